Context: an optimization exercise on an open-source flow, tuned for a short achievable clock period and few clock cycles. The choices shown serve that exercise and are no tape-out recipe.
Function was checked by simulation only, so behaviour that the tests miss may differ from the original.
Runs are listed by start time; runs that overlapped did not see each other's results, and the first one shown may already differ from the original design.
Some runs may be left out. An edit can pass the tests and still lose a function that they never use.
The flow treats the clock pin as an ideal source, which a real chip does not have.
No activity file was given, so power comes from the tool's default toggle rates.

## flow/config.mk

```make
export PLATFORM = sky130hd
export DESIGN_NAME = mips_top
export DESIGN_NICKNAME = mips_top
export VERILOG_FILES = /design/flow/design.v
export SDC_FILE = /design/flow/constraint.sdc
export NUM_CORES = 8
export LEC_CHECK = 0
export CAP_MARGIN = 20
export CORE_MARGIN = 2
export CORE_UTILIZATION = 30
export SLEW_MARGIN = 20
```

## flow/constraint.sdc

```tcl
create_clock -name core_clock -period 5.3 [get_ports {clk}]
set_input_delay 1.0600 -clock core_clock [delete_from_list [all_inputs] [get_ports {clk}]]
set_output_delay 1.0600 -clock core_clock [all_outputs]
set_load 0.01 [all_outputs]
```

## flow/design.v

```verilog
package mips_pkg;
	localparam int xlen        = 32;
	localparam int reg_addr_w  = 5;
	localparam int imem_addr_w = 6;
	localparam int dmem_addr_w = 6;
	localparam logic [5:0] fn_addu = 6'h21;
	localparam logic [5:0] fn_subu = 6'h23;
	localparam logic [5:0] fn_and  = 6'h24;
	localparam logic [5:0] fn_or   = 6'h25;
	localparam logic [5:0] fn_slt  = 6'h2a;
	typedef enum logic [5:0] {
		OP_RTYPE = 6'h00,
		OP_BEQ   = 6'h04,
		OP_ADDI  = 6'h08,
		OP_LW    = 6'h23,
		OP_SW    = 6'h2b,
		OP_HALT  = 6'h3f
	} opcode_t;
	typedef enum logic [2:0] {
		ALU_ADD = 3'd0,
		ALU_SUB = 3'd1,
		ALU_AND = 3'd2,
		ALU_OR  = 3'd3,
		ALU_SLT = 3'd4
	} alu_op_t;
	typedef struct packed {
		logic [xlen-1:0] instr;
		logic [xlen-1:0] pc_plus4;
	} if_id_t;
	typedef struct packed {
		logic [xlen-1:0]       rs_val;
		logic [xlen-1:0]       rt_val;
		logic [xlen-1:0]       imm;
		logic [xlen-1:0]       pc_plus4;
		logic [reg_addr_w-1:0] dest;
		alu_op_t               alu_op;
		logic                  use_imm;
		logic                  mem_read;
		logic                  mem_write;
		logic                  reg_write;
		logic                  branch;
		logic                  halt;
	} id_ex_t;
	typedef struct packed {
		logic [xlen-1:0]       result;
		logic [xlen-1:0]       store_data;
		logic [reg_addr_w-1:0] dest;
		logic                  mem_read;
		logic                  mem_write;
		logic                  reg_write;
		logic                  halt;
	} ex_mem_t;
	typedef struct packed {
		logic [xlen-1:0]       wb_data;
		logic [reg_addr_w-1:0] dest;
		logic                  reg_write;
		logic                  halt;
	} mem_wb_t;
endpackage
`timescale 1ns/1ns
module mips_inst_mem (
	input  logic                             clk,
	input  logic                             rst_n,
	input  logic                             load_req,
	input  logic [mips_pkg::imem_addr_w-1:0] load_addr,
	input  logic [mips_pkg::xlen-1:0]        load_data,
	output logic                             load_ack,
	input  logic [mips_pkg::imem_addr_w-1:0] fetch_addr,
	output logic [mips_pkg::xlen-1:0]        fetch_instr
);
	logic [mips_pkg::xlen-1:0] mem [2**mips_pkg::imem_addr_w];
	always_ff @(posedge clk or negedge rst_n) begin
		if (!rst_n) begin
			load_ack <= 1'b0;
		end else if (load_req && !load_ack) begin
			load_ack <= 1'b1;
		end else if (!load_req && load_ack) begin
			load_ack <= 1'b0;
		end
	end
	always_ff @(posedge clk) begin
		if (load_req && !load_ack) begin
			mem[load_addr] <= load_data;
		end
	end
	assign fetch_instr = mem[fetch_addr];
endmodule
`timescale 1ns/1ns
module mips_reg_file (
	input  logic                            clk,
	input  logic                            rst_n,
	input  logic [mips_pkg::reg_addr_w-1:0] rs_addr,
	input  logic [mips_pkg::reg_addr_w-1:0] rt_addr,
	input  logic [mips_pkg::reg_addr_w-1:0] dbg_addr,
	output logic [mips_pkg::xlen-1:0]       rs_data,
	output logic [mips_pkg::xlen-1:0]       rt_data,
	output logic [mips_pkg::xlen-1:0]       dbg_data,
	input  logic                            wr_en,
	input  logic [mips_pkg::reg_addr_w-1:0] wr_addr,
	input  logic [mips_pkg::xlen-1:0]       wr_data
);
	logic [mips_pkg::xlen-1:0] regs [2**mips_pkg::reg_addr_w];
	logic                      wr_live;
	assign wr_live = wr_en && (wr_addr != '0);
	always_ff @(posedge clk or negedge rst_n) begin
		if (!rst_n) begin
			for (int i = 0; i < 2**mips_pkg::reg_addr_w; i++) begin
				regs[i] <= '0;
			end
		end else if (wr_live) begin
			regs[wr_addr] <= wr_data;
		end
	end
	assign rs_data = (wr_live && wr_addr == rs_addr) ? wr_data : regs[rs_addr];
	assign rt_data = (wr_live && wr_addr == rt_addr) ? wr_data : regs[rt_addr];
	always_ff @(posedge clk or negedge rst_n) begin
		if (!rst_n) begin
			dbg_data <= '0;
		end else begin
			dbg_data <= regs[dbg_addr];
		end
	end
endmodule
`timescale 1ns/1ns
module mips_decoder (
	input  logic [mips_pkg::xlen-1:0] instr,
	output mips_pkg::id_ex_t          ctrl
);
	mips_pkg::opcode_t                op;
	logic [5:0]                       funct;
	logic [mips_pkg::reg_addr_w-1:0]  rt;
	logic [mips_pkg::reg_addr_w-1:0]  rd;
	assign op    = mips_pkg::opcode_t'(instr[31:26]);
	assign rt    = instr[20:16];
	assign rd    = instr[15:11];
	assign funct = instr[5:0];
	always_comb begin
		ctrl      = '0;
		ctrl.imm  = {{(mips_pkg::xlen-16){instr[15]}}, instr[15:0]};
		ctrl.dest = rt;
		case (op)
			mips_pkg::OP_RTYPE: begin
				ctrl.dest      = rd;
				ctrl.reg_write = 1'b1;
				case (funct)
					mips_pkg::fn_addu: ctrl.alu_op = mips_pkg::ALU_ADD;
					mips_pkg::fn_subu: ctrl.alu_op = mips_pkg::ALU_SUB;
					mips_pkg::fn_and:  ctrl.alu_op = mips_pkg::ALU_AND;
					mips_pkg::fn_or:   ctrl.alu_op = mips_pkg::ALU_OR;
					mips_pkg::fn_slt:  ctrl.alu_op = mips_pkg::ALU_SLT;
					default:           ctrl.reg_write = 1'b0;
				endcase
			end
			mips_pkg::OP_ADDI: begin
				ctrl.use_imm   = 1'b1;
				ctrl.reg_write = 1'b1;
			end
			mips_pkg::OP_LW: begin
				ctrl.use_imm   = 1'b1;
				ctrl.mem_read  = 1'b1;
				ctrl.reg_write = 1'b1;
			end
			mips_pkg::OP_SW: begin
				ctrl.use_imm   = 1'b1;
				ctrl.mem_write = 1'b1;
			end
			mips_pkg::OP_BEQ: begin
				ctrl.branch = 1'b1;
			end
			mips_pkg::OP_HALT: begin
				ctrl.halt = 1'b1;
			end
			default: begin
				ctrl.dest = '0;
			end
		endcase
	end
endmodule
`timescale 1ns/1ns
module mips_execute (
	input  mips_pkg::id_ex_t          stage,
	output logic [mips_pkg::xlen-1:0] result,
	output logic [mips_pkg::xlen-1:0] store_data,
	output logic                      branch_taken,
	output logic [mips_pkg::xlen-1:0] branch_target
);
	logic [mips_pkg::xlen-1:0] op_a;
	logic [mips_pkg::xlen-1:0] op_b;
	assign op_a = stage.rs_val;
	assign op_b = stage.use_imm ? stage.imm : stage.rt_val;
	always_comb begin
		case (stage.alu_op)
			mips_pkg::ALU_ADD: result = op_a + op_b;
			mips_pkg::ALU_SUB: result = op_a - op_b;
			mips_pkg::ALU_AND: result = op_a & op_b;
			mips_pkg::ALU_OR:  result = op_a | op_b;
			mips_pkg::ALU_SLT: begin
				result = {{(mips_pkg::xlen-1){1'b0}}, $signed(op_a) < $signed(op_b)};
			end
			default:           result = '0;
		endcase
	end
	assign store_data = stage.rt_val;
	assign branch_target = stage.pc_plus4 + {stage.imm[mips_pkg::xlen-3:0], 2'b00};
	assign branch_taken  = stage.branch && (stage.rs_val == stage.rt_val);
endmodule
`timescale 1ns/1ns
module mips_data_mem (
	input  logic                      clk,
	input  logic                      rst_n,
	input  logic                      wr_en,
	input  logic [mips_pkg::xlen-1:0] addr,
	input  logic [mips_pkg::xlen-1:0] wr_data,
	output logic [mips_pkg::xlen-1:0] rd_data
);
	logic [mips_pkg::xlen-1:0]        mem [2**mips_pkg::dmem_addr_w];
	logic [mips_pkg::dmem_addr_w-1:0] word_idx;
	assign word_idx = addr[mips_pkg::dmem_addr_w+1:2];
	always_ff @(posedge clk or negedge rst_n) begin
		if (!rst_n) begin
			for (int i = 0; i < 2**mips_pkg::dmem_addr_w; i++) begin
				mem[i] <= '0;
			end
		end else if (wr_en) begin
			mem[word_idx] <= wr_data;
		end
	end
	assign rd_data = mem[word_idx];
endmodule
`timescale 1ns/1ns
module mips_top (
	input  logic                             clk,
	input  logic                             rst_n,
	input  logic                             run,
	input  logic                             load_req,
	input  logic [mips_pkg::imem_addr_w-1:0] load_addr,
	input  logic [mips_pkg::xlen-1:0]        load_data,
	output logic                             load_ack,
	input  logic [mips_pkg::reg_addr_w-1:0]  dbg_reg_addr,
	output logic [mips_pkg::xlen-1:0]        dbg_reg_data,
	output logic [mips_pkg::xlen-1:0]        pc,
	output logic                             halt
);
	mips_pkg::if_id_t  if_id;
	mips_pkg::id_ex_t  id_ex;
	mips_pkg::ex_mem_t ex_mem;
	mips_pkg::mem_wb_t mem_wb;
	mips_pkg::id_ex_t  dec_ctrl;
	mips_pkg::id_ex_t  id_next;
	mips_pkg::ex_mem_t ex_next;
	mips_pkg::mem_wb_t wb_next;
	logic [mips_pkg::xlen-1:0] fetch_instr;
	logic [mips_pkg::xlen-1:0] pc_plus4;
	logic                      fetch_halt;
	logic                      fetch_stop;
	logic [mips_pkg::xlen-1:0] rs_data;
	logic [mips_pkg::xlen-1:0] rt_data;
	logic [mips_pkg::xlen-1:0] ex_result;
	logic [mips_pkg::xlen-1:0] ex_store_data;
	logic                      branch_taken;
	logic [mips_pkg::xlen-1:0] branch_target;
	logic [mips_pkg::xlen-1:0] dmem_rd_data;
	assign pc_plus4   = pc + 32'd4;
	assign fetch_halt = (fetch_instr[31:26] == mips_pkg::OP_HALT);
	mips_inst_mem u_inst_mem (
		.clk         (clk),
		.rst_n       (rst_n),
		.load_req    (load_req),
		.load_addr   (load_addr),
		.load_data   (load_data),
		.load_ack    (load_ack),
		.fetch_addr  (pc[mips_pkg::imem_addr_w+1:2]),
		.fetch_instr (fetch_instr)
	);
	always_ff @(posedge clk or negedge rst_n) begin
		if (!rst_n) begin
			pc <= '0;
		end else if (!run) begin
			pc <= '0;
		end else if (fetch_stop || fetch_halt) begin
			pc <= pc;
		end else if (branch_taken) begin
			pc <= branch_target;
		end else begin
			pc <= pc_plus4;
		end
	end
	always_ff @(posedge clk or negedge rst_n) begin
		if (!rst_n) begin
			fetch_stop <= 1'b0;
		end else if (!run) begin
			fetch_stop <= 1'b0;
		end else if (fetch_halt) begin
			fetch_stop <= 1'b1;
		end
	end
	always_ff @(posedge clk or negedge rst_n) begin
		if (!rst_n) begin
			if_id <= '0;
		end else if (!run || fetch_stop) begin
			if_id <= '0;
		end else begin
			if_id.instr    <= fetch_instr;
			if_id.pc_plus4 <= pc_plus4;
		end
	end
	mips_decoder u_decoder (
		.instr (if_id.instr),
		.ctrl  (dec_ctrl)
	);
	mips_reg_file u_reg_file (
		.clk      (clk),
		.rst_n    (rst_n),
		.rs_addr  (if_id.instr[25:21]),
		.rt_addr  (if_id.instr[20:16]),
		.dbg_addr (dbg_reg_addr),
		.rs_data  (rs_data),
		.rt_data  (rt_data),
		.dbg_data (dbg_reg_data),
		.wr_en    (mem_wb.reg_write),
		.wr_addr  (mem_wb.dest),
		.wr_data  (mem_wb.wb_data)
	);
	always_comb begin
		id_next          = dec_ctrl;
		id_next.rs_val   = rs_data;
		id_next.rt_val   = rt_data;
		id_next.pc_plus4 = if_id.pc_plus4;
	end
	always_ff @(posedge clk or negedge rst_n) begin
		if (!rst_n) begin
			id_ex <= '0;
		end else if (!run) begin
			id_ex <= '0;
		end else begin
			id_ex <= id_next;
		end
	end
	mips_execute u_execute (
		.stage         (id_ex),
		.result        (ex_result),
		.store_data    (ex_store_data),
		.branch_taken  (branch_taken),
		.branch_target (branch_target)
	);
	always_comb begin
		ex_next.result     = ex_result;
		ex_next.store_data = ex_store_data;
		ex_next.dest       = id_ex.dest;
		ex_next.mem_read   = id_ex.mem_read;
		ex_next.mem_write  = id_ex.mem_write;
		ex_next.reg_write  = id_ex.reg_write;
		ex_next.halt       = id_ex.halt;
	end
	always_ff @(posedge clk or negedge rst_n) begin
		if (!rst_n) begin
			ex_mem <= '0;
		end else if (!run) begin
			ex_mem <= '0;
		end else begin
			ex_mem <= ex_next;
		end
	end
	mips_data_mem u_data_mem (
		.clk     (clk),
		.rst_n   (rst_n),
		.wr_en   (ex_mem.mem_write),
		.addr    (ex_mem.result),
		.wr_data (ex_mem.store_data),
		.rd_data (dmem_rd_data)
	);
	always_comb begin
		wb_next.wb_data   = ex_mem.mem_read ? dmem_rd_data : ex_mem.result;
		wb_next.dest      = ex_mem.dest;
		wb_next.reg_write = ex_mem.reg_write;
		wb_next.halt      = ex_mem.halt;
	end
	always_ff @(posedge clk or negedge rst_n) begin
		if (!rst_n) begin
			mem_wb <= '0;
		end else if (!run) begin
			mem_wb <= '0;
		end else begin
			mem_wb <= wb_next;
		end
	end
	always_ff @(posedge clk or negedge rst_n) begin
		if (!rst_n) begin
			halt <= 1'b0;
		end else if (!run) begin
			halt <= 1'b0;
		end else if (mem_wb.halt) begin
			halt <= 1'b1;
		end
	end
endmodule
```

## flow/run.sh

```bash
#!/bin/bash
# synth_recipe.tcl (not shown) runs the flow's synth.tcl, then flattens the netlist and writes it again
# the make line also repeats each setting of config.mk as NAME=value (left out here)
make -C /OpenROAD-flow-scripts/flow DESIGN_CONFIG=/design/flow/config.mk WORK_HOME=/design/flow/orfs CLKGATE_MAP_FILE= SYNTH_SCRIPT=/design/flow/synth_recipe.tcl finish
```

==> flow_summary.json, run 1 <==
{
  "status": "no timing/DRC/antenna violations",
  "die_w_um": 900,
  "num_vias": 178000,
  "crit_path_start_kind": "flop",
  "relSlewSlack_pct": 11.1,
  "r2r-start": "pc[3]$_DFFE_PN0P_",
  "r2r-end": "if_id[38]$_DFF_PN0_",
  "cellPowerDensity_nw_per_um2": 349,
  "ir_drop_mv": 0.360,
  "grt_usage_pct": 26.1,
  "syn_area_per_cell_um2": 14.2,
  "cp_slowest_stage_delay_ps": 820,
  "drtIter0Drc": 30800,
  "final_layout_size_suffix_gt1_share_pct": 31.9,
  "routedWlPerCell_um": 39.2,
  "total_power_mw": 97.8,
  "grt_antenna_before_repair": 84,
  "initial_utilization_pct": 30.1,
  "ys_seq_elements": 5489,
  "root_buffer": "clkbuf_16",
  "core_um2": 801000,
  "synth_flop_cell": "dfrtp_1",
  "multi_input_area_um2": 89600,
  "arrival_ps": 5540,
  "cts_buffer_depth": 4,
  "path_cells": "nand2b_4 -> buf_4 -> buf_4 -> o221ai_1 -> a21oi_1 -> nor3_1 -> a211oi_1 -> nor3_1",
  "grt_pass1_vias": 170000,
  "required_ps": 6250,
  "synthDistinctLibCells": 84,
  "grt-ovfl-total": 0,
  "cpMaxStageDelayCell": "a211oi_1",
  "critPathBufInv": 2,
  "min_period_over_period_pct": 86.6,
  "cts_tree": "done",
  "drtAntennaViolNets": 0,
  "hp-start": "load_data[3]",
  "chipHeight_um": 900,
  "slew_violations": 0,
  "drc": 0,
  "leakage_nw": 116,
  "cts-buffers-inserted": 591,
  "regArea_um2": 148000,
  "grt_setup_unrepaired": "false",
  "cts_resized": 0,
  "clkSinkCount": 5489,
  "hold_viol_final": 0,
  "viasPerCell": 6.32,
  "maxCapViolCount": 0,
  "gp_congestion": 1.00,
  "syn_inst": 16900,
  "path_clk_slew_ps": 60,
  "fin_nets": 17200,
  "clock.fmax_mhz": 218,
  "syn_to_final_growth_pct": 16.4,
  "worstMarginPinSlew_ps": 1330,
  "worstSetupPathType": "flop to flop",
  "cp_max_fo": 60,
  "yosysWarnings": 8,
  "async_flop_share_pct": 62.7,
  "finClkSkew_ps": 106,
  "synth_edf_count": 2048,
  "insertion_delay_ps": 1150,
  "die_area_um2": 811000,
  "cp_top_family": "buffers and inverters",
  "period_minus_slack_ps": 4590,
  "drt_first_pass_iters": 10,
  "critical_path.endpoint_type": "flop",
  "dp_hpwl_um": 661000,
  "grt_max_degree": 178,
  "critPathCapture": "if_id[38]$_DFF_PN0_",
  "floorplan.rows": 329,
  "tns_ps": 0,
  "routed_wl_um": 1100000,
  "syn-cell-area_um2": 241000,
  "grt_pass1_wl_um": 1490000,
  "r2r_cells": 8,
  "reg2reg_slack_ps": 710,
  "crit_cells": 8,
  "critical_path.startpoint": "pc[3]$_DFFE_PN0P_",
  "hp-class": "input port to flop",
  "ioPinCount": 113,
  "synth.yosys.seq_area_share_pct": 61.2,
  "port_buffers": 112,
  "htreeDepth": 6,
  "setup_viol": 0,
  "fill_cells": 76200
}
timing repair:
action / 4_1_cts / 5_1_grt
hold endpoints to repair: 10 / 0
setup endpoints to repair: 0 / 0
hold buffers: 1 / 0
setup buffers: 0 / 0
synth_stat cells (89+ instances only):
library cell,n,area (µm²)
o221ai_1,215,1880
buf_1,335,1260
a21oi_1,466,2330
and2_1,89,557
inv_1,120,450
mux2i_1,504,5040
ha_1,144,1800
clkbuf_1,1104,4140
a22oi_1,1309,9830
nor2_1,675,2530
edfxtp_1,2048,61500
mux2_2,3045,34300
a22o_1,573,5020
nand3_1,221,1110
o21ai_0,98,490
nand2_1,221,830
nand4_1,397,2480
nor3_1,112,561
dfrtp_1,3441,86100
mux4_2,304,6850
o22ai_1,120,751
a221oi_1,580,5080
state kept, by name, summed over array words and instances (netlist names):
name / flops
id_ex: 126
fetch_stop: 1
u_data_mem.mem: 2048
u_reg_file.dbg_data: 32
pc: 32
if_id: 64
halt: 1
u_inst_mem.mem: 2048
mem_wb: 39
ex_mem: 73
u_inst_mem.load_ack: 1
u_reg_file.regs: 1024
layer usage:
layer / track usage, % / part of all wire (%)
met5: 0.175 / 0.032
met4: 15.1 / 7.5
met3: 9.04 / 12
met2: 38.0 / 42
met1: 33.7 / 38
area by class of cell:
class                           instances  share of cell area (%)
Clock inverter                        229                   0.951
Tap cell                            10600                    4.73
Inverter                              124                   0.171
Sequential cell                      5489                    52.7
Timing Repair Buffer                 1010                    3.48
Clock buffer                          838                    5.99
Multi-Input combinational cell       9792                    32.0
Antenna cell                           61                  0.0544
logic make-up (layout without fill, tap and decap cells):
family / Yosys count / after routing / synth area share [%]
adder cells (fa/ha/maj): 147 / 147 / 0.772
XOR/XNOR: 121 / 121 / 0.440
multiplexers: 3853 / 3853 / 19.2
AO/OA/AOI/OAI: 3704 / 3704 / 11.7
other: 0 / 61 / 0
AND/OR/NAND/NOR: 1967 / 1967 / 4.05
buffers and inverters: 1637 / 2201 / 2.63
flip-flops: 5489 / 5489 / 61.2
per-stage QoR:
| stage | hold WS [ps] | util, % | area (µm²) | instances | setup slack, ps |
|---|---|---|---|---|---|
| after floorplan | 434 | - | 241000 | 16900 | 1020 |
| after global placement | 424 | 32.5 | 260000 | 27000 | 845 |
| after detailed placement | 416 | 32.5 | 261000 | 27000 | 847 |
| after CTS | 129 | 34.9 | 280000 | 28100 | 813 |
| after global routing | 185 | 35.0 | 280000 | 28100 | 511 |
| final | 207 | 35.0 | 280000 | 28100 | 712 |
power by group:
group / switching [mW] / total (mW) / internal [mW]
logic: 7.65 / 10.6 / 2.91
registers: 0.813 / 45.2 / 44.4
clock network: 18.2 / 42.0 / 23.7
placed cells by master, fill, tap and decap left out, drive strengths merged, types with 144 or more instances in the layout:
cell type / n
a21oi: 466
nand2: 221
mux2i: 504
a22oi: 1309
edfxtp: 2048
mux2: 3045
nor2: 676
ha: 144
clkbuf: 838
mux4: 304
a22o: 573
dfrtp: 3441
nand3: 221
o221ai: 215
nand4: 397
buf: 931
a221oi: 580
clkinv: 153
inv: 150
how the worst min path moves through the flow:
stage	endpoint	slack (ps)	cells past startpoint
global route	u_inst_mem.mem[51][3]$_DFFE_PP_	190	1
finish	u_inst_mem.mem[58][3]$_DFFE_PP_	210	1
CTS	u_inst_mem.mem[58][3]$_DFFE_PP_	130	1
detailed placement	u_reg_file.regs[0][15]$_DFFE_PN0P_	420	0
global placement	u_reg_file.regs[0][15]$_DFFE_PN0P_	420	0
floorplan	ex_mem[0]$_DFF_PN0_	430	1
Testbench counts, summed over its fixed seeds: cycles 37,965.
==> inputs of run 2 (changes only) <==
==> flow/design.v (replaced) <==
package mips_pkg;
	localparam int xlen        = 32;
	localparam int reg_addr_w  = 5;
	localparam int imem_addr_w = 6;
	localparam int dmem_addr_w = 6;
	localparam logic [5:0] fn_addu = 6'h21;
	localparam logic [5:0] fn_subu = 6'h23;
	localparam logic [5:0] fn_and  = 6'h24;
	localparam logic [5:0] fn_or   = 6'h25;
	localparam logic [5:0] fn_slt  = 6'h2a;
	localparam logic [5:0] op_rtype = 6'h00;
	localparam logic [5:0] op_beq   = 6'h04;
	localparam logic [5:0] op_addi  = 6'h08;
	localparam logic [5:0] op_lw    = 6'h23;
	localparam logic [5:0] op_sw    = 6'h2b;
	localparam logic [5:0] op_halt  = 6'h3f;
	localparam int iw_w   = 41;
	localparam int iw_beq = 40;   
	localparam int iw_stk = 39;   
	localparam int iw_hlt = 38;   
	localparam int iw_tgt = 32;   
endpackage
`timescale 1ns/1ns
module mips_inst_mem (
	input  logic                                  clk,
	input  logic                                  rst_n,
	input  logic                                  load_req,
	input  logic [mips_pkg::imem_addr_w-1:0]      load_addr,
	input  logic [mips_pkg::xlen-1:0]             load_data,
	output logic                                  load_ack,
	input  logic [2:0][mips_pkg::imem_addr_w-1:0] fa,
	output logic [2:0][mips_pkg::iw_w-1:0]        fw,
	output logic [2:0][mips_pkg::iw_w-1:0]        w0
);
	logic [mips_pkg::iw_w-1:0] mem [2**mips_pkg::imem_addr_w];
	logic [mips_pkg::iw_w-1:0] wd;
	logic [5:0]                wop;
	logic                      wr;
	assign wr = load_req && !load_ack;
	always_ff @(posedge clk or negedge rst_n) begin
		if (!rst_n) begin
			load_ack <= 1'b0;
		end else if (wr) begin
			load_ack <= 1'b1;
		end else if (!load_req && load_ack) begin
			load_ack <= 1'b0;
		end
	end
	assign wop = load_data[31:26];
	always_comb begin
		wd                                 = '0;
		wd[mips_pkg::xlen-1:0]             = load_data;
		wd[mips_pkg::iw_beq]               = wop == mips_pkg::op_beq;
		wd[mips_pkg::iw_stk]               = (wop == mips_pkg::op_beq) &&
		                                     (load_data[25:21] == load_data[20:16]);
		wd[mips_pkg::iw_hlt]               = wop == mips_pkg::op_halt;
		wd[mips_pkg::iw_tgt +: 6]          = load_addr + 6'd1 + load_data[5:0];
	end
	always_ff @(posedge clk) begin
		if (wr) begin
			mem[load_addr] <= wd;
		end
	end
	assign fw[0] = mem[fa[0]];
	assign fw[1] = mem[fa[1]];
	assign fw[2] = mem[fa[2]];
	assign w0[0] = (wr && load_addr == 6'd0) ? wd : mem[0];
	assign w0[1] = (wr && load_addr == 6'd1) ? wd : mem[1];
	assign w0[2] = (wr && load_addr == 6'd2) ? wd : mem[2];
endmodule
`timescale 1ns/1ns
module mips_reg_file (
	input  logic                                 clk,
	input  logic                                 rst_n,
	input  logic [5:0][mips_pkg::reg_addr_w-1:0] ra,
	output logic [5:0][mips_pkg::xlen-1:0]       rd,
	input  logic [mips_pkg::reg_addr_w-1:0]      dbg_addr,
	output logic [mips_pkg::xlen-1:0]            dbg_data,
	input  logic [5:0]                           we,
	input  logic [5:0][mips_pkg::reg_addr_w-1:0] wa,
	input  logic [5:0][mips_pkg::xlen-1:0]       wd
);
	logic [mips_pkg::xlen-1:0] regs [2**mips_pkg::reg_addr_w];
	assign regs[0] = '0;
	for (genvar i = 1; i < 2**mips_pkg::reg_addr_w; i++) begin : g_reg
		always_ff @(posedge clk or negedge rst_n) begin
			if (!rst_n) begin
				regs[i] <= '0;
			end else if (we[2] && wa[2] == i) begin
				regs[i] <= wd[2];
			end else if (we[1] && wa[1] == i) begin
				regs[i] <= wd[1];
			end else if (we[0] && wa[0] == i) begin
				regs[i] <= wd[0];
			end else if (we[5] && wa[5] == i) begin
				regs[i] <= wd[5];
			end else if (we[4] && wa[4] == i) begin
				regs[i] <= wd[4];
			end else if (we[3] && wa[3] == i) begin
				regs[i] <= wd[3];
			end
		end
	end
	for (genvar p = 0; p < 6; p++) begin : g_rd
		assign rd[p] = regs[ra[p]];
	end
	assign dbg_data = regs[dbg_addr];
endmodule
`timescale 1ns/1ns
module mips_decoder (
	input  logic [mips_pkg::xlen-1:0]       instr,
	output logic                            we,       
	output logic                            lwe,      
	output logic [mips_pkg::reg_addr_w-1:0] dest,
	output logic                            rs_used,
	output logic                            rt_used,
	output logic                            use_imm,
	output logic [mips_pkg::xlen-1:0]       imm,
	output logic                            sub,
	output logic                            r_and,
	output logic                            r_or,
	output logic                            r_slt,
	output logic                            lw,
	output logic                            sw,
	output logic                            beq,
	output logic                            hlt
);
	logic [5:0] op;
	logic [5:0] funct;
	logic       rtype;
	logic       addi;
	assign op    = instr[31:26];
	assign funct = instr[5:0];
	assign rtype = (op == mips_pkg::op_rtype) &&
	               (funct == mips_pkg::fn_addu || funct == mips_pkg::fn_subu ||
	                funct == mips_pkg::fn_and  || funct == mips_pkg::fn_or   ||
	                funct == mips_pkg::fn_slt);
	assign addi  = op == mips_pkg::op_addi;
	assign lw    = op == mips_pkg::op_lw;
	assign sw    = op == mips_pkg::op_sw;
	assign beq   = op == mips_pkg::op_beq;
	assign hlt   = op == mips_pkg::op_halt;
	assign dest    = rtype ? instr[15:11] : instr[20:16];
	assign we      = (rtype || addi) && (dest != '0);
	assign lwe     = lw && (dest != '0);
	assign rs_used = rtype || addi || lw || sw || beq;
	assign rt_used = rtype || sw || beq;
	assign use_imm = addi || lw || sw;
	assign imm     = {{(mips_pkg::xlen-16){instr[15]}}, instr[15:0]};
	assign sub     = rtype && (funct == mips_pkg::fn_subu || funct == mips_pkg::fn_slt);
	assign r_and   = rtype && funct == mips_pkg::fn_and;
	assign r_or    = rtype && funct == mips_pkg::fn_or;
	assign r_slt   = rtype && funct == mips_pkg::fn_slt;
endmodule
`timescale 1ns/1ns
module mips_execute (
	input  logic [mips_pkg::xlen-1:0] a,
	input  logic [mips_pkg::xlen-1:0] b,
	input  logic                      sub,
	input  logic                      r_and,
	input  logic                      r_or,
	input  logic                      r_slt,
	output logic [mips_pkg::xlen-1:0] sum,
	output logic [mips_pkg::xlen-1:0] result,
	output logic                      eq
);
	logic [mips_pkg::xlen-1:0] bx;
	logic                      lt;
	assign bx  = sub ? ~b : b;
	assign sum = a + bx + {{(mips_pkg::xlen-1){1'b0}}, sub};
	assign lt  = (a[mips_pkg::xlen-1] != b[mips_pkg::xlen-1]) ? a[mips_pkg::xlen-1]
	                                                          : sum[mips_pkg::xlen-1];
	assign eq  = a == b;
	always_comb begin
		if (r_and) begin
			result = a & b;
		end else if (r_or) begin
			result = a | b;
		end else if (r_slt) begin
			result = {{(mips_pkg::xlen-1){1'b0}}, lt};
		end else begin
			result = sum;
		end
	end
endmodule
`timescale 1ns/1ns
module mips_data_mem (
	input  logic                                  clk,
	input  logic                                  rst_n,
	input  logic [2:0]                            we,
	input  logic [2:0][mips_pkg::dmem_addr_w-1:0] addr,
	input  logic [2:0][mips_pkg::xlen-1:0]        wd,
	output logic [2:0][mips_pkg::xlen-1:0]        rd
);
	localparam int nw = 2**mips_pkg::dmem_addr_w;
	logic [mips_pkg::xlen-1:0] mem [nw];
	logic [2:0][nw-1:0]        sel;
	always_comb begin
		for (int p = 0; p < 3; p++) begin
			for (int i = 0; i < nw; i++) begin
				sel[p][i] = addr[p] == i;
			end
		end
	end
	for (genvar i = 0; i < nw; i++) begin : g_word
		always_ff @(posedge clk or negedge rst_n) begin
			if (!rst_n) begin
				mem[i] <= '0;
			end else if (we[2] && sel[2][i]) begin
				mem[i] <= wd[2];
			end else if (we[1] && sel[1][i]) begin
				mem[i] <= wd[1];
			end else if (we[0] && sel[0][i]) begin
				mem[i] <= wd[0];
			end
		end
	end
	always_comb begin
		for (int p = 0; p < 3; p++) begin
			rd[p] = '0;
			for (int i = 0; i < nw; i++) begin
				rd[p] = rd[p] | ({mips_pkg::xlen{sel[p][i]}} & mem[i]);
			end
		end
	end
endmodule
`timescale 1ns/1ns
module mips_top (
	input  logic                             clk,
	input  logic                             rst_n,
	input  logic                             run,
	input  logic                             load_req,
	input  logic [mips_pkg::imem_addr_w-1:0] load_addr,
	input  logic [mips_pkg::xlen-1:0]        load_data,
	output logic                             load_ack,
	input  logic [mips_pkg::reg_addr_w-1:0]  dbg_reg_addr,
	output logic [mips_pkg::xlen-1:0]        dbg_reg_data,
	output logic [mips_pkg::xlen-1:0]        pc,
	output logic                             halt
);
	localparam int aw = mips_pkg::imem_addr_w;
	localparam int xl = mips_pkg::xlen;
	localparam int rw = mips_pkg::reg_addr_w;
	localparam int iw = mips_pkg::iw_w;
	localparam int ma = mips_pkg::dmem_addr_w;
	logic [aw-1:0]      s_a;
	logic               s_p;       
	logic               s_r2;      
	logic [aw-1:0]      s_t;
	logic               s_stop;    
	logic [2:0]         ir_v;
	logic [2:0][aw-1:0] ir_ad;
	logic [2:0][iw-1:0] ir_w;
	logic [2:0]         x_v;
	logic [2:0]         x_we;      
	logic [2:0]         x_lwe;     
	logic [2:0][rw-1:0] x_dest;
	logic [2:0][xl-1:0] x_a;
	logic [2:0][xl-1:0] x_b;
	logic [2:0][xl-1:0] x_sd;
	logic [2:0][5:0]    x_fa;      
	logic [2:0][5:0]    x_fb;
	logic [2:0][5:0]    x_fsd;
	logic [2:0]         x_sub;
	logic [2:0]         x_and;
	logic [2:0]         x_or;
	logic [2:0]         x_slt;
	logic [2:0]         x_lw;
	logic [2:0]         x_sw;
	logic [2:0]         x_bdyn;    
	logic [2:0]         x_hlt;
	logic [2:0][aw-1:0] x_tgt;
	logic [2:0][aw-1:0] x_ad;
	logic [2:0]         m_lwe;
	logic [2:0]         m_sw;
	logic [2:0][rw-1:0] m_dest;
	logic [2:0][ma-1:0] m_addr;
	logic [2:0][xl-1:0] m_sd;
	logic               m_hlt;     
	logic [aw-1:0]      m_had;
	logic [2:0]         r_we;
	logic [2:0][rw-1:0] r_dest;
	logic [2:0][xl-1:0] r_val;
	logic [2:0]         l_we;
	logic [2:0][rw-1:0] l_dest;
	logic [2:0][xl-1:0] l_val;
	logic [1:0]         ph;
	logic [2:0][aw-1:0] f_ad;
	logic [aw-1:0]      f_nx;
	logic [2:0][iw-1:0] f_w;
	logic [2:0][iw-1:0] i_w0;
	logic [2:0]         f_v;
	logic [aw-1:0]      f_a;
	logic               f_p;
	logic               f_r2;
	logic [aw-1:0]      f_t;
	logic               f_stop;
	logic [2:0]         z_v;
	logic [aw-1:0]      z_a;
	logic               z_p;
	logic               z_r2;
	logic [aw-1:0]      z_t;
	logic               z_stop;
	logic [2:0]         d_we;
	logic [2:0]         d_lwe;
	logic [2:0][rw-1:0] d_dest;
	logic [2:0]         d_rs_used;
	logic [2:0]         d_rt_used;
	logic [2:0]         d_use_imm;
	logic [2:0][xl-1:0] d_imm;
	logic [2:0]         d_sub;
	logic [2:0]         d_and;
	logic [2:0]         d_or;
	logic [2:0]         d_slt;
	logic [2:0]         d_lw;
	logic [2:0]         d_sw;
	logic [2:0]         d_beq;
	logic [2:0]         d_hlt;
	logic [5:0][rw-1:0] d_ra;
	logic [5:0]         d_used;
	logic [5:0][xl-1:0] d_rd;
	logic [5:0][xl-1:0] d_fv;      
	logic [5:0][5:0]    d_fx;      
	logic [5:0]         d_wait;    
	logic [2:0]         d_v;
	logic [2:0]         d_kill;    
	logic               stall;
	logic [2:0][xl-1:0] e_a;
	logic [2:0][xl-1:0] e_b;
	logic [2:0][xl-1:0] e_sd;
	logic [2:0][xl-1:0] e_sum;
	logic [2:0][xl-1:0] e_res;
	logic [2:0]         e_eq;
	logic [2:0]         e_mp;      
	logic               mp;
	logic [1:0]         mp_j;
	logic [aw-1:0]      mp_tgt;
	logic [2:0][xl-1:0] m_rd;
	logic [2:0][xl-1:0] m_ld;
	logic               x_hlt_any;
	logic               x_hasld;
	logic               halt_now;
	logic               halt_early;
	logic               halt_set;
	logic               kill;
	logic [aw-1:0]      halt_ad;
	logic               load_wr;
	logic               ph1;
	logic               ph2;
	logic [xl-1:0]      rf_dbg;
	logic [xl-1:0]      dbg_next;
	assign f_ad[0] = s_a;
	assign f_ad[1] = (s_p && !s_r2) ? s_t : s_a + 6'd1;
	assign f_ad[2] = s_p ? (s_r2 ? s_t : s_t + 6'd1) : s_a + 6'd2;
	assign f_nx    = s_p ? (s_r2 ? s_t + 6'd1 : s_t + 6'd2) : s_a + 6'd3;
	mips_inst_mem u_inst_mem (
		.clk       (clk),
		.rst_n     (rst_n),
		.load_req  (load_req),
		.load_addr (load_addr),
		.load_data (load_data),
		.load_ack  (load_ack),
		.fa        (f_ad),
		.fw        (f_w),
		.w0        (i_w0)
	);
	task automatic fetch_next(
		input  logic [2:0][iw-1:0] w,
		input  logic [aw-1:0]      nx,
		input  logic               stop,
		output logic [2:0]         v,
		output logic [aw-1:0]      na,
		output logic               np,
		output logic               nr2,
		output logic [aw-1:0]      nt,
		output logic               nstop
	);
		v[0]  = !stop;
		v[1]  = v[0] && !w[0][mips_pkg::iw_hlt];
		v[2]  = v[1] && !w[1][mips_pkg::iw_hlt];
		nstop = stop || (v[0] && w[0][mips_pkg::iw_hlt]) || (v[1] && w[1][mips_pkg::iw_hlt]) ||
		        (v[2] && w[2][mips_pkg::iw_hlt]);
		na    = nx;
		np    = 1'b0;
		nr2   = 1'b0;
		nt    = w[1][mips_pkg::iw_tgt +: aw];
		if (w[0][mips_pkg::iw_stk]) begin
			na = w[0][mips_pkg::iw_tgt +: aw];
		end else if (w[1][mips_pkg::iw_stk]) begin
			np = 1'b1;
		end else if (w[2][mips_pkg::iw_stk]) begin
			np  = 1'b1;
			nr2 = 1'b1;
			nt  = w[2][mips_pkg::iw_tgt +: aw];
		end
	endtask
	always_comb begin
		fetch_next(f_w, f_nx, s_stop, f_v, f_a, f_p, f_r2, f_t, f_stop);
		fetch_next(i_w0, 6'd3, 1'b0, z_v, z_a, z_p, z_r2, z_t, z_stop);
	end
	assign load_wr = load_req && !load_ack;
	assign ph1     = !run && (ph == 2'd0 || load_wr);
	assign ph2     = !run && !ph1 && ph == 2'd1;
	always_ff @(posedge clk or negedge rst_n) begin
		if (!rst_n) begin
			ph <= 2'd0;
		end else if (run) begin
			ph <= 2'd0;
		end else if (ph1) begin
			ph <= 2'd1;
		end else if (ph2) begin
			ph <= 2'd2;
		end
	end
	always_ff @(posedge clk or negedge rst_n) begin
		if (!rst_n) begin
			s_a    <= '0;
			s_p    <= 1'b0;
			s_r2   <= 1'b0;
			s_t    <= '0;
			s_stop <= 1'b0;
			ir_v   <= '0;
		end else if (ph1) begin
			s_a    <= z_a;
			s_p    <= z_p;
			s_r2   <= z_r2;
			s_t    <= z_t;
			s_stop <= z_stop;
			ir_v   <= z_v;
		end else if (!run && !ph2) begin
		end else if (run && mp) begin
			s_a    <= mp_tgt;
			s_p    <= 1'b0;
			s_r2   <= 1'b0;
			s_stop <= 1'b0;
			ir_v   <= stall ? d_v : 3'b000;
		end else if (run && kill) begin
			ir_v   <= '0;
		end else if (run && stall) begin
		end else begin
			s_a    <= f_a;
			s_p    <= f_p;
			s_r2   <= f_r2;
			s_t    <= f_t;
			s_stop <= f_stop;
			ir_v   <= f_v;
		end
	end
	always_ff @(posedge clk) begin
		if (ph1) begin
			ir_ad <= {6'd2, 6'd1, 6'd0};
			ir_w  <= i_w0;
		end else if (ph2 || (run && !stall)) begin
			ir_ad <= f_ad;
			ir_w  <= f_w;
		end
	end
	for (genvar s = 0; s < 3; s++) begin : g_dec
		mips_decoder u_decoder (
			.instr   (ir_w[s][xl-1:0]),
			.we      (d_we[s]),
			.lwe     (d_lwe[s]),
			.dest    (d_dest[s]),
			.rs_used (d_rs_used[s]),
			.rt_used (d_rt_used[s]),
			.use_imm (d_use_imm[s]),
			.imm     (d_imm[s]),
			.sub     (d_sub[s]),
			.r_and   (d_and[s]),
			.r_or    (d_or[s]),
			.r_slt   (d_slt[s]),
			.lw      (d_lw[s]),
			.sw      (d_sw[s]),
			.beq     (d_beq[s]),
			.hlt     (d_hlt[s])
		);
		assign d_ra[2*s]     = ir_w[s][25:21];
		assign d_ra[2*s+1]   = ir_w[s][20:16];
		assign d_used[2*s]   = d_rs_used[s];
		assign d_used[2*s+1] = d_rt_used[s];
	end
	mips_reg_file u_reg_file (
		.clk      (clk),
		.rst_n    (rst_n),
		.ra       (d_ra),
		.rd       (d_rd),
		.dbg_addr (dbg_reg_addr),
		.dbg_data (rf_dbg),
		.we       ({l_we, r_we}),
		.wa       ({l_dest, r_dest}),
		.wd       ({l_val, r_val})
	);
	always_comb begin
		for (int p = 0; p < 6; p++) begin
			logic [2:0] rm;
			logic [2:0] lm;
			logic [2:0] xm;
			logic [2:0] mm;
			logic [2:0] xl_m;
			for (int q = 0; q < 3; q++) begin
				rm[q]   = r_we[q] && r_dest[q] == d_ra[p];
				lm[q]   = l_we[q] && l_dest[q] == d_ra[p];
				xm[q]   = x_v[q] && x_we[q] && x_dest[q] == d_ra[p];
				mm[q]   = m_lwe[q] && m_dest[q] == d_ra[p];
				xl_m[q] = x_v[q] && x_lwe[q] && x_dest[q] == d_ra[p];
			end
			if (rm[2])      d_fv[p] = r_val[2];
			else if (rm[1]) d_fv[p] = r_val[1];
			else if (rm[0]) d_fv[p] = r_val[0];
			else if (lm[2]) d_fv[p] = l_val[2];
			else if (lm[1]) d_fv[p] = l_val[1];
			else if (lm[0]) d_fv[p] = l_val[0];
			else            d_fv[p] = d_rd[p];
			d_fx[p] = '0;
			if (xm[2])      d_fx[p][2] = 1'b1;
			else if (xm[1]) d_fx[p][1] = 1'b1;
			else if (xm[0]) d_fx[p][0] = 1'b1;
			else if (mm[2]) d_fx[p][5] = 1'b1;
			else if (mm[1]) d_fx[p][4] = 1'b1;
			else if (mm[0]) d_fx[p][3] = 1'b1;
			d_wait[p] = d_used[p] && ((xl_m[2]) ||
			                          (xl_m[1] && !xm[2]) ||
			                          (xl_m[0] && !xm[2] && !xm[1]));
		end
	end
	always_comb begin
		for (int s = 0; s < 3; s++) begin
			d_v[s] = ir_v[s] && !kill && !(mp && s >= mp_j);
		end
		stall = (d_v[0] && (d_wait[0] || d_wait[1])) ||
		        (d_v[1] && (d_wait[2] || d_wait[3])) ||
		        (d_v[2] && (d_wait[4] || d_wait[5]));
		for (int s = 0; s < 3; s++) begin
			d_kill[s] = 1'b0;
			for (int q = s + 1; q < 3; q++) begin
				if (d_v[q] && (d_we[q] || d_lwe[q]) && d_dest[q] == d_dest[s]) d_kill[s] = 1'b1;
			end
		end
	end
	always_ff @(posedge clk or negedge rst_n) begin
		if (!rst_n) begin
			x_v <= '0;
		end else if (ph1) begin
			x_v <= '0;
		end else if (ph2) begin
			x_v <= ir_v;
		end else if (run) begin
			x_v <= stall ? 3'b000 : d_v;
		end
	end
	always_ff @(posedge clk) begin
		if (run || ph2) begin
			for (int s = 0; s < 3; s++) begin
				x_we[s]   <= d_we[s];
				x_lwe[s]  <= d_lwe[s] && !d_kill[s];
				x_dest[s] <= d_dest[s];
				x_a[s]    <= d_fv[2*s];
				x_b[s]    <= d_use_imm[s] ? d_imm[s] : d_fv[2*s+1];
				x_sd[s]   <= d_fv[2*s+1];
				x_fa[s]   <= d_fx[2*s];
				x_fb[s]   <= d_use_imm[s] ? 6'b000000 : d_fx[2*s+1];
				x_fsd[s]  <= d_fx[2*s+1];
				x_sub[s]  <= d_sub[s];
				x_and[s]  <= d_and[s];
				x_or[s]   <= d_or[s];
				x_slt[s]  <= d_slt[s];
				x_lw[s]   <= d_lw[s];
				x_sw[s]   <= d_sw[s];
				x_bdyn[s] <= d_beq[s] && !ir_w[s][mips_pkg::iw_stk];
				x_hlt[s]  <= d_hlt[s];
				x_tgt[s]  <= ir_w[s][mips_pkg::iw_tgt +: aw];
				x_ad[s]   <= ir_ad[s];
			end
		end
	end
	function automatic logic [xl-1:0] fwd(input logic [5:0] f, input logic [xl-1:0] d,
		input logic [2:0][xl-1:0] r, input logic [2:0][xl-1:0] l);
		logic none;
		none = f == 6'b000000;
		fwd = ({xl{f[0]}} & r[0]) | ({xl{f[1]}} & r[1]) | ({xl{f[2]}} & r[2]) |
		       ({xl{f[3]}} & l[0]) | ({xl{f[4]}} & l[1]) | ({xl{f[5]}} & l[2]) |
		       ({xl{none}} & d);
	endfunction
	for (genvar s = 0; s < 3; s++) begin : g_ex
		assign e_a[s]  = fwd(x_fa[s], x_a[s], r_val, l_val);
		assign e_b[s]  = fwd(x_fb[s], x_b[s], r_val, l_val);
		assign e_sd[s] = fwd(x_fsd[s], x_sd[s], r_val, l_val);
		mips_execute u_execute (
			.a      (e_a[s]),
			.b      (e_b[s]),
			.sub    (x_sub[s]),
			.r_and  (x_and[s]),
			.r_or   (x_or[s]),
			.r_slt  (x_slt[s]),
			.sum    (e_sum[s]),
			.result (e_res[s]),
			.eq     (e_eq[s])
		);
		assign e_mp[s] = x_v[s] && x_bdyn[s] && e_eq[s];
	end
	always_comb begin
		mp     = |e_mp;
		mp_j   = e_mp[1] ? 2'd1 : (e_mp[2] ? 2'd2 : 2'd0);
		mp_tgt = x_bdyn[1] ? x_tgt[1] : (x_bdyn[2] ? x_tgt[2] : x_tgt[0]);
	end
	always_ff @(posedge clk or negedge rst_n) begin
		if (!rst_n) begin
			r_we  <= '0;
			m_lwe <= '0;
			m_sw  <= '0;
		end else begin
			r_we  <= run ? (x_v & x_we) : 3'b000;
			m_lwe <= run ? (x_v & x_lwe) : 3'b000;
			m_sw  <= run ? (x_v & x_sw) : 3'b000;
		end
	end
	always_ff @(posedge clk) begin
		r_dest <= x_dest;
		r_val  <= e_res;
		m_dest <= x_dest;
		m_sd   <= e_sd;
		for (int s = 0; s < 3; s++) begin
			m_addr[s] <= e_sum[s][ma+1:2];
		end
	end
	mips_data_mem u_data_mem (
		.clk   (clk),
		.rst_n (rst_n),
		.we    (m_sw),
		.addr  (m_addr),
		.wd    (m_sd),
		.rd    (m_rd)
	);
	always_comb begin
		m_ld[0] = m_rd[0];
		m_ld[1] = (m_sw[0] && m_addr[0] == m_addr[1]) ? m_sd[0] : m_rd[1];
		if (m_sw[1] && m_addr[1] == m_addr[2])      m_ld[2] = m_sd[1];
		else if (m_sw[0] && m_addr[0] == m_addr[2]) m_ld[2] = m_sd[0];
		else                                        m_ld[2] = m_rd[2];
	end
	always_ff @(posedge clk or negedge rst_n) begin
		if (!rst_n) begin
			l_we <= '0;
		end else begin
			l_we <= m_lwe;
		end
	end
	always_ff @(posedge clk) begin
		l_dest <= m_dest;
		l_val  <= m_ld;
	end
	always_comb begin
		x_hlt_any  = |(x_v & x_hlt);
		x_hasld    = |(x_v & x_lwe);
		halt_now   = x_hlt_any && !x_hasld;
		halt_early = ir_v[0] && ir_w[0][mips_pkg::iw_hlt] && !(mp && mp_j == 2'd0) &&
		             !x_hasld && !m_hlt;
		halt_set   = run && !halt && (halt_now || m_hlt || halt_early);
		kill       = halt || x_hlt_any || m_hlt || halt_early;
		if (m_hlt)         halt_ad = m_had;
		else if (halt_now) halt_ad = x_hlt[0] ? x_ad[0] : (x_hlt[1] ? x_ad[1] : x_ad[2]);
		else               halt_ad = ir_ad[0];
	end
	always_ff @(posedge clk or negedge rst_n) begin
		if (!rst_n) begin
			m_hlt <= 1'b0;
		end else begin
			m_hlt <= run && !halt && x_hlt_any && x_hasld;
		end
	end
	always_ff @(posedge clk) begin
		m_had <= x_hlt[0] ? x_ad[0] : (x_hlt[1] ? x_ad[1] : x_ad[2]);
	end
	always_ff @(posedge clk or negedge rst_n) begin
		if (!rst_n) begin
			halt <= 1'b0;
			pc   <= '0;
		end else if (!run) begin
			halt <= 1'b0;
			pc   <= '0;
		end else if (halt_set) begin
			halt <= 1'b1;
			pc   <= {{(xl-aw-2){1'b0}}, halt_ad, 2'b00};
		end
	end
	always_comb begin
		logic [2:0] xm;
		logic [2:0] mm;
		logic [2:0] rm;
		logic [2:0] lm;
		for (int q = 0; q < 3; q++) begin
			xm[q] = run && x_v[q] && x_we[q] && x_dest[q] == dbg_reg_addr;
			mm[q] = m_lwe[q] && m_dest[q] == dbg_reg_addr;
			rm[q] = r_we[q] && r_dest[q] == dbg_reg_addr;
			lm[q] = l_we[q] && l_dest[q] == dbg_reg_addr;
		end
		if (xm[2])      dbg_next = e_res[2];
		else if (xm[1]) dbg_next = e_res[1];
		else if (xm[0]) dbg_next = e_res[0];
		else if (mm[2]) dbg_next = m_ld[2];
		else if (mm[1]) dbg_next = m_ld[1];
		else if (mm[0]) dbg_next = m_ld[0];
		else if (rm[2]) dbg_next = r_val[2];
		else if (rm[1]) dbg_next = r_val[1];
		else if (rm[0]) dbg_next = r_val[0];
		else if (lm[2]) dbg_next = l_val[2];
		else if (lm[1]) dbg_next = l_val[1];
		else if (lm[0]) dbg_next = l_val[0];
		else            dbg_next = rf_dbg;
	end
	always_ff @(posedge clk or negedge rst_n) begin
		if (!rst_n) begin
			dbg_reg_data <= '0;
		end else begin
			dbg_reg_data <= dbg_next;
		end
	end
endmodule
--- a/flow/config.mk
+++ b/flow/config.mk
@@ -7,5 +7,7 @@
 export LEC_CHECK = 0
+export ABC_CLOCK_PERIOD_IN_PS = 2800
 export CAP_MARGIN = 20
 export CORE_MARGIN = 2
-export CORE_UTILIZATION = 30
+export CORE_UTILIZATION = 40
+export SETUP_SLACK_MARGIN = 2.0
 export SLEW_MARGIN = 20
==> run 2 against run 1 <==
The run now fails in 5_1_grt. Synthesized cell count grew to 3.7 times the previous value. Area after synthesis up 110%.
==> flow_summary.json, run 2 <==
{
  "placed_area_um2": 553000,
  "synth_edf_count": 3098,
  "synth_flop_cell": "dfrtp_1",
  "syn-cell-area_um2": 500000,
  "die_w_um": 1120,
  "ys_top_cells_by_area": "edfxtp_1, dfrtp_1, a22oi_1",
  "cts_buffer_depth": 5,
  "yosys-top-cells-count": "nand2_1, a21oi_1, clkbuf_1",
  "dp_hpwl_um": 3600000,
  "grt_pass1_wl_um": 6930000,
  "port_buffers": 86,
  "synth.top_cell.area_share_pct": 18.6,
  "synth.yosys.seq_area_share_pct": 35.7,
  "grt_usage_pct": 83.1,
  "gp_congestion": 1.36,
  "error_line": "[ERROR GRT-0116] Global routing finished with congestion. Check the congestion regions in the DRC Viewer.",
  "floorplan.rows": 410,
  "initial_utilization_pct": 40.1,
  "yosysWarnings": 7,
  "clkSinkCount": 6574,
  "ioPinCount": 113,
  "cts-buffers-inserted": 797,
  "grt-ovfl-total": 353,
  "syn_area_per_cell_um2": 8.03,
  "status": "stopped before the end",
  "post-place-ws_ps": -1680,
  "synthDistinctLibCells": 125,
  "grt_pass1_vias": 640000,
  "synth_top_area_cell": "edfxtp_1",
  "syn_inst": 62300,
  "htreeDepth": 6,
  "stop_stage": "5_1_grt",
  "chipHeight_um": 1120,
  "synth.most_common_cell": "nand2_1",
  "async_flop_share_pct": 47.4,
  "root_buffer": "clkbuf_16",
  "grt_max_degree": 179,
  "ys_seq_elements": 6574
}
run 2: how the worst min path moves through the flow:
stage	from	endpoint	slack (ps)
2_1_floorplan	r_dest[9]$_DFF_P_	l_dest[9]$_DFF_P_	330
3_3_place_gp	ir_w[37]$_DFFE_PP_	x_tgt[5]$_DFFE_PP_	400
3_5_place_dp	ir_w[35]$_DFFE_PP_	x_tgt[3]$_DFFE_PP_	410
4_1_cts	load_data[12]	u_inst_mem.mem[55][12]$_DFFE_PP_	110
run 2: logic make-up after synthesis:
| family | after synthesis | share of synthesized area, % |
|---|---|---|
| buf+inv | 8971 | 7.09 |
| mux | 2796 | 8.64 |
| flops | 6574 | 35.7 |
| simple gates | 21200 | 18.7 |
| fa+ha+maj | 298 | 0.752 |
| other cells | 1 | 0.000750 |
| compound gates | 21900 | 28.2 |
| xor+xnor | 551 | 0.967 |
run 2: timing repair:
action	CTS
setup buffers	103
endpoints found under the hold margin	8
pin swaps	101
gates cloned	14
hold buffers	1
endpoints found under the setup margin	4081
resized for setup	295
run 2: power groups by stage:
stage	logic [mW]	clock network, mW	registers, mW
detailed placement	154	0	69.4
global placement	153	0	69.6
floorplan	85.6	0	59.9
CTS	156	59.6	68.4
run 2: per-stage QoR:
stage / total power [mW] / instances
floorplan: 145 / 62300
global placement: 222 / 75900
detailed placement: 223 / 75900
CTS: 284 / 77500
run 2: routing by layer:
metal / overflow / global-route usage [%]
met1: 13 / 86.4
met2: 153 / 90.0
met5: 5 / 64.1
met3: 35 / 77.6
met4: 147 / 73.4
Testbench counts for the RTL of run 2, summed over its fixed seeds: cycles 13,500.
==> inputs of run 3 (changes only) <==
--- a/flow/design.v
+++ b/flow/design.v
@@ -16,4 +16,3 @@
 	localparam logic [5:0] op_halt  = 6'h3f;
-	localparam int iw_w   = 41;
-	localparam int iw_beq = 40;   
+	localparam int iw_w   = 40;
 	localparam int iw_stk = 39;   
@@ -30,3 +29,6 @@
 	output logic                                  load_ack,
-	input  logic [2:0][mips_pkg::imem_addr_w-1:0] fa,
+	input  logic [mips_pkg::imem_addr_w-1:0]      sa,
+	input  logic [mips_pkg::imem_addr_w-1:0]      st,
+	input  logic                                  p,
+	input  logic                                  r2,
 	output logic [2:0][mips_pkg::iw_w-1:0]        fw,
@@ -52,3 +54,2 @@
 		wd[mips_pkg::xlen-1:0]             = load_data;
-		wd[mips_pkg::iw_beq]               = wop == mips_pkg::op_beq;
 		wd[mips_pkg::iw_stk]               = (wop == mips_pkg::op_beq) &&
@@ -63,5 +64,21 @@
 	end
-	assign fw[0] = mem[fa[0]];
-	assign fw[1] = mem[fa[1]];
-	assign fw[2] = mem[fa[2]];
+	logic [3:0][mips_pkg::iw_w-1:0] pa;
+	logic [3:0][mips_pkg::iw_w-1:0] pt;
+	for (genvar b = 0; b < 4; b++) begin : g_bank
+		logic [5:0] wa;
+		logic [5:0] wt;
+		assign wa    = sa + ((6'(b) - sa) & 6'd3);
+		assign wt    = st + ((6'(b) - st) & 6'd3);
+		assign pa[b] = mem[{wa[5:2], 2'(b)}];
+		assign pt[b] = mem[{wt[5:2], 2'(b)}];
+	end
+	logic [1:0] ba1;
+	logic [1:0] ba2;
+	logic [1:0] bt1;
+	assign ba1 = sa[1:0] + 2'd1;
+	assign ba2 = sa[1:0] + 2'd2;
+	assign bt1 = st[1:0] + 2'd1;
+	assign fw[0] = pa[sa[1:0]];
+	assign fw[1] = (p && !r2) ? pt[st[1:0]] : pa[ba1];
+	assign fw[2] = p ? (r2 ? pt[st[1:0]] : pt[bt1]) : pa[ba2];
 	assign w0[0] = (wr && load_addr == 6'd0) ? wd : mem[0];
@@ -76,10 +93,14 @@
 	output logic [5:0][mips_pkg::xlen-1:0]       rd,
+	output logic [5:0]                           rz,
 	input  logic [mips_pkg::reg_addr_w-1:0]      dbg_addr,
 	output logic [mips_pkg::xlen-1:0]            dbg_data,
-	input  logic [5:0]                           we,
-	input  logic [5:0][mips_pkg::reg_addr_w-1:0] wa,
-	input  logic [5:0][mips_pkg::xlen-1:0]       wd
+	input  logic [2:0]                           we,
+	input  logic [2:0][mips_pkg::reg_addr_w-1:0] wa,
+	input  logic [2:0][mips_pkg::xlen-1:0]       wd,
+	input  logic [2:0]                           wz
 );
-	logic [mips_pkg::xlen-1:0] regs [2**mips_pkg::reg_addr_w];
+	logic [mips_pkg::xlen-1:0]          regs [2**mips_pkg::reg_addr_w];
+	logic [2**mips_pkg::reg_addr_w-1:0] zf;
 	assign regs[0] = '0;
+	assign zf[0]   = 1'b1;
 	for (genvar i = 1; i < 2**mips_pkg::reg_addr_w; i++) begin : g_reg
@@ -88,14 +109,12 @@
 				regs[i] <= '0;
+				zf[i]   <= 1'b1;
 			end else if (we[2] && wa[2] == i) begin
 				regs[i] <= wd[2];
+				zf[i]   <= wz[2];
 			end else if (we[1] && wa[1] == i) begin
 				regs[i] <= wd[1];
+				zf[i]   <= wz[1];
 			end else if (we[0] && wa[0] == i) begin
 				regs[i] <= wd[0];
-			end else if (we[5] && wa[5] == i) begin
-				regs[i] <= wd[5];
-			end else if (we[4] && wa[4] == i) begin
-				regs[i] <= wd[4];
-			end else if (we[3] && wa[3] == i) begin
-				regs[i] <= wd[3];
+				zf[i]   <= wz[0];
 			end
@@ -105,2 +124,3 @@
 		assign rd[p] = regs[ra[p]];
+		assign rz[p] = zf[ra[p]];
 	end
@@ -187,8 +207,8 @@
 module mips_data_mem (
-	input  logic                                  clk,
-	input  logic                                  rst_n,
-	input  logic [2:0]                            we,
-	input  logic [2:0][mips_pkg::dmem_addr_w-1:0] addr,
-	input  logic [2:0][mips_pkg::xlen-1:0]        wd,
-	output logic [2:0][mips_pkg::xlen-1:0]        rd
+	input  logic                                     clk,
+	input  logic                                     rst_n,
+	input  logic [1:0][2**mips_pkg::dmem_addr_w-1:0] wsel,
+	input  logic [1:0][mips_pkg::xlen-1:0]           wd,
+	input  logic [1:0][2**mips_pkg::dmem_addr_w-1:0] rsel,
+	output logic [1:0][mips_pkg::xlen-1:0]           rd
 );
@@ -196,10 +216,3 @@
 	logic [mips_pkg::xlen-1:0] mem [nw];
-	logic [2:0][nw-1:0]        sel;
-	always_comb begin
-		for (int p = 0; p < 3; p++) begin
-			for (int i = 0; i < nw; i++) begin
-				sel[p][i] = addr[p] == i;
-			end
-		end
-	end
+	logic [nw-1:0]             valid;
 	for (genvar i = 0; i < nw; i++) begin : g_word
@@ -207,8 +220,11 @@
 			if (!rst_n) begin
-				mem[i] <= '0;
-			end else if (we[2] && sel[2][i]) begin
-				mem[i] <= wd[2];
-			end else if (we[1] && sel[1][i]) begin
+				valid[i] <= 1'b0;
+			end else if (wsel[1][i] || wsel[0][i]) begin
+				valid[i] <= 1'b1;
+			end
+		end
+		always_ff @(posedge clk) begin
+			if (wsel[1][i]) begin
 				mem[i] <= wd[1];
-			end else if (we[0] && sel[0][i]) begin
+			end else if (wsel[0][i]) begin
 				mem[i] <= wd[0];
@@ -218,6 +234,6 @@
 	always_comb begin
-		for (int p = 0; p < 3; p++) begin
+		for (int p = 0; p < 2; p++) begin
 			rd[p] = '0;
 			for (int i = 0; i < nw; i++) begin
-				rd[p] = rd[p] | ({mips_pkg::xlen{sel[p][i]}} & mem[i]);
+				rd[p] = rd[p] | ({mips_pkg::xlen{rsel[p][i] && valid[i]}} & mem[i]);
 			end
@@ -260,5 +276,5 @@
 	logic [2:0][xl-1:0] x_sd;
-	logic [2:0][5:0]    x_fa;      
-	logic [2:0][5:0]    x_fb;
-	logic [2:0][5:0]    x_fsd;
+	logic [2:0][3:0]    x_fa;      
+	logic [2:0][3:0]    x_fb;
+	logic [2:0][3:0]    x_fsd;     
 	logic [2:0]         x_sub;
@@ -273,3 +289,4 @@
 	logic [2:0][aw-1:0] x_ad;
-	logic [2:0]         m_lwe;
+	logic [2:0]         m_wr;      
+	logic [2:0]         m_isld;    
 	logic [2:0]         m_sw;
@@ -277,3 +294,9 @@
 	logic [2:0][ma-1:0] m_addr;
+	logic [1:0][2**ma-1:0] m_rsel;  
+	logic [1:0][2**ma-1:0] m_wsel;  
+	logic [1:0][2:0]    m_wslot;   
+	logic [2:0]         m_lp1;     
 	logic [2:0][xl-1:0] m_sd;
+	logic [2:0][3:0]    m_fsd;
+	logic [2:0][xl-1:0] m_sde;     
 	logic               m_hlt;     
@@ -283,5 +306,5 @@
 	logic [2:0][xl-1:0] r_val;
-	logic [2:0]         l_we;
-	logic [2:0][rw-1:0] l_dest;
-	logic [2:0][xl-1:0] l_val;
+	logic [2:0]         w_we;
+	logic [2:0][rw-1:0] w_dest;
+	logic [2:0][xl-1:0] w_val;
 	logic [1:0]         ph;
@@ -321,8 +344,21 @@
 	logic [5:0][xl-1:0] d_rd;
+	logic [5:0]         d_rz;      
+	logic [5:0]         d_known;   
+	logic [5:0]         d_zero;
+	logic [2:0]         d_res;     
+	logic [2:0]         d_tk;      
+	logic               mp_d;
+	logic [1:0]         mp_dj;
+	logic [aw-1:0]      mp_dtgt;
+	logic [2:0]         r_zero;
+	logic [2:0]         w_zero;
+	logic [2:0]         e_zero;    
+	logic [2:0]         e_zok;     
 	logic [5:0][xl-1:0] d_fv;      
-	logic [5:0][5:0]    d_fx;      
+	logic [5:0][3:0]    d_fx;      
+	logic [5:0][3:0]    d_fw;      
 	logic [5:0]         d_wait;    
 	logic [2:0]         d_v;
-	logic [2:0]         d_kill;    
 	logic               stall;
+	logic               split;     
 	logic [2:0][xl-1:0] e_a;
@@ -334,7 +370,18 @@
 	logic [2:0]         e_mp;      
-	logic               mp;
+	logic               mp;        
 	logic [1:0]         mp_j;
 	logic [aw-1:0]      mp_tgt;
-	logic [2:0][xl-1:0] m_rd;
+	logic               mp_q;      
+	logic               mp_st;     
+	logic [1:0]         mp_jq;
+	logic [aw-1:0]      mp_tgtq;
+	logic [2:0]         xv;        
+	logic [1:0][xl-1:0] m_rd;
+	logic [1:0][xl-1:0] m_wd;
+	logic [1:0][2**ma-1:0] e_rsel;
+	logic [1:0][2**ma-1:0] e_wsel;
+	logic [1:0][2:0]    e_wslot;
+	logic [2:0]         e_lp1;
 	logic [2:0][xl-1:0] m_ld;
+	logic [2:0][xl-1:0] m_res;
 	logic               x_hlt_any;
@@ -362,3 +409,6 @@
 		.load_ack  (load_ack),
-		.fa        (f_ad),
+		.sa        (s_a),
+		.st        (s_t),
+		.p         (s_p),
+		.r2        (s_r2),
 		.fw        (f_w),
@@ -402,3 +452,3 @@
 	assign ph1     = !run && (ph == 2'd0 || load_wr);
-	assign ph2     = !run && !ph1 && ph == 2'd1;
+	assign ph2     = !run && !ph1 && ph == 2'd1 && !split;
 	always_ff @(posedge clk or negedge rst_n) begin
@@ -430,4 +480,4 @@
 		end else if (!run && !ph2) begin
-		end else if (run && mp) begin
-			s_a    <= mp_tgt;
+		end else if (run && mp_q) begin
+			s_a    <= mp_tgtq;
 			s_p    <= 1'b0;
@@ -435,3 +485,3 @@
 			s_stop <= 1'b0;
-			ir_v   <= stall ? d_v : 3'b000;
+			ir_v   <= '0;
 		end else if (run && kill) begin
@@ -439,2 +489,10 @@
 		end else if (run && stall) begin
+		end else if (run && split) begin
+			ir_v   <= ir_v & 3'b100;
+		end else if (run && mp_d) begin
+			s_a    <= mp_dtgt;
+			s_p    <= 1'b0;
+			s_r2   <= 1'b0;
+			s_stop <= 1'b0;
+			ir_v   <= f_v & {1'b0, mp_dj == 2'd2, mp_dj != 2'd0};
 		end else begin
@@ -452,3 +510,3 @@
 			ir_w  <= i_w0;
-		end else if (ph2 || (run && !stall)) begin
+		end else if (ph2 || (run && !stall && !split)) begin
 			ir_ad <= f_ad;
@@ -486,12 +544,19 @@
 		.rd       (d_rd),
+		.rz       (d_rz),
 		.dbg_addr (dbg_reg_addr),
 		.dbg_data (rf_dbg),
-		.we       ({l_we, r_we}),
-		.wa       ({l_dest, r_dest}),
-		.wd       ({l_val, r_val})
+		.we       (w_we),
+		.wa       (w_dest),
+		.wd       (w_val),
+		.wz       (w_zero)
 	);
 	always_comb begin
+		for (int q = 0; q < 3; q++) begin
+			r_zero[q] = r_val[q] == '0;
+			w_zero[q] = w_val[q] == '0;
+		end
+	end
+	always_comb begin
 		for (int p = 0; p < 6; p++) begin
-			logic [2:0] rm;
-			logic [2:0] lm;
+			logic [2:0] wm;
 			logic [2:0] xm;
@@ -500,14 +565,13 @@
 			for (int q = 0; q < 3; q++) begin
-				rm[q]   = r_we[q] && r_dest[q] == d_ra[p];
-				lm[q]   = l_we[q] && l_dest[q] == d_ra[p];
-				xm[q]   = x_v[q] && x_we[q] && x_dest[q] == d_ra[p];
-				mm[q]   = m_lwe[q] && m_dest[q] == d_ra[p];
-				xl_m[q] = x_v[q] && x_lwe[q] && x_dest[q] == d_ra[p];
+				wm[q]   = w_we[q] && w_dest[q] == d_ra[p];
+				xm[q]   = xv[q] && x_we[q] && x_dest[q] == d_ra[p];
+				mm[q]   = m_wr[q] && m_dest[q] == d_ra[p];
+				xl_m[q] = xv[q] && x_lwe[q] && x_dest[q] == d_ra[p];
 			end
-			if (rm[2])      d_fv[p] = r_val[2];
-			else if (rm[1]) d_fv[p] = r_val[1];
-			else if (rm[0]) d_fv[p] = r_val[0];
-			else if (lm[2]) d_fv[p] = l_val[2];
-			else if (lm[1]) d_fv[p] = l_val[1];
-			else if (lm[0]) d_fv[p] = l_val[0];
+			if (mm[2])      d_fv[p] = m_res[2];
+			else if (mm[1]) d_fv[p] = m_res[1];
+			else if (mm[0]) d_fv[p] = m_res[0];
+			else if (wm[2]) d_fv[p] = w_val[2];
+			else if (wm[1]) d_fv[p] = w_val[1];
+			else if (wm[0]) d_fv[p] = w_val[0];
 			else            d_fv[p] = d_rd[p];
@@ -517,5 +581,8 @@
 			else if (xm[0]) d_fx[p][0] = 1'b1;
-			else if (mm[2]) d_fx[p][5] = 1'b1;
-			else if (mm[1]) d_fx[p][4] = 1'b1;
-			else if (mm[0]) d_fx[p][3] = 1'b1;
+			else            d_fx[p][3] = 1'b1;
+			d_fw[p] = '0;
+			if (xm[2] || xl_m[2])      d_fw[p][2] = 1'b1;
+			else if (xm[1] || xl_m[1]) d_fw[p][1] = 1'b1;
+			else if (xm[0] || xl_m[0]) d_fw[p][0] = 1'b1;
+			else                       d_fw[p][3] = 1'b1;
 			d_wait[p] = d_used[p] && ((xl_m[2]) ||
@@ -523,2 +590,13 @@
 			                          (xl_m[0] && !xm[2] && !xm[1]));
+			d_known[p] = 1'b1;
+			if (xm[2])      begin d_zero[p] = e_zero[2]; d_known[p] = e_zok[2]; end
+			else if (xm[1]) begin d_zero[p] = e_zero[1]; d_known[p] = e_zok[1]; end
+			else if (xm[0]) begin d_zero[p] = e_zero[0]; d_known[p] = e_zok[0]; end
+			else if (mm[2]) begin d_zero[p] = r_zero[2]; d_known[p] = !m_isld[2]; end
+			else if (mm[1]) begin d_zero[p] = r_zero[1]; d_known[p] = !m_isld[1]; end
+			else if (mm[0]) begin d_zero[p] = r_zero[0]; d_known[p] = !m_isld[0]; end
+			else if (wm[2]) d_zero[p] = w_zero[2];
+			else if (wm[1]) d_zero[p] = w_zero[1];
+			else if (wm[0]) d_zero[p] = w_zero[0];
+			else            d_zero[p] = d_rz[p];
 		end
@@ -527,13 +605,22 @@
 		for (int s = 0; s < 3; s++) begin
-			d_v[s] = ir_v[s] && !kill && !(mp && s >= mp_j);
+			xv[s]  = x_v[s] && !(mp_q && !mp_st && s >= mp_jq);
+			d_v[s] = ir_v[s] && !kill && !(mp_q && (!mp_st || s >= mp_jq));
 		end
-		stall = (d_v[0] && (d_wait[0] || d_wait[1])) ||
-		        (d_v[1] && (d_wait[2] || d_wait[3])) ||
-		        (d_v[2] && (d_wait[4] || d_wait[5]));
+		stall = (ir_v[0] && (d_wait[0] || (d_wait[1] && !d_sw[0]))) ||
+		        (ir_v[1] && (d_wait[2] || (d_wait[3] && !d_sw[1]))) ||
+		        (ir_v[2] && (d_wait[4] || (d_wait[5] && !d_sw[2])));
 		for (int s = 0; s < 3; s++) begin
-			d_kill[s] = 1'b0;
-			for (int q = s + 1; q < 3; q++) begin
-				if (d_v[q] && (d_we[q] || d_lwe[q]) && d_dest[q] == d_dest[s]) d_kill[s] = 1'b1;
-			end
-		end
+			logic [4:0] rs;
+			logic [4:0] rt;
+			rs       = ir_w[s][25:21];
+			rt       = ir_w[s][20:16];
+			d_res[s] = d_beq[s] && !ir_w[s][mips_pkg::iw_stk] &&
+			           (rs == 5'd0 ? d_known[2*s+1] : (rt == 5'd0 && d_known[2*s]));
+			d_tk[s]  = rs == 5'd0 ? d_zero[2*s+1] : d_zero[2*s];
+		end
+		split   = (&(d_v & d_lw)) || (&(d_v & d_sw));
+		mp_d    = run && !mp_q && !stall && !split && |(d_v & d_res & d_tk);
+		mp_dj   = (d_v[1] && d_res[1] && d_tk[1]) ? 2'd1 :
+		          ((d_v[2] && d_res[2] && d_tk[2]) ? 2'd2 : 2'd0);
+		mp_dtgt = ir_w[mp_dj][mips_pkg::iw_tgt +: aw];
 	end
@@ -547,3 +634,3 @@
 		end else if (run) begin
-			x_v <= stall ? 3'b000 : d_v;
+			x_v <= stall ? 3'b000 : (split ? (d_v & 3'b011) : d_v);
 		end
@@ -554,3 +641,3 @@
 				x_we[s]   <= d_we[s];
-				x_lwe[s]  <= d_lwe[s] && !d_kill[s];
+				x_lwe[s]  <= d_lwe[s];
 				x_dest[s] <= d_dest[s];
@@ -559,5 +646,2 @@
 				x_sd[s]   <= d_fv[2*s+1];
-				x_fa[s]   <= d_fx[2*s];
-				x_fb[s]   <= d_use_imm[s] ? 6'b000000 : d_fx[2*s+1];
-				x_fsd[s]  <= d_fx[2*s+1];
 				x_sub[s]  <= d_sub[s];
@@ -568,3 +652,3 @@
 				x_sw[s]   <= d_sw[s];
-				x_bdyn[s] <= d_beq[s] && !ir_w[s][mips_pkg::iw_stk];
+				x_bdyn[s] <= d_beq[s] && !ir_w[s][mips_pkg::iw_stk] && !(run && d_res[s]);
 				x_hlt[s]  <= d_hlt[s];
@@ -575,14 +659,18 @@
 	end
-	function automatic logic [xl-1:0] fwd(input logic [5:0] f, input logic [xl-1:0] d,
-		input logic [2:0][xl-1:0] r, input logic [2:0][xl-1:0] l);
-		logic none;
-		none = f == 6'b000000;
+	always_ff @(posedge clk) begin
+		for (int s = 0; s < 3; s++) begin
+			x_fa[s]  <= run ? d_fx[2*s] : 4'b1000;
+			x_fb[s]  <= (run && !d_use_imm[s]) ? d_fx[2*s+1] : 4'b1000;
+			x_fsd[s] <= run ? d_fw[2*s+1] : 4'b1000;
+		end
+	end
+	function automatic logic [xl-1:0] fwd(input logic [3:0] f, input logic [xl-1:0] d,
+		input logic [2:0][xl-1:0] r);
 		fwd = ({xl{f[0]}} & r[0]) | ({xl{f[1]}} & r[1]) | ({xl{f[2]}} & r[2]) |
-		       ({xl{f[3]}} & l[0]) | ({xl{f[4]}} & l[1]) | ({xl{f[5]}} & l[2]) |
-		       ({xl{none}} & d);
+		      ({xl{f[3]}} & d);
 	endfunction
 	for (genvar s = 0; s < 3; s++) begin : g_ex
-		assign e_a[s]  = fwd(x_fa[s], x_a[s], r_val, l_val);
-		assign e_b[s]  = fwd(x_fb[s], x_b[s], r_val, l_val);
-		assign e_sd[s] = fwd(x_fsd[s], x_sd[s], r_val, l_val);
+		assign e_a[s]  = fwd(x_fa[s], x_a[s], r_val);
+		assign e_b[s]  = fwd(x_fb[s], x_b[s], r_val);
+		assign e_sd[s] = x_sd[s];
 		mips_execute u_execute (
@@ -598,3 +686,32 @@
 		);
-		assign e_mp[s] = x_v[s] && x_bdyn[s] && e_eq[s];
+		assign e_mp[s] = xv[s] && x_bdyn[s] && e_eq[s];
+		always_comb begin
+			logic [xl-1:0] bx;
+			logic [xl-1:0] c;
+			bx = x_sub[s] ? ~x_b[s] : x_b[s];
+			c  = {x_a[s][xl-2:0] | bx[xl-2:0], x_sub[s]};
+			if (x_and[s])     e_zero[s] = (x_a[s] & x_b[s]) == '0;
+			else if (x_or[s]) e_zero[s] = (x_a[s] | x_b[s]) == '0;
+			else              e_zero[s] = (x_a[s] ^ bx ^ c) == '0;
+			e_zok[s] = x_fa[s][3] && x_fb[s][3] && !x_slt[s];
+		end
+	end
+	always_comb begin
+		logic [2:0] ld;
+		logic [2:0] st;
+		logic [2:0] sp1;
+		ld     = xv & x_lw;
+		st     = (run ? xv : 3'b000) & x_sw;
+		e_lp1  = {ld[0] || ld[1], ld[0], 1'b0};
+		sp1    = {st[0] || st[1], st[0], 1'b0};
+		e_rsel = '0;
+		e_wsel = '0;
+		for (int s = 0; s < 3; s++) begin
+			for (int i = 0; i < 2**ma; i++) begin
+				if (ld[s] && e_sum[s][ma+1:2] == i) e_rsel[e_lp1[s]][i] = 1'b1;
+				if (st[s] && e_sum[s][ma+1:2] == i) e_wsel[sp1[s]][i] = 1'b1;
+			end
+		end
+		e_wslot[0] = st & ~sp1;
+		e_wslot[1] = st & sp1;
 	end
@@ -603,3 +720,16 @@
 		mp_j   = e_mp[1] ? 2'd1 : (e_mp[2] ? 2'd2 : 2'd0);
-		mp_tgt = x_bdyn[1] ? x_tgt[1] : (x_bdyn[2] ? x_tgt[2] : x_tgt[0]);
+		mp_tgt = e_mp[1] ? x_tgt[1] : (e_mp[2] ? x_tgt[2] : x_tgt[0]);
+	end
+	always_ff @(posedge clk or negedge rst_n) begin
+		if (!rst_n) begin
+			mp_q  <= 1'b0;
+			mp_st <= 1'b0;
+		end else begin
+			mp_q  <= run && mp;
+			mp_st <= stall;
+		end
+	end
+	always_ff @(posedge clk) begin
+		mp_jq   <= mp_j;
+		mp_tgtq <= mp_tgt;
 	end
@@ -608,8 +738,8 @@
 			r_we  <= '0;
-			m_lwe <= '0;
+			m_wr  <= '0;
 			m_sw  <= '0;
 		end else begin
-			r_we  <= run ? (x_v & x_we) : 3'b000;
-			m_lwe <= run ? (x_v & x_lwe) : 3'b000;
-			m_sw  <= run ? (x_v & x_sw) : 3'b000;
+			r_we  <= run ? (xv & x_we) : 3'b000;
+			m_wr  <= run ? (xv & (x_we | x_lwe)) : 3'b000;
+			m_sw  <= run ? (xv & x_sw) : 3'b000;
 		end
@@ -620,3 +750,5 @@
 		m_dest <= x_dest;
+		m_isld <= x_lwe;
 		m_sd   <= e_sd;
+		m_fsd  <= x_fsd;
 		for (int s = 0; s < 3; s++) begin
@@ -624,2 +756,15 @@
 		end
+		m_rsel  <= e_rsel;
+		m_wsel  <= e_wsel;
+		m_wslot <= e_wslot;
+		m_lp1   <= e_lp1;
+	end
+	for (genvar s = 0; s < 3; s++) begin : g_sd
+		assign m_sde[s] = fwd(m_fsd[s], m_sd[s], w_val);
+	end
+	always_comb begin
+		for (int p = 0; p < 2; p++) begin
+			m_wd[p] = ({xl{m_wslot[p][0]}} & m_sde[0]) | ({xl{m_wslot[p][1]}} & m_sde[1]) |
+			          ({xl{m_wslot[p][2]}} & m_sde[2]);
+		end
 	end
@@ -628,5 +773,5 @@
 		.rst_n (rst_n),
-		.we    (m_sw),
-		.addr  (m_addr),
-		.wd    (m_sd),
+		.wsel  (m_wsel),
+		.wd    (m_wd),
+		.rsel  (m_rsel),
 		.rd    (m_rd)
@@ -635,6 +780,11 @@
 		m_ld[0] = m_rd[0];
-		m_ld[1] = (m_sw[0] && m_addr[0] == m_addr[1]) ? m_sd[0] : m_rd[1];
-		if (m_sw[1] && m_addr[1] == m_addr[2])      m_ld[2] = m_sd[1];
-		else if (m_sw[0] && m_addr[0] == m_addr[2]) m_ld[2] = m_sd[0];
-		else                                        m_ld[2] = m_rd[2];
+		m_ld[1] = (m_sw[0] && m_addr[0] == m_addr[1]) ? m_sde[0] : m_rd[m_lp1[1]];
+		if (m_sw[1] && m_addr[1] == m_addr[2])      m_ld[2] = m_sde[1];
+		else if (m_sw[0] && m_addr[0] == m_addr[2]) m_ld[2] = m_sde[0];
+		else                                        m_ld[2] = m_rd[m_lp1[2]];
+	end
+	always_comb begin
+		for (int q = 0; q < 3; q++) begin
+			m_res[q] = m_isld[q] ? m_ld[q] : r_val[q];
+		end
 	end
@@ -642,5 +792,5 @@
 		if (!rst_n) begin
-			l_we <= '0;
+			w_we <= '0;
 		end else begin
-			l_we <= m_lwe;
+			w_we <= m_wr;
 		end
@@ -648,10 +798,10 @@
 	always_ff @(posedge clk) begin
-		l_dest <= m_dest;
-		l_val  <= m_ld;
+		w_dest <= m_dest;
+		w_val  <= m_res;
 	end
 	always_comb begin
-		x_hlt_any  = |(x_v & x_hlt);
-		x_hasld    = |(x_v & x_lwe);
+		x_hlt_any  = |(xv & x_hlt);
+		x_hasld    = |(xv & x_lwe);
 		halt_now   = x_hlt_any && !x_hasld;
-		halt_early = ir_v[0] && ir_w[0][mips_pkg::iw_hlt] && !(mp && mp_j == 2'd0) &&
+		halt_early = ir_v[0] && ir_w[0][mips_pkg::iw_hlt] && !mp_q && !(|(xv & x_bdyn)) &&
 		             !x_hasld && !m_hlt;
@@ -688,23 +838,25 @@
 		logic [2:0] mm;
-		logic [2:0] rm;
-		logic [2:0] lm;
+		logic [2:0] wm;
+		logic [9:0] sel;
 		for (int q = 0; q < 3; q++) begin
-			xm[q] = run && x_v[q] && x_we[q] && x_dest[q] == dbg_reg_addr;
-			mm[q] = m_lwe[q] && m_dest[q] == dbg_reg_addr;
-			rm[q] = r_we[q] && r_dest[q] == dbg_reg_addr;
-			lm[q] = l_we[q] && l_dest[q] == dbg_reg_addr;
-		end
-		if (xm[2])      dbg_next = e_res[2];
-		else if (xm[1]) dbg_next = e_res[1];
-		else if (xm[0]) dbg_next = e_res[0];
-		else if (mm[2]) dbg_next = m_ld[2];
-		else if (mm[1]) dbg_next = m_ld[1];
-		else if (mm[0]) dbg_next = m_ld[0];
-		else if (rm[2]) dbg_next = r_val[2];
-		else if (rm[1]) dbg_next = r_val[1];
-		else if (rm[0]) dbg_next = r_val[0];
-		else if (lm[2]) dbg_next = l_val[2];
-		else if (lm[1]) dbg_next = l_val[1];
-		else if (lm[0]) dbg_next = l_val[0];
-		else            dbg_next = rf_dbg;
+			xm[q] = run && xv[q] && x_we[q] && x_dest[q] == dbg_reg_addr;
+			mm[q] = m_wr[q] && m_dest[q] == dbg_reg_addr;
+			wm[q] = w_we[q] && w_dest[q] == dbg_reg_addr;
+		end
+		sel = '0;
+		if (xm[2])      sel[0] = 1'b1;
+		else if (xm[1]) sel[1] = 1'b1;
+		else if (xm[0]) sel[2] = 1'b1;
+		else if (mm[2]) sel[3] = 1'b1;
+		else if (mm[1]) sel[4] = 1'b1;
+		else if (mm[0]) sel[5] = 1'b1;
+		else if (wm[2]) sel[6] = 1'b1;
+		else if (wm[1]) sel[7] = 1'b1;
+		else if (wm[0]) sel[8] = 1'b1;
+		else            sel[9] = 1'b1;
+		dbg_next = ({xl{sel[0]}} & e_res[2]) | ({xl{sel[1]}} & e_res[1]) |
+		           ({xl{sel[2]}} & e_res[0]) | ({xl{sel[3]}} & m_res[2]) |
+		           ({xl{sel[4]}} & m_res[1]) | ({xl{sel[5]}} & m_res[0]) |
+		           ({xl{sel[6]}} & w_val[2]) | ({xl{sel[7]}} & w_val[1]) |
+		           ({xl{sel[8]}} & w_val[0]) | ({xl{sel[9]}} & rf_dbg);
 	end
==> flow/flow/run.sh (new file) <==
#!/bin/bash
# The standard layout (standard.sh: unchanged synthesis and steps),
# with two changes to how the layout is made:
#  - plain buffers on the ports instead of the default port buffer cell
#  - global routing keeps more layer capacity in reserve (fastroute.tcl here)
set -euo pipefail
here=$(cd "$(dirname "$0")" && pwd)
export BUFFER_PORTS_ARGS="-buffer_cell sky130_fd_sc_hd__buf_4"
export FASTROUTE_TCL="$here/fastroute.tcl"
bash standard.sh > standard.log 2>&1
==> flow/flow/fastroute.tcl (new file) <==
# As the platform's fastroute.tcl, with more of each layer's capacity held
# back in global routing so that the detailed router has room to finish
set_global_routing_layer_adjustment $::env(MIN_ROUTING_LAYER)-$::env(MAX_ROUTING_LAYER) 0.45

set_routing_layers -clock $::env(MIN_CLK_ROUTING_LAYER)-$::env(MAX_ROUTING_LAYER)
set_routing_layers -signal $::env(MIN_ROUTING_LAYER)-$::env(MAX_ROUTING_LAYER)
==> flow/standard.sh (new file) <==
#!/bin/bash
# synth_recipe.tcl (not shown) runs the flow's synth.tcl, then flattens the netlist and writes it again
# the make line also repeats each setting of config.mk as NAME=value (left out here)
make -C /OpenROAD-flow-scripts/flow DESIGN_CONFIG=/design/flow/config.mk WORK_HOME=/design/flow/orfs CLKGATE_MAP_FILE= SYNTH_SCRIPT=/design/flow/synth_recipe.tcl "${@:-finish}"
--- a/flow/config.mk
+++ b/flow/config.mk
@@ -7,7 +7,8 @@
 export LEC_CHECK = 0
-export ABC_CLOCK_PERIOD_IN_PS = 2800
+export ABC_CLOCK_PERIOD_IN_PS = 2000
 export CAP_MARGIN = 20
 export CORE_MARGIN = 2
-export CORE_UTILIZATION = 40
-export SETUP_SLACK_MARGIN = 2.0
+export CORE_UTILIZATION = 25
+export PLACE_DENSITY = 0.5
+export SETUP_SLACK_MARGIN = 1.0
 export SLEW_MARGIN = 20
removed: flow/run.sh
==> run 3 against run 2 <==
The run again fails in 5_1_grt. Synthesized cell count decreased by 32%. Area after synthesis decreased by 15%.
==> flow_summary.json, run 3 <==
{
  "ys_top_cells_by_area": "edfxtp_1, mux4_2, dfrtp_1",
  "status": "stopped before the end",
  "grt_max_degree": 103,
  "grt_pass1_vias": 549000,
  "synth_top_area_cell": "edfxtp_1",
  "syn-cell-area_um2": 426000,
  "cts_buffer_depth": 5,
  "clkSinkCount": 6938,
  "synth.top_cell.area_share_pct": 36.0,
  "grt_usage_pct": 87.0,
  "synth_flop_cell": "edfxtp_1",
  "async_flop_share_pct": 16.7,
  "syn_inst": 42400,
  "htreeDepth": 6,
  "synth.yosys.seq_area_share_pct": 46.0,
  "gp_congestion": 1.29,
  "dp_hpwl_um": 3740000,
  "root_buffer": "clkbuf_16",
  "port_buffers": 86,
  "error_line": "[ERROR GRT-0116] Global routing finished with congestion. Check the congestion regions in the DRC Viewer.",
  "placed_area_um2": 506000,
  "cts-buffers-inserted": 869,
  "grt-ovfl-total": 26600,
  "yosys-top-cells-count": "edfxtp_1, nand2_1, clkbuf_1",
  "grt_pass1_wl_um": 6680000,
  "ys_seq_elements": 6938,
  "chipHeight_um": 1310,
  "ioPinCount": 113,
  "die_w_um": 1310,
  "floorplan.rows": 479,
  "syn_area_per_cell_um2": 10.0,
  "synth.most_common_cell": "edfxtp_1",
  "yosysWarnings": 7,
  "synthDistinctLibCells": 120,
  "initial_utilization_pct": 25.0,
  "stop_stage": "5_1_grt",
  "synth_edf_count": 5095,
  "post-place-ws_ps": -1090
}
run 3: layer usage:
metal	GRT overflow	global-route usage, %
met1	1216	85.8
met2	18100	101
met3	1496	72.3
met4	5732	90.3
met5	145	57.3
run 3: power groups by stage:
stage	Sequential [mW]	Combinational, mW	Clock, mW
4_1_cts	78.8	163	65.0
2_1_floorplan	66.9	69.9	0
3_3_place_gp	80.3	161	0
3_5_place_dp	80.0	160	0
run 3: cell families after synthesis:
group                    Yosys count  synth area share (%)
buffers and inverters           5763                  5.28
AO/OA/AOI/OAI                  12200                  19.4
XOR/XNOR                         753                  1.56
flip-flops                      6938                  46.0
other                              1              0.000881
adder cells (fa/ha/maj)          398                  1.18
AND/OR/NAND/NOR                13300                  14.6
multiplexers                    3092                  12.0
run 3: repair_timing:
action | CTS
setup buffers | 191
pin swaps | 255
setup endpoints to repair | 1140
resized for setup | 1118
gates cloned | 6
hold endpoints to repair | 70
hold buffers | 2
run 3: through the flow:
stage | TNS [ps] | util, % | cells
floorplan | -1184690 | - | 42400
global placement | -94440 | 29.7 | 66600
detailed placement | -37330 | 29.8 | 66600
CTS | 0 | 31.9 | 68400
run 3: how the worst max path moves through the flow:
stage,startpoint,endpoint,slack [ps],depth (start not counted)
2_1_floorplan,mp_st$_DFF_PN0_,x_a[0]$_DFFE_PP_,-3210,10
3_5_place_dp,u_data_mem.valid[24]$_DFFE_PN0P_,dbg_reg_data[19]$_DFF_PN0_,-1090,16
4_1_cts,ir_w[96]$_DFFE_PP_,x_b[74]$_DFFE_PP_,20,19
3_3_place_gp,ir_w[96]$_DFFE_PP_,x_b[81]$_DFFE_PP_,-2860,18
Testbench counts for the RTL of run 3, summed over its fixed seeds: cycles 13,141.
==> inputs of run 4 (changes only) <==
==> flow/design.v (replaced) <==
package mips_pkg;
	localparam int xlen        = 32;
	localparam int reg_addr_w  = 5;
	localparam int imem_addr_w = 6;
	localparam int dmem_addr_w = 6;
	localparam logic [5:0] fn_addu = 6'h21;
	localparam logic [5:0] fn_subu = 6'h23;
	localparam logic [5:0] fn_and  = 6'h24;
	localparam logic [5:0] fn_or   = 6'h25;
	localparam logic [5:0] fn_slt  = 6'h2a;
	typedef enum logic [5:0] {
		OP_RTYPE = 6'h00,
		OP_BEQ   = 6'h04,
		OP_ADDI  = 6'h08,
		OP_LW    = 6'h23,
		OP_SW    = 6'h2b,
		OP_HALT  = 6'h3f
	} opcode_t;
	typedef enum logic [2:0] {
		ALU_ADD = 3'd0,
		ALU_SUB = 3'd1,
		ALU_AND = 3'd2,
		ALU_OR  = 3'd3,
		ALU_SLT = 3'd4
	} alu_op_t;
	typedef struct packed {
		logic [xlen-1:0] instr;
		logic [xlen-1:0] pc_plus4;
	} if_id_t;
	typedef struct packed {
		logic [xlen-1:0]       rs_val;
		logic [xlen-1:0]       rt_val;
		logic [xlen-1:0]       imm;
		logic [xlen-1:0]       pc_plus4;
		logic [reg_addr_w-1:0] dest;
		alu_op_t               alu_op;
		logic                  use_imm;
		logic                  mem_read;
		logic                  mem_write;
		logic                  reg_write;
		logic                  branch;
		logic                  halt;
	} id_ex_t;
	typedef struct packed {
		logic [xlen-1:0]       result;
		logic [xlen-1:0]       store_data;
		logic [reg_addr_w-1:0] dest;
		logic                  mem_read;
		logic                  mem_write;
		logic                  reg_write;
		logic                  halt;
	} ex_mem_t;
	typedef struct packed {
		logic [xlen-1:0]       wb_data;
		logic [reg_addr_w-1:0] dest;
		logic                  reg_write;
		logic                  halt;
	} mem_wb_t;
endpackage
`timescale 1ns/1ns
module mips_inst_mem (
	input  logic                             clk,
	input  logic                             rst_n,
	input  logic                             load_req,
	input  logic [mips_pkg::imem_addr_w-1:0] load_addr,
	input  logic [mips_pkg::xlen-1:0]        load_data,
	output logic                             load_ack,
	input  logic [mips_pkg::imem_addr_w-1:0] fetch_addr,
	output logic [mips_pkg::xlen-1:0]        fetch_instr,
	output logic [mips_pkg::xlen-1:0]        word0
);
	logic [mips_pkg::xlen-1:0] mem [2**mips_pkg::imem_addr_w];
	always_ff @(posedge clk or negedge rst_n) begin
		if (!rst_n) begin
			load_ack <= 1'b0;
		end else if (load_req && !load_ack) begin
			load_ack <= 1'b1;
		end else if (!load_req && load_ack) begin
			load_ack <= 1'b0;
		end
	end
	always_ff @(posedge clk) begin
		if (load_req && !load_ack) begin
			mem[load_addr] <= load_data;
		end
	end
	assign fetch_instr = mem[fetch_addr];
	assign word0       = mem[0];
endmodule
`timescale 1ns/1ns
module mips_reg_file (
	input  logic                            clk,
	input  logic                            rst_n,
	input  logic [mips_pkg::reg_addr_w-1:0] rs_addr,
	input  logic [mips_pkg::reg_addr_w-1:0] rt_addr,
	input  logic [mips_pkg::reg_addr_w-1:0] dbg_addr,
	output logic [mips_pkg::xlen-1:0]       rs_data,
	output logic [mips_pkg::xlen-1:0]       rt_data,
	output logic [mips_pkg::xlen-1:0]       dbg_data,
	input  logic                            wr_en,
	input  logic [mips_pkg::reg_addr_w-1:0] wr_addr,
	input  logic [mips_pkg::xlen-1:0]       wr_data
);
	logic [mips_pkg::xlen-1:0] regs [2**mips_pkg::reg_addr_w];
	logic                      wr_live;
	assign wr_live = wr_en && (wr_addr != '0);
	always_ff @(posedge clk or negedge rst_n) begin
		if (!rst_n) begin
			for (int i = 0; i < 2**mips_pkg::reg_addr_w; i++) begin
				regs[i] <= '0;
			end
		end else if (wr_live) begin
			regs[wr_addr] <= wr_data;
		end
	end
	assign rs_data = (wr_live && wr_addr == rs_addr) ? wr_data : regs[rs_addr];
	assign rt_data = (wr_live && wr_addr == rt_addr) ? wr_data : regs[rt_addr];
	assign dbg_data = regs[dbg_addr];
endmodule
`timescale 1ns/1ns
module mips_decoder (
	input  logic [mips_pkg::xlen-1:0] instr,
	output mips_pkg::id_ex_t          ctrl
);
	mips_pkg::opcode_t                op;
	logic [5:0]                       funct;
	logic [mips_pkg::reg_addr_w-1:0]  rt;
	logic [mips_pkg::reg_addr_w-1:0]  rd;
	assign op    = mips_pkg::opcode_t'(instr[31:26]);
	assign rt    = instr[20:16];
	assign rd    = instr[15:11];
	assign funct = instr[5:0];
	always_comb begin
		ctrl      = '0;
		ctrl.imm  = {{(mips_pkg::xlen-16){instr[15]}}, instr[15:0]};
		ctrl.dest = rt;
		case (op)
			mips_pkg::OP_RTYPE: begin
				ctrl.dest      = rd;
				ctrl.reg_write = 1'b1;
				case (funct)
					mips_pkg::fn_addu: ctrl.alu_op = mips_pkg::ALU_ADD;
					mips_pkg::fn_subu: ctrl.alu_op = mips_pkg::ALU_SUB;
					mips_pkg::fn_and:  ctrl.alu_op = mips_pkg::ALU_AND;
					mips_pkg::fn_or:   ctrl.alu_op = mips_pkg::ALU_OR;
					mips_pkg::fn_slt:  ctrl.alu_op = mips_pkg::ALU_SLT;
					default:           ctrl.reg_write = 1'b0;
				endcase
			end
			mips_pkg::OP_ADDI: begin
				ctrl.use_imm   = 1'b1;
				ctrl.reg_write = 1'b1;
			end
			mips_pkg::OP_LW: begin
				ctrl.use_imm   = 1'b1;
				ctrl.mem_read  = 1'b1;
				ctrl.reg_write = 1'b1;
			end
			mips_pkg::OP_SW: begin
				ctrl.use_imm   = 1'b1;
				ctrl.mem_write = 1'b1;
			end
			mips_pkg::OP_BEQ: begin
				ctrl.branch = 1'b1;
			end
			mips_pkg::OP_HALT: begin
				ctrl.halt = 1'b1;
			end
			default: begin
				ctrl.dest = '0;
			end
		endcase
	end
endmodule
`timescale 1ns/1ns
module mips_execute (
	input  mips_pkg::id_ex_t          stage,
	output logic [mips_pkg::xlen-1:0] result,
	output logic [mips_pkg::xlen-1:0] store_data,
	output logic                      branch_taken,
	output logic [mips_pkg::xlen-1:0] branch_target
);
	logic [mips_pkg::xlen-1:0] op_a;
	logic [mips_pkg::xlen-1:0] op_b;
	assign op_a = stage.rs_val;
	assign op_b = stage.use_imm ? stage.imm : stage.rt_val;
	always_comb begin
		case (stage.alu_op)
			mips_pkg::ALU_ADD: result = op_a + op_b;
			mips_pkg::ALU_SUB: result = op_a - op_b;
			mips_pkg::ALU_AND: result = op_a & op_b;
			mips_pkg::ALU_OR:  result = op_a | op_b;
			mips_pkg::ALU_SLT: begin
				result = {{(mips_pkg::xlen-1){1'b0}}, $signed(op_a) < $signed(op_b)};
			end
			default:           result = '0;
		endcase
	end
	assign store_data = stage.rt_val;
	assign branch_target = stage.pc_plus4 + {stage.imm[mips_pkg::xlen-3:0], 2'b00};
	assign branch_taken  = stage.branch && (stage.rs_val == stage.rt_val);
endmodule
`timescale 1ns/1ns
module mips_data_mem (
	input  logic                      clk,
	input  logic                      rst_n,
	input  logic                      wr_en,
	input  logic [mips_pkg::xlen-1:0] addr,
	input  logic [mips_pkg::xlen-1:0] wr_data,
	output logic [mips_pkg::xlen-1:0] rd_data
);
	logic [mips_pkg::xlen-1:0]        mem [2**mips_pkg::dmem_addr_w];
	logic [mips_pkg::dmem_addr_w-1:0] word_idx;
	assign word_idx = addr[mips_pkg::dmem_addr_w+1:2];
	always_ff @(posedge clk or negedge rst_n) begin
		if (!rst_n) begin
			for (int i = 0; i < 2**mips_pkg::dmem_addr_w; i++) begin
				mem[i] <= '0;
			end
		end else if (wr_en) begin
			mem[word_idx] <= wr_data;
		end
	end
	assign rd_data = mem[word_idx];
endmodule
`timescale 1ns/1ns
module mips_top (
	input  logic                             clk,
	input  logic                             rst_n,
	input  logic                             run,
	input  logic                             load_req,
	input  logic [mips_pkg::imem_addr_w-1:0] load_addr,
	input  logic [mips_pkg::xlen-1:0]        load_data,
	output logic                             load_ack,
	input  logic [mips_pkg::reg_addr_w-1:0]  dbg_reg_addr,
	output logic [mips_pkg::xlen-1:0]        dbg_reg_data,
	output logic [mips_pkg::xlen-1:0]        pc,
	output logic                             halt
);
	mips_pkg::if_id_t  if_id;
	mips_pkg::id_ex_t  id_ex;
	mips_pkg::ex_mem_t ex_mem;
	mips_pkg::mem_wb_t mem_wb;
	mips_pkg::id_ex_t  dec_ctrl;
	mips_pkg::id_ex_t  id_next;
	mips_pkg::ex_mem_t ex_next;
	mips_pkg::mem_wb_t wb_next;
	logic [mips_pkg::xlen-1:0] fetch_instr;
	logic                      fetch_halt;
	logic                      fetch_stop;
	logic [mips_pkg::xlen-1:0] rs_data;
	logic [mips_pkg::xlen-1:0] rt_data;
	logic [mips_pkg::xlen-1:0] ex_result;
	logic [mips_pkg::xlen-1:0] ex_store_data;
	logic                      branch_taken;
	logic [mips_pkg::xlen-1:0] branch_target;
	logic [mips_pkg::xlen-1:0] dmem_rd_data;
	logic [mips_pkg::xlen-1:0] fp;            
	logic [mips_pkg::xlen-1:0] fp_plus4;
	logic [mips_pkg::xlen-1:0] word0;
	logic                      word0_halt;
	logic [mips_pkg::xlen-1:0] rf_dbg;
	logic [mips_pkg::xlen-1:0] dbg_next;
	assign fp_plus4   = fp + 32'd4;
	assign fetch_halt = (fetch_instr[31:26] == mips_pkg::OP_HALT);
	assign word0_halt = (word0[31:26] == mips_pkg::OP_HALT);
	mips_inst_mem u_inst_mem (
		.clk         (clk),
		.rst_n       (rst_n),
		.load_req    (load_req),
		.load_addr   (load_addr),
		.load_data   (load_data),
		.load_ack    (load_ack),
		.fetch_addr  (fp[mips_pkg::imem_addr_w+1:2]),
		.fetch_instr (fetch_instr),
		.word0       (word0)
	);
	always_ff @(posedge clk or negedge rst_n) begin
		if (!rst_n) begin
			fp <= '0;
		end else if (!run) begin
			fp <= word0_halt ? 32'd0 : 32'd4;
		end else if (fetch_stop || fetch_halt) begin
			fp <= fp;
		end else if (branch_taken) begin
			fp <= branch_target;
		end else begin
			fp <= fp_plus4;
		end
	end
	always_ff @(posedge clk or negedge rst_n) begin
		if (!rst_n) begin
			pc <= '0;
		end else if (!run) begin
			pc <= '0;
		end else begin
			pc <= fp;
		end
	end
	always_ff @(posedge clk or negedge rst_n) begin
		if (!rst_n) begin
			fetch_stop <= 1'b0;
		end else if (!run) begin
			fetch_stop <= word0_halt;
		end else if (fetch_halt) begin
			fetch_stop <= 1'b1;
		end
	end
	always_ff @(posedge clk or negedge rst_n) begin
		if (!rst_n) begin
			if_id <= '0;
		end else if (!run) begin
			if_id.instr    <= word0;
			if_id.pc_plus4 <= 32'd4;
		end else if (fetch_stop) begin
			if_id <= '0;
		end else begin
			if_id.instr    <= fetch_instr;
			if_id.pc_plus4 <= fp_plus4;
		end
	end
	mips_decoder u_decoder (
		.instr (if_id.instr),
		.ctrl  (dec_ctrl)
	);
	mips_reg_file u_reg_file (
		.clk      (clk),
		.rst_n    (rst_n),
		.rs_addr  (if_id.instr[25:21]),
		.rt_addr  (if_id.instr[20:16]),
		.dbg_addr (dbg_reg_addr),
		.rs_data  (rs_data),
		.rt_data  (rt_data),
		.dbg_data (rf_dbg),
		.wr_en    (mem_wb.reg_write),
		.wr_addr  (mem_wb.dest),
		.wr_data  (mem_wb.wb_data)
	);
	always_comb begin
		id_next          = dec_ctrl;
		id_next.rs_val   = rs_data;
		id_next.rt_val   = rt_data;
		id_next.pc_plus4 = if_id.pc_plus4;
	end
	always_ff @(posedge clk or negedge rst_n) begin
		if (!rst_n) begin
			id_ex <= '0;
		end else if (!run) begin
			id_ex <= '0;
		end else begin
			id_ex <= id_next;
		end
	end
	mips_execute u_execute (
		.stage         (id_ex),
		.result        (ex_result),
		.store_data    (ex_store_data),
		.branch_taken  (branch_taken),
		.branch_target (branch_target)
	);
	always_comb begin
		ex_next.result     = ex_result;
		ex_next.store_data = ex_store_data;
		ex_next.dest       = id_ex.dest;
		ex_next.mem_read   = id_ex.mem_read;
		ex_next.mem_write  = id_ex.mem_write;
		ex_next.reg_write  = id_ex.reg_write;
		ex_next.halt       = id_ex.halt;
	end
	always_ff @(posedge clk or negedge rst_n) begin
		if (!rst_n) begin
			ex_mem <= '0;
		end else if (!run) begin
			ex_mem <= '0;
		end else begin
			ex_mem <= ex_next;
		end
	end
	mips_data_mem u_data_mem (
		.clk     (clk),
		.rst_n   (rst_n),
		.wr_en   (ex_mem.mem_write),
		.addr    (ex_mem.result),
		.wr_data (ex_mem.store_data),
		.rd_data (dmem_rd_data)
	);
	always_comb begin
		wb_next.wb_data   = ex_mem.mem_read ? dmem_rd_data : ex_mem.result;
		wb_next.dest      = ex_mem.dest;
		wb_next.reg_write = ex_mem.reg_write;
		wb_next.halt      = ex_mem.halt;
	end
	always_ff @(posedge clk or negedge rst_n) begin
		if (!rst_n) begin
			mem_wb <= '0;
		end else if (!run) begin
			mem_wb <= '0;
		end else begin
			mem_wb <= wb_next;
		end
	end
	always_ff @(posedge clk or negedge rst_n) begin
		if (!rst_n) begin
			halt <= 1'b0;
		end else if (!run) begin
			halt <= 1'b0;
		end else if (id_ex.halt) begin
			halt <= 1'b1;
		end
	end
	always_comb begin
		if (ex_mem.reg_write && ex_mem.dest != '0 && ex_mem.dest == dbg_reg_addr) begin
			dbg_next = wb_next.wb_data;
		end else if (mem_wb.reg_write && mem_wb.dest != '0 && mem_wb.dest == dbg_reg_addr) begin
			dbg_next = mem_wb.wb_data;
		end else begin
			dbg_next = rf_dbg;
		end
	end
	always_ff @(posedge clk or negedge rst_n) begin
		if (!rst_n) begin
			dbg_reg_data <= '0;
		end else begin
			dbg_reg_data <= dbg_next;
		end
	end
endmodule
==> flow/flow/run.sh (replaced) <==
#!/bin/bash
# The standard layout (standard.sh: unchanged synthesis and steps),
# with two changes to how the layout is made:
#  - plain buffers on the ports instead of the default port buffer cell
#  - a second setup repair after the CTS step's own (extra_repair.tcl)
set -euo pipefail
here=$(cd "$(dirname "$0")" && pwd)
export BUFFER_PORTS_ARGS="-buffer_cell sky130_fd_sc_hd__buf_4"
export POST_CTS_TCL="$here/extra_repair.tcl"
bash standard.sh > standard.log 2>&1
==> flow/flow/extra_repair.tcl (new file) <==
# Sourced by ORFS after its own CTS-stage repair (POST_CTS_TCL): a second
# setup repair from where the first stopped, then hold repair and placement
# legalisation as the CTS step does.
puts "extra repair: setup"
estimate_parasitics -placement
repair_timing -setup -setup_margin $::env(SETUP_SLACK_MARGIN) -repair_tns 100 \
  -match_cell_footprint -max_passes 100 -verbose
puts "extra repair: hold"
repair_timing -hold -hold_margin 0 -match_cell_footprint -verbose
detailed_placement
check_placement -verbose
estimate_parasitics -placement
report_worst_slack -max
--- a/flow/config.mk
+++ b/flow/config.mk
@@ -7,8 +7,6 @@
 export LEC_CHECK = 0
-export ABC_CLOCK_PERIOD_IN_PS = 2000
 export CAP_MARGIN = 20
 export CORE_MARGIN = 2
-export CORE_UTILIZATION = 25
-export PLACE_DENSITY = 0.5
-export SETUP_SLACK_MARGIN = 1.0
+export CORE_UTILIZATION = 30
+export SETUP_SLACK_MARGIN = 2.0
 export SLEW_MARGIN = 20
removed: flow/flow/fastroute.tcl
==> run 4 against run 3 <==
Now clean on timing, DRC and antenna. Area after synthesis decreased by 43%. Synthesized cell count decreased by 61%.
==> flow_summary.json, run 4 <==
{
  "drtAntennaViolNets": 0,
  "period_minus_slack_ps": 3850,
  "cp_top_family": "buffers and inverters",
  "synth.yosys.seq_area_share_pct": 61.3,
  "yosys-top-cells-count": "dfrtp_1, mux2_2, edfxtp_1",
  "syn-cell-area_um2": 242000,
  "synth_top_area_cell": "dfrtp_1",
  "post-place-ws_ps": 422,
  "synth_edf_count": 2048,
  "slew_violations": 0,
  "routedWlPerCell_um": 39.4,
  "drc": 0,
  "reg_top3": "u_data_mem.mem x2048, u_inst_mem.mem x2048, u_reg_file.regs x1024",
  "critPathBufInv": 10,
  "cp_max_fo": 7,
  "grt_max_degree": 174,
  "synth_flop_cell": "dfrtp_1",
  "critical_path.endpoint_type": "flop",
  "yosysWarnings": 8,
  "leakage_nw": 121,
  "grt_setup_unrepaired": "true",
  "clkSinkCount": 5519,
  "insertion_delay_ps": 1150,
  "grt_usage_pct": 26.4,
  "cellPowerDensity_nw_per_um2": 320,
  "grt-ovfl-total": 0,
  "gp_congestion": 1.02,
  "grt_pass1_wl_um": 1500000,
  "tns_ps": 0,
  "port_buffers": 112,
  "min_period_over_period_pct": 72.6,
  "worstMarginPinSlew_ps": 1350,
  "worstSetupPathType": "flop to flop",
  "cpMaxStageDelayCell": "mux4_2",
  "synth.top_cell.area_share_pct": 35.9,
  "async_flop_share_pct": 62.9,
  "path_clk_slew_ps": 60,
  "fill_cells": 76200,
  "dp_hpwl_um": 670000,
  "grt_antenna_before_repair": 79,
  "relSlewSlack_pct": 9.61,
  "required_ps": 6330,
  "reg2reg_slack_ps": 1450,
  "core_um2": 806000,
  "setup_slack_ps": 1450,
  "chipHeight_um": 903,
  "ir_drop_mv": 0.385,
  "syn_inst": 16400,
  "crit_path_start_kind": "flop",
  "die_w_um": 903,
  "ys_top_cells_by_area": "dfrtp_1, edfxtp_1, mux2_2",
  "drtIter0Drc": 30300,
  "drt_first_pass_iters": 15,
  "viasPerCell": 6.28,
  "floorplan.rows": 330,
  "layout_commonest_cell": "dfrtp_1",
  "ioPinCount": 113,
  "status": "no timing/DRC/antenna violations",
  "arrival_ps": 4880,
  "fin_nets": 17300,
  "clock.fmax_mhz": 260,
  "mostFrequentLayoutCells": "dfrtp_1, mux2_2, edfxtp_1, a22oi_1, buf_4",
  "hp-class": "input port to flop",
  "hold_viol_final": 0,
  "routed_wl_um": 1120000,
  "finClkSkew_ps": 84.3,
  "grt_pass1_vias": 172000,
  "syn_area_per_cell_um2": 14.8,
  "num_vias": 179000,
  "synth.most_common_cell": "dfrtp_1",
  "cts_tree": "done",
  "syn_to_final_growth_pct": 20.5,
  "cp_slowest_stage_delay_ps": 580,
  "die_area_um2": 815000,
  "path_cells": "buf_6 -> buf_12 -> buf_12 -> buf_12 -> buf_4 -> mux4_2 -> mux4_2 -> a21oi_1 -> a21oi_1 -> o22ai_2 -> or4_4 -> buf_6 -> o21bai_4 -> buf_6 -> buf_12 -> buf_4 -> buf_6 -> nand2b_4 -> a21o_1",
  "final_layout_size_suffix_gt1_share_pct": 39.9,
  "fin_util_pct": 36.2,
  "initial_utilization_pct": 30.1,
  "setup_viol": 0,
  "synthDistinctLibCells": 86,
  "ys_seq_elements": 5519,
  "maxCapViolCount": 0
}
-- run 4: worst paths after layout --
kind,startpoint,depth (start not counted),end
min,load_req,3,u_inst_mem.load_ack$_DFFE_PN0P_
max,fp[2]$_DFFE_PN0P_,19,fp[26]$_DFFE_PN0P_
max in group asynchronous,rst_n,4,u_data_mem.mem[28][3]$_DFFE_PN0P_
max reg2reg,fp[2]$_DFFE_PN0P_,19,fp[26]$_DFFE_PN0P_
min in group asynchronous,rst_n,2,u_reg_file.regs[21][23]$_DFFE_PN0P_
min reg2reg,u_reg_file.regs[0][27]$_DFFE_PN0P_,0,u_reg_file.regs[0][27]$_DFFE_PN0P_
-- run 4: stage by stage --
step                      instance area (µm²)  power [mW]  std cells  hold WS (ps)
after global placement                 262000        51.2      26700           416
final                                  292000        93.3      28400           297
after global routing                   292000        95.5      28400           286
after detailed placement               262000        51.2      26700           420
after floorplan                        243000        48.1      16400           434
-- run 4: logic make-up (layout without fill, tap and decap cells) --
kind of cell	count (synthesis)	count (layout)	synth area share (%)
other	0	69	0
flip-flops	5519	5519	61.3
buffers and inverters	1616	2778	2.64
AO/OA/AOI/OAI	3280	3280	10.3
AND/OR/NAND/NOR	1943	1948	4.01
multiplexers	3768	3768	20.5
XOR/XNOR	138	138	0.499
adder cells (fa/ha/maj)	147	147	0.769
-- run 4: report_power, final --
part,total (mW),leakage (nW),internal (mW),switching [mW]
clock network,41.5,9.25,23.5,18.0
registers,44.8,66.7,44.5,0.331
logic,6.99,45.0,2.51,4.48
total,93.3,121,70.5,22.8
-- run 4: worst min-delay path, cell delays in order --
cell and delay (ps):
buf_4 80, ha_1 120, mux2_2 140
-- run 4: cell type report --
cell class                 count  area [µm²]  share of cell area, %
timing repair buffer        1575       16900                   5.80
inverter                     153         587                  0.201
clock buffer                 815       16500                   5.64
sequential                  5519      149000                   50.9
multi-input combinational   9281       93100                   31.9
tap                        10800       13500                   4.63
antenna                       69         173                 0.0592
clock inverter               235        2520                  0.863
-- run 4: routing by layer --
metal / vias to the layer above / wire, µm / part of all wire [%] / track usage (%)
li1: 65900 / - / - / -
met1: 93300 / 415000 / 37 / 33.4
met2: 14800 / 470000 / 42 / 38.2
met3: 4733 / 141000 / 13 / 9.50
met4: 57 / 94800 / 8.5 / 17.0
met5: - / 665 / 0.059 / 0.356
Testbench counts for the RTL of run 4, summed over its fixed seeds: cycles 37,005.
==> inputs of run 5 (changes only) <==
--- a/flow/design.v
+++ b/flow/design.v
@@ -68,4 +68,3 @@
 	input  logic [mips_pkg::imem_addr_w-1:0] fetch_addr,
-	output logic [mips_pkg::xlen-1:0]        fetch_instr,
-	output logic [mips_pkg::xlen-1:0]        word0
+	output logic [mips_pkg::xlen-1:0]        fetch_instr
 );
@@ -87,3 +86,2 @@
 	assign fetch_instr = mem[fetch_addr];
-	assign word0       = mem[0];
 endmodule
@@ -117,3 +115,11 @@
 	assign rt_data = (wr_live && wr_addr == rt_addr) ? wr_data : regs[rt_addr];
-	assign dbg_data = regs[dbg_addr];
+	always_ff @(posedge clk or negedge rst_n) begin
+		if (!rst_n) begin
+			dbg_data <= '0;
+		end else if (wr_live && wr_addr == dbg_addr) begin
+			dbg_data <= wr_data;
+		end else begin
+			dbg_data <= regs[dbg_addr];
+		end
+	end
 endmodule
@@ -248,2 +254,3 @@
 	logic [mips_pkg::xlen-1:0] fetch_instr;
+	logic [mips_pkg::xlen-1:0] pc_plus4;
 	logic                      fetch_halt;
@@ -257,11 +264,4 @@
 	logic [mips_pkg::xlen-1:0] dmem_rd_data;
-	logic [mips_pkg::xlen-1:0] fp;            
-	logic [mips_pkg::xlen-1:0] fp_plus4;
-	logic [mips_pkg::xlen-1:0] word0;
-	logic                      word0_halt;
-	logic [mips_pkg::xlen-1:0] rf_dbg;
-	logic [mips_pkg::xlen-1:0] dbg_next;
-	assign fp_plus4   = fp + 32'd4;
+	assign pc_plus4   = pc + 32'd4;
 	assign fetch_halt = (fetch_instr[31:26] == mips_pkg::OP_HALT);
-	assign word0_halt = (word0[31:26] == mips_pkg::OP_HALT);
 	mips_inst_mem u_inst_mem (
@@ -273,5 +273,4 @@
 		.load_ack    (load_ack),
-		.fetch_addr  (fp[mips_pkg::imem_addr_w+1:2]),
-		.fetch_instr (fetch_instr),
-		.word0       (word0)
+		.fetch_addr  (pc[mips_pkg::imem_addr_w+1:2]),
+		.fetch_instr (fetch_instr)
 	);
@@ -279,15 +278,2 @@
 		if (!rst_n) begin
-			fp <= '0;
-		end else if (!run) begin
-			fp <= word0_halt ? 32'd0 : 32'd4;
-		end else if (fetch_stop || fetch_halt) begin
-			fp <= fp;
-		end else if (branch_taken) begin
-			fp <= branch_target;
-		end else begin
-			fp <= fp_plus4;
-		end
-	end
-	always_ff @(posedge clk or negedge rst_n) begin
-		if (!rst_n) begin
 			pc <= '0;
@@ -295,4 +281,8 @@
 			pc <= '0;
+		end else if (fetch_stop || fetch_halt) begin
+			pc <= pc;
+		end else if (branch_taken) begin
+			pc <= branch_target;
 		end else begin
-			pc <= fp;
+			pc <= pc_plus4;
 		end
@@ -303,3 +293,3 @@
 		end else if (!run) begin
-			fetch_stop <= word0_halt;
+			fetch_stop <= 1'b0;
 		end else if (fetch_halt) begin
@@ -311,6 +301,3 @@
 			if_id <= '0;
-		end else if (!run) begin
-			if_id.instr    <= word0;
-			if_id.pc_plus4 <= 32'd4;
-		end else if (fetch_stop) begin
+		end else if (!run || fetch_stop) begin
 			if_id <= '0;
@@ -318,3 +305,3 @@
 			if_id.instr    <= fetch_instr;
-			if_id.pc_plus4 <= fp_plus4;
+			if_id.pc_plus4 <= pc_plus4;
 		end
@@ -333,3 +320,3 @@
 		.rt_data  (rt_data),
-		.dbg_data (rf_dbg),
+		.dbg_data (dbg_reg_data),
 		.wr_en    (mem_wb.reg_write),
@@ -406,21 +393,5 @@
 			halt <= 1'b0;
-		end else if (id_ex.halt) begin
+		end else if (ex_mem.halt) begin
 			halt <= 1'b1;
 		end
-	end
-	always_comb begin
-		if (ex_mem.reg_write && ex_mem.dest != '0 && ex_mem.dest == dbg_reg_addr) begin
-			dbg_next = wb_next.wb_data;
-		end else if (mem_wb.reg_write && mem_wb.dest != '0 && mem_wb.dest == dbg_reg_addr) begin
-			dbg_next = mem_wb.wb_data;
-		end else begin
-			dbg_next = rf_dbg;
-		end
-	end
-	always_ff @(posedge clk or negedge rst_n) begin
-		if (!rst_n) begin
-			dbg_reg_data <= '0;
-		end else begin
-			dbg_reg_data <= dbg_next;
-		end
 	end
==> flow/run.sh (new file) <==
#!/bin/bash
# synth_recipe.tcl (not shown) runs the flow's synth.tcl, then flattens the netlist and writes it again
# the make line also repeats each setting of config.mk as NAME=value (left out here)
make -C /OpenROAD-flow-scripts/flow DESIGN_CONFIG=/design/flow/config.mk WORK_HOME=/design/flow/orfs CLKGATE_MAP_FILE= SYNTH_SCRIPT=/design/flow/synth_recipe.tcl finish
--- a/flow/config.mk
+++ b/flow/config.mk
@@ -7,3 +7,3 @@
 export LEC_CHECK = 0
-export CAP_MARGIN = 20
+export CAP_MARGIN = 30
 export CORE_MARGIN = 2
@@ -11,2 +11,2 @@
 export SETUP_SLACK_MARGIN = 2.0
-export SLEW_MARGIN = 20
+export SLEW_MARGIN = 40
removed: flow/flow/run.sh
removed: flow/flow/extra_repair.tcl
removed: flow/standard.sh
==> run 5 against run 4 <==
Setup slack better by 160 ps. Global-route usage up 1.5 points. Combinational power up 43%. Largest cell class unchanged.
==> flow_summary.json, run 5 <==
{
  "routed_wl_um": 1180000,
  "syn_area_per_cell_um2": 13.9,
  "fin_nets": 18200,
  "drc": 0,
  "hp-class": "input port to flop",
  "path_clk_slew_ps": 60,
  "hp-start": "load_data[19]",
  "cts_buffer_depth": 4,
  "fin_hold_ws_ps": 305,
  "grt-ovfl-total": 0,
  "reg_top3": "u_data_mem.mem x2048, u_inst_mem.mem x2048, u_reg_file.regs x1024",
  "dp_hpwl_um": 712000,
  "cts-buffers-inserted": 601,
  "die_w_um": 903,
  "wl_met2_um": 496000,
  "worstSetupPathType": "flop to flop",
  "layout_commonest_cell": "dfrtp_1",
  "core_um2": 806000,
  "ys_seq_elements": 5488,
  "mostFrequentLayoutCells": "dfrtp_1, mux2_2, edfxtp_1, a22oi_1, buf_4",
  "min_period_over_period_pct": 69.5,
  "r2r-start": "id_ex[5]$_DFF_PN0_",
  "grt_max_degree": 146,
  "slew_violations": 0,
  "syn_inst": 17400,
  "grt_pass1_wl_um": 1570000,
  "syn-cell-area_um2": 242000,
  "synth.yosys.seq_area_share_pct": 60.9,
  "critical_path.startpoint": "id_ex[5]$_DFF_PN0_",
  "arrival_ps": 4680,
  "finClkSkew_ps": 85.6,
  "grt_usage_pct": 27.9,
  "drtIter0Drc": 28100,
  "hold_viol_final": 0,
  "critical_path.endpoint_type": "flop",
  "required_ps": 6290,
  "syn_to_final_growth_pct": 20.7,
  "clock.fmax_mhz": 271,
  "gp_congestion": 0.951,
  "grt_setup_unrepaired": "true",
  "setup_viol": 0,
  "synth.most_common_cell": "dfrtp_1",
  "leakage_nw": 121,
  "drtAntennaViolNets": 0,
  "yosys-top-cells-count": "dfrtp_1, mux2_2, edfxtp_1",
  "final_layout_size_suffix_gt1_share_pct": 36.4,
  "wl_met1_um": 469000,
  "initial_utilization_pct": 30.1,
  "grt_pass1_vias": 173000,
  "worstMarginPinSlew_ps": 996,
  "grt_antenna_before_repair": 127,
  "cp_max_fo": 5,
  "ioPinCount": 113,
  "drt_first_pass_iters": 9,
  "synth_edf_count": 2048,
  "root_buffer": "clkbuf_16",
  "routed.top_layer": "met5",
  "chipHeight_um": 903,
  "floorplan.rows": 330,
  "ir_drop_mv": 0.417,
  "viasPerCell": 6.16,
  "ys_top_cells_by_area": "dfrtp_1, edfxtp_1, mux2_2",
  "crit_path_start_kind": "flop",
  "synth.top_cell.area_share_pct": 35.5,
  "htreeDepth": 6,
  "die_area_um2": 815000,
  "wl_met3_um": 131000,
  "maxCapViolCount": 0,
  "yosysWarnings": 8,
  "routedWlPerCell_um": 40.3,
  "synthDistinctLibCells": 98,
  "cts_tree": "done",
  "clkSinkCount": 5488,
  "period_minus_slack_ps": 3690,
  "relSlewSlack_pct": 33.4,
  "insertion_delay_ps": 1160,
  "tns_ps": 0,
  "status": "no timing/DRC/antenna violations",
  "synth_top_area_cell": "dfrtp_1",
  "cellPowerDensity_nw_per_um2": 338,
  "port_buffers": 112,
  "async_flop_share_pct": 62.7,
  "num_vias": 181000,
  "synth_flop_cell": "dfrtp_1"
}
[run 5: cell types whose count changed in the layout (fill, tap and decap cells not counted), sizes merged, moves of 161 or more]
cell and delta:
o21ai +168, mux2i +343, a221oi -254, mux4 -343, a22o -315, a21oi +161, nand2 +328, a22oi +483
[run 5: cell families (layout without fill, tap and decap cells)]
kind of cell	after synthesis	in the layout	synth area share (%)
buf+inv	1657	2762	2.75
compound gates	3758	3758	11.2
flops	5488	5488	60.9
mux	3869	3869	19.2
fa+ha+maj	147	147	0.768
xor+xnor	130	130	0.470
simple gates	2332	2335	4.69
other cells	0	76	0
[run 5: layer usage]
layer  vias to the layer above  global-route usage (%)
met5                         -                   0.169
met4                        61                    16.6
met3                      3714                    8.36
met2                     12800                    40.2
met1                     95700                    37.1
li1                      68700                       -
[run 5: per-stage QoR]
step / setup WS, ps / utilization, % / instances / instance area, µm² / power (mW)
floorplan: 1610 / - / 17400 / 243000 / 49.1
global placement: 476 / 32.6 / 27700 / 263000 / 54.1
detailed placement: 792 / 32.8 / 27800 / 264000 / 54.2
CTS: 1630 / 36.0 / 29200 / 290000 / 98.3
global route: 1530 / 36.2 / 29300 / 292000 / 101
finish: 1610 / 36.3 / 29400 / 292000 / 98.7
[run 5: final cells by class]
class / instances / area, µm²
clock inverter: 265 / 3240
multi-input combinational: 10200 / 93400
timing repair buffer: 1542 / 16700
antenna: 76 / 190
sequential: 5488 / 148000
clock buffer: 829 / 17100
fill: 76500 / 514000
tap: 10800 / 13500
inverter: 126 / 489
[run 5: path summary, 6_finish.rpt]
kind / slack, ps / cells past startpoint / to
max: 1610 / 16 / ex_mem[71]$_DFF_PN0_
min: 300 / 1 / u_inst_mem.mem[25][19]$_DFFE_PP_
max reg2reg: 1610 / 16 / ex_mem[71]$_DFF_PN0_
min reg2reg: 450 / 1 / mem_wb[6]$_DFF_PN0_
max in group asynchronous: 2900 / 5 / u_data_mem.mem[23][26]$_DFFE_PN0P_
min in group asynchronous: 450 / 2 / u_reg_file.regs[24][26]$_DFFE_PN0P_
[run 5: repair_timing]
action,4_1_cts,5_1_grt
pin swaps,172,89
endpoints found under the hold margin,56,0
gates resized for setup,497,225
cloned,18,4
setup buffers,318,78
setup endpoints to repair,1069,250
hold buffers,1,0
[run 5: critical path: stages, from the launching register on]
cell	delay (ps)
dfrtp_2	380
buf_8	140
mux2i_4	290
inv_2	90
ha_4	170
fa_2	380
a211oi_4	300
o21ai_2	110
a311oi_2	250
buf_4	180
o21ai_4	70
a32o_2	360
a31o_4	270
a31oi_4	170
xnor2_1	130
nand2_1	70
a31oi_1	190
[run 5: power by group]
| part | leakage (nW) | switching, mW | total, mW | internal (mW) |
|---|---|---|---|---|
| clock network | 9.95 | 18.8 | 43.7 | 24.9 |
| registers | 66.2 | 0.702 | 45.1 | 44.4 |
| logic | 45.3 | 6.81 | 9.98 | 3.17 |
Testbench counts for the RTL of run 5, summed over its fixed seeds: cycles 37,645.

re-timing with driven ports:
In the flow no input, the clock included, has a driving cell. The finished layouts below were timed again as built, in two steps. Step 1, drivers: a clkbuf_16 drives clk and a buf_2 each remaining input, both assumed. Step 2 moves the port delays by t, midway between the first and last clock arrival at a register: inputs arrive t later, outputs are due t later. That takes back most of the time a late clock gives input paths. Slacks: ideal ports / drivers / drivers and shift; pairs: ideal ports / drivers.
run | shift t [ns] | slack for setup (ns) | clock arrival spread, ns | cell pins on the clock port's net
run 1 | 1.226 | 0.712 / 0.712 / 0.684 | 0.120 / 0.120 | 1
run 4 | 1.250 | 1.450 / 1.450 / 0.690 | 0.109 / 0.108 | 1
run 5 | 1.244 | 1.614 / 1.614 / 0.809 | 0.089 / 0.089 | 1
After both steps setup and hold are still met in every run listed. The setup slack of run 5, which loses most, moves by 0.000 ns with the drivers and by -0.805 ns with both steps.
